From an optimization exercise on the open Yosys and OpenROAD flow, aimed at a short achievable clock period and few clock cycles; shortcuts taken in it are not production practice. RTL that was checked went through simulation tests only; none was proved equivalent to the original. The runs stand in the order in which they began. Some may have run side by side, so a run need not build on the results above it, and the first need not be the original design. Some runs may be left out. An edit can pass the tests and still lose a function that they never use. No functional check of the RTL was part of run 3. Power and IR drop assume default switching activity.

`design/flow/run.sh`:
```
#!/bin/bash
# synth_recipe.tcl (not shown) runs the flow's synth.tcl, then flattens the netlist and writes it again
# the make line also repeats each setting of config.mk as NAME=value (left out here)
make -C /OpenROAD-flow-scripts/flow DESIGN_CONFIG=/design/flow/config.mk WORK_HOME=/design/flow/orfs CLKGATE_MAP_FILE= SYNTH_SCRIPT=/design/flow/synth_recipe.tcl finish
```
`design/flow/config.mk`:
```
export PLATFORM = sky130hd
export DESIGN_NAME = multicycle_proc
export DESIGN_NICKNAME = multicycle_proc
export VERILOG_FILES = /design/flow/design.v
export SDC_FILE = /design/flow/constraint.sdc
export NUM_CORES = 4
export LEC_CHECK = 0
export CAP_MARGIN = 20
export CORE_MARGIN = 2
export CORE_UTILIZATION = 40
export SLEW_MARGIN = 20
```
`design/flow/constraint.sdc`:
```
create_clock -name core_clock -period 6.5 [get_ports {CLK}]
set_input_delay 1.3000 -clock core_clock [delete_from_list [all_inputs] [get_ports {CLK}]]
set_output_delay 1.3000 -clock core_clock [all_outputs]
set_load 0.01 [all_outputs]
```
`design/flow/design.v`:
```
module multicycle_proc (
  input  logic        CLK,
  input  logic        Reset,
  input  logic [31:0] startPC,
  output logic        mem_req,
  output logic        mem_we,
  output logic [31:0] mem_addr,
  output logic [31:0] mem_wdata,
  input  logic [31:0] mem_rdata,
  input  logic        mem_ready,
  output logic [31:0] dmemOut,
  output logic        retire,
  output logic        halted
);
  localparam int ADDR_W       = 32;
  localparam bit ILLEGAL_HALT = 1'b1;
  localparam bit TRAP_ON_OVF  = 1'b0;
  typedef enum logic [2:0] {FETCH, DECODE, EXEC, MEM, WB, HALT} state_t;
  state_t            state_q, state_d;
  logic [ADDR_W-1:0] pc_q;
  logic [31:0]       instr_q, regA_q, regB_q, result_q, dmemOut_q;
  logic              retire_q, retire_d, run_q;
  logic [31:0]       regFile_q [32];
  logic [5:0]  opcode, funct;
  logic [4:0]  rsIdx, rtIdx, rdIdx, destIdx;
  logic [31:0] immSext, immZext, memAddrCalc, aluRes;
  logic        isRType, isLw, isSw, isBeq, isJ, memOp;
  logic        legalOp, overflow, illegal;
  assign opcode      = instr_q[31:26];
  assign rsIdx       = instr_q[25:21];
  assign rtIdx       = instr_q[20:16];
  assign rdIdx       = instr_q[15:11];
  assign funct       = instr_q[5:0];
  assign immSext     = {{16{instr_q[15]}}, instr_q[15:0]};
  assign immZext     = {16'h0000, instr_q[15:0]};
  assign isRType     = (opcode == 6'd0);
  assign isLw        = (opcode == 6'd35);
  assign isSw        = (opcode == 6'd43);
  assign isBeq       = (opcode == 6'd4);
  assign isJ         = (opcode == 6'd2);
  assign memOp       = isLw | isSw;
  assign destIdx     = isRType ? rdIdx : rtIdx;
  assign memAddrCalc = regA_q + immSext;
  assign illegal     = !legalOp || (memOp && (memAddrCalc[1:0] != 2'b00));
  always_comb begin
    aluRes   = 32'h0000_0000;
    overflow = 1'b0;
    legalOp  = 1'b1;
    if (isRType) begin
      case (funct)
        6'd32: begin
          aluRes   = regA_q + regB_q;
          overflow = (regA_q[31] == regB_q[31]) && (aluRes[31] != regA_q[31]);
        end
        6'd34: begin
          aluRes   = regA_q - regB_q;
          overflow = (regA_q[31] != regB_q[31]) && (aluRes[31] != regA_q[31]);
        end
        6'd36:   aluRes = regA_q & regB_q;
        6'd37:   aluRes = regA_q | regB_q;
        6'd42:   aluRes = {31'd0, $signed(regA_q) < $signed(regB_q)};
        default: legalOp = 1'b0;
      endcase
    end else begin
      case (opcode)
        6'd8: begin
          aluRes   = regA_q + immSext;
          overflow = (regA_q[31] == immSext[31]) && (aluRes[31] != regA_q[31]);
        end
        6'd13:        aluRes = regA_q | immZext;
        6'd35, 6'd43: aluRes = memAddrCalc;
        6'd4, 6'd2:   aluRes = 32'h0000_0000;
        default:      legalOp = 1'b0;
      endcase
    end
  end
  always_ff @(posedge CLK) begin
    if (Reset) begin
      state_q <= FETCH;
    end else begin
      state_q <= state_d;
    end
  end
  always_comb begin
    state_d  = state_q;
    retire_d = 1'b0;
    case (state_q)
      FETCH: begin
        if (run_q && mem_ready) state_d = DECODE;
      end
      DECODE: state_d = EXEC;
      EXEC: begin
        if (illegal) begin
          state_d  = ILLEGAL_HALT ? HALT : FETCH;
          retire_d = !ILLEGAL_HALT;
        end else if (memOp) begin
          state_d = MEM;
        end else if (isBeq || isJ) begin
          state_d  = FETCH;
          retire_d = 1'b1;
        end else if (TRAP_ON_OVF && overflow) begin
          state_d = HALT;
        end else begin
          state_d = WB;
        end
      end
      MEM: begin
        if (mem_ready) begin
          state_d  = isSw ? FETCH : WB;
          retire_d = isSw;
        end
      end
      WB: begin
        state_d  = FETCH;
        retire_d = 1'b1;
      end
      HALT:    state_d = HALT;
      default: state_d = HALT;
    endcase
  end
  always_ff @(posedge CLK) begin
    if (Reset) begin
      pc_q      <= startPC;
      instr_q   <= '0;
      regA_q    <= '0;
      regB_q    <= '0;
      result_q  <= '0;
      dmemOut_q <= '0;
      retire_q  <= 1'b0;
      run_q     <= 1'b0;
      for (int i = 0; i < 32; i++) regFile_q[i] <= '0;
    end else begin
      run_q    <= 1'b1;
      retire_q <= retire_d;
      case (state_q)
        FETCH: begin
          if (run_q && mem_ready) begin
            instr_q <= mem_rdata;
            pc_q    <= pc_q + 32'd4;
          end
        end
        DECODE: begin
          regA_q <= regFile_q[rsIdx];
          regB_q <= regFile_q[rtIdx];
        end
        EXEC: begin
          result_q <= aluRes;
          if (!illegal && isBeq && (regA_q == regB_q)) begin
            pc_q <= pc_q + {immSext[29:0], 2'b00};
          end else if (!illegal && isJ) begin
            pc_q <= {pc_q[31:28], instr_q[25:0], 2'b00};
          end
        end
        MEM: begin
          if (mem_ready) begin
            if (isSw) dmemOut_q <= regB_q;
            else      result_q  <= mem_rdata;
          end
        end
        WB: begin
          if (destIdx != 5'd0) regFile_q[destIdx] <= result_q;
          dmemOut_q <= result_q;
        end
        default: ;
      endcase
    end
  end
  assign mem_req   = run_q && ((state_q == FETCH) || (state_q == MEM));
  assign mem_we    = (state_q == MEM) && isSw;
  assign mem_addr  = (state_q == MEM) ? memAddrCalc : pc_q;
  assign mem_wdata = regB_q;
  assign dmemOut       = dmemOut_q;
  assign retire        = retire_q;
  assign halted        = (state_q == HALT);
endmodule
```
==> results of run 1 <==
what timing repair did:
| item | 4_1_cts | 5_1_grt |
|---|---|---|
| endpoints found under the setup margin | 0 | 6 |
| hold buffers | 0 | 0 |
| endpoints found under the hold margin | 0 | 0 |
| resized for setup | 0 | 3 |
stage by stage:
| stage | setup slack, ns | area (µm²) | total power, mW |
|---|---|---|---|
| floorplan | 1.61 | 71800 | 12.1 |
| CTS | 0.0888 | 80700 | 21.8 |
| global placement | 0.984 | 76200 | 14.0 |
| detailed placement | 0.985 | 76300 | 14.0 |
| global route | 0.0128 | 80800 | 22.4 |
| finish | 0.186 | 80800 | 21.8 |
worst min-delay path by stage:
stage | start | endpoint | slack, ns | depth (start not counted)
after floorplan | instr_q[29] | instr_q[29] | 0.47 | 2
after global routing | dmemOut_q[29] | dmemOut_q[29] | 0.53 | 2
final | dmemOut_q[26] | dmemOut_q[26] | 0.50 | 2
after CTS | dmemOut_q[26] | dmemOut_q[26] | 0.50 | 2
after detailed placement | dmemOut_q[26] | dmemOut_q[26] | 0.50 | 2
after global placement | dmemOut_q[29] | dmemOut_q[29] | 0.49 | 2
power by group through the flow:
stage	sequential [mW]	combinational [mW]	clock, mW
after global placement	9.47	4.52	0
after global routing	9.38	4.83	8.22
after CTS	9.33	4.53	7.93
after floorplan	9.28	2.81	0
final	9.35	4.60	7.87
after detailed placement	9.49	4.52	0
worst max-delay path: stages (launching register included):
cell,delay [ns]
dfxtp_1,0.47
inv_1,0.12
ha_1,0.38
a21oi_1,0.15
o21ai_0,0.14
a2111oi_2,0.66
a21oi_1,0.28
or3_1,0.46
a21oi_2,0.31
o21ba_2,0.21
o21ai_0,0.10
xnor2_1,0.19
o21ai_0,0.17
clkdlybuf4s50_1,0.56
kinds of logic after synthesis:
kind of cell / count (synthesis) / share of synthesized area
adders and majority gates: 189 / 0.0334
AOI/OAI and AO/OA: 864 / 0.0774
other: 1 / 0.0000523
muxes: 727 / 0.213
xor gates and xnor gates: 107 / 0.0131
and+or+nand+nor: 1800 / 0.137
buffers and inverters: 696 / 0.0374
DFF: 1221 / 0.488
metal layers:
metal / routed length, µm / vias up / GRT usage
li1: - / 21425 / -
met1: 100000 / 26082 / 0.364
met2: 129000 / 2730 / 0.478
met3: 23700 / 536 / 0.0595
met4: 12600 / 8 / 0.132
met5: 53 / - / 0
registers in the layout (all words and copies together), names as in the netlist:
signal and count:
retire_q 1, regFile_q 1024, state_q 3, regA_q 32, regB_q 32, dmemOut_q 32
result_q 32, run_q 1, pc_q 32, instr_q 32
layout make-up:
type	instances	area (µm²)
fill	15775	97400
sequential	1221	35100
multi-input combinational	3719	34600
clock buffer	184	3770
timing repair buffer	326	3260
tap	2355	2950
clock inverter	73	668
inverter	136	510
antenna	5	12.5
cell usage in the layout (no fill, tap or decap), types with 20 or more instances in the layout:
master and instances:
edfxtp_1 1056, mux4_2 640, and2_1 521, and3_1 495
nor2_1 278, nand2_1 261, a21oi_1 254, ha_1 185
o21ai_0 178, clkdlybuf4s50_1 165, clkbuf_16 143, inv_1 134
dfxtp_1 131, buf_4 130, a211oi_1 119, mux2i_1 78
xnor2_1 67, nor3_1 49, nand3_1 47, xor2_1 40
o211ai_1 38, clkbuf_1 37, a21o_1 34, conb_1 32
a221oi_1 27, buf_12 26, clkinv_1 25, dfxtp_2 25
nand4_1 23, o21a_1 20, o21bai_1 20
==> impl_metrics.ini, run 1 <==
[yosys]
yosysMostFrequentCell = edfxtp_1
synth.avg_cell_area_um2 = 12.8
ys_async_sr_fraction = 0
synthTopCellsByCount = edfxtp_1 (1056), mux4_2 (640), and2_1 (522)
ys_ff_latch = 1221
yosys.area.top_type = edfxtp_1
yosysSeqAreaShare = 0.488
netlist_area_um2 = 71700
yosysWarnings = 1
synth_area_leaders = edfxtp_1 (44%), mux4_2 (20%), dfxtp_1 (4.6%)
synth-edff-count = 1056
yosysTopAreaCellShare = 0.442
yosys_most_used_dff = edfxtp_1
syn_inst = 5605
ys_types = 90

[power]
switchingPower_mw = 6.73
swShare = 0.309
p_clk_frac = 0.361
power.sequential.fraction = 0.429
p_int_mw = 15.1
cellLeakagePower_nw = 29.0
ir_worst_vdd_v = 0.000218
power_frac_comb = 0.211
pwr_density_cell_nw_per_um2 = 270

[floorplanning]
pin_count = 167
num_rows = 155
dieWidth_um = 427
die_y_um = 427
fp.coreArea_um2 = 178000
dieArea_um2 = 183000
start_util = 0.402

[cts]
clk_pin_slew_worst_paths_ns = 0.06
htree_levels = 4
clk_path_buf_depth = 3
numCtsBuffers = 140
clock-sinks = 1221
root_buffer = clkbuf_16
worstSkewPairLatency_ns = 0.82
postCtsSetupBuffers = 0
tritoncts = built

[sta]
final-setup-viol-count = 0
setup-tns-final_ns = 0
relSlewSlack = 0.213
worst_pin_slew_ns = 1.17
clock.fmax_mhz = 158
finalHoldViolCount = 0
hold_slack_ns = 0.504
finalCriticalPeriod_ns = 6.31
fin_crit_sh = 0.971
clock_skew_ns = 0.0359
drv_slew = 0
rsz0062_at_grt = false

[worst_setup_path]
reg2regPathDepth = 10
crit_type = register to output port
reg2reg_setup_slack_ns = 1.38
critPathCaptureType = output port
cp-startpoint = regA_q[6]
cp.required_ns = 5.20
r2r-start = instr_q[31]
start_kind = register
r2r_end = regFile_q[16][25]
cp_max_fo = 6
cp_data_arrival_time_ns = 5.01
critPathCapture = mem_addr[27]

[layout]
syn2layout_area_growth_pct = 12.7
nets = 5800
instances_no_fill = 8019
drive_gt1_frac = 0.200
fin_util = 0.453

[grt]
first_global_vias = 50636
track_usage = 0.289
grt_overflow = 0
grt_pass1_wl_mm = 375
antenna_found_initial = 23
grt_max_degree = 130

[placed_design]
hpwl_mm = 172
finalWeightedCongestion = 0.965
place.port_buffers = 166
dp_cells = 7755

[routing]
routed_wl_mm = 265
vias_per_cell = 6.33
final_antenna_net_count = 0
drc = 0
vias = 50781
drt_iter0_markers = 6079
routedWlPerCell_um = 33.1
dr.pass1.iters = 6

[worst_hold_path]
hold_class = register to register

[flow_run]
drv_cap = 0

[outcome]
status = timing/DRC/antenna clean
Testbench counts, summed over its fixed seeds: cycles 34,522.
==> inputs of run 2 (changes only) <==
==> design/flow/design.v (replaced) <==
module multicycle_proc (
  input  logic        CLK,
  input  logic        Reset,
  input  logic [31:0] startPC,
  output logic        mem_req,
  output logic        mem_we,
  output logic [31:0] mem_addr,
  output logic [31:0] mem_wdata,
  input  logic [31:0] mem_rdata,
  input  logic        mem_ready,
  output logic [31:0] dmemOut,
  output logic        retire,
  output logic        halted
);
  localparam logic [1:0] OP_ADD = 2'd0, OP_AND = 2'd1, OP_OR = 2'd2, OP_SLT = 2'd3;
  logic        req_q, we_q, data_q;
  logic [31:0] addr_q, wdata_q, fpc_q;
  logic        d_valid;
  logic [31:0] d_ir, d_pc4;
  logic        e_valid, e_fwdA, e_fwdB, e_fwdS, e_sub, e_isBeq, e_pred, e_isLw, e_isSw;
  logic        e_wr, e_val, e_ill;
  logic [1:0]  e_op;
  logic [4:0]  e_dest;
  logic [31:0] e_opA, e_opB, e_sd, e_btgt;
  logic        m_valid, m_isLw, m_wr, m_val;
  logic [4:0]  m_dest;
  logic [31:0] m_res;
  logic        retire_q, halted_q;
  logic [31:0] dmemOut_q;
  logic [31:0] rf [1:31];
  logic stall_g, en;
  assign stall_g = req_q && !mem_ready;
  assign en      = !stall_g && !halted_q;
  logic [5:0]  opcode, funct;
  logic [4:0]  rs, rt, rd;
  logic        isR, rLegal, isAddi, isOri, isLw, isSw, isBeq, isJ, ill, beqSame;
  logic        usesRs, usesRt, wr, val, sub, useImm;
  logic [1:0]  op;
  logic [4:0]  dest;
  logic [31:0] imm, btgt, rsVal, rtVal, mWb;
  logic        stall_D, redirD;
  assign opcode  = d_ir[31:26];
  assign funct   = d_ir[5:0];
  assign rs      = d_ir[25:21];
  assign rt      = d_ir[20:16];
  assign rd      = d_ir[15:11];
  assign isR     = (opcode == 6'd0);
  assign rLegal  = (funct == 6'd32) || (funct == 6'd34) || (funct == 6'd36) ||
                   (funct == 6'd37) || (funct == 6'd42);
  assign isAddi  = (opcode == 6'd8);
  assign isOri   = (opcode == 6'd13);
  assign isLw    = (opcode == 6'd35);
  assign isSw    = (opcode == 6'd43);
  assign isBeq   = (opcode == 6'd4);
  assign isJ     = (opcode == 6'd2);
  assign ill     = !((isR && rLegal) || isAddi || isOri || isLw || isSw || isBeq || isJ);
  assign beqSame = isBeq && (rs == rt);
  assign usesRs  = (isR || isAddi || isOri || isLw || isSw || isBeq) && !beqSame;
  assign usesRt  = (isR || isSw || isBeq) && !beqSame;
  assign wr      = (isR && rLegal) || isAddi || isOri || isLw;
  assign val     = wr || isSw;
  assign dest    = isR ? rd : rt;
  assign sub     = isR && ((funct == 6'd34) || (funct == 6'd42));
  assign useImm  = !(isR || isBeq);
  assign imm     = isOri ? {16'h0000, d_ir[15:0]} : {{16{d_ir[15]}}, d_ir[15:0]};
  assign btgt    = d_pc4 + {{14{d_ir[15]}}, d_ir[15:0], 2'b00};
  always_comb begin
    op = OP_ADD;
    if (isR) begin
      case (funct)
        6'd36:   op = OP_AND;
        6'd37:   op = OP_OR;
        6'd42:   op = OP_SLT;
        default: op = OP_ADD;
      endcase
    end else if (isOri) begin
      op = OP_OR;
    end
  end
  assign mWb   = m_isLw ? mem_rdata : m_res;
  assign rsVal = (rs == 5'd0) ? 32'h0 : (m_valid && m_wr && (m_dest == rs)) ? mWb : rf[rs];
  assign rtVal = (rt == 5'd0) ? 32'h0 : (m_valid && m_wr && (m_dest == rt)) ? mWb : rf[rt];
  assign stall_D = d_valid && e_valid && e_isLw && (e_dest != 5'd0) &&
                   ((usesRs && (rs == e_dest)) || (usesRt && (rt == e_dest)));
  logic [31:0] aA, aB, aS, bx, sum, alu, res;
  logic        lt, eq, unal, e_halt, redirE, e_mem;
  assign aA  = e_fwdA ? m_res : e_opA;
  assign aB  = e_fwdB ? m_res : e_opB;
  assign aS  = e_fwdS ? m_res : e_sd;
  assign bx  = aB ^ {32{e_sub}};
  assign sum = aA + bx + {31'd0, e_sub};
  assign lt  = (aA[31] ^ aB[31]) ? aA[31] : sum[31];
  assign eq  = (aA == aB);
  always_comb begin
    case (e_op)
      OP_AND:  alu = aA & aB;
      OP_OR:   alu = aA | aB;
      OP_SLT:  alu = {31'd0, lt};
      default: alu = sum;
    endcase
  end
  assign res    = e_isSw ? aS : alu;
  assign e_mem  = e_isLw || e_isSw;
  assign unal   = e_mem && (sum[1:0] != 2'b00);
  assign e_halt = e_valid && (e_ill || unal);
  assign redirE = e_valid && e_isBeq && !e_pred && eq;
  assign redirD = d_valid && beqSame && !redirE;
  logic        fdone, accept, fIsJ;
  logic [31:0] fpc4, fpcNext;
  assign fdone  = req_q && !data_q;
  assign accept = fdone && !redirE && !redirD && !stall_D;
  assign fIsJ   = (mem_rdata[31:26] == 6'd2);
  assign fpc4   = fpc_q + 32'd4;
  always_comb begin
    if (redirE)              fpcNext = e_btgt;
    else if (redirD)         fpcNext = btgt;
    else if (accept && fIsJ) fpcNext = {fpc4[31:28], mem_rdata[25:0], 2'b00};
    else if (accept)         fpcNext = fpc4;
    else                     fpcNext = fpc_q;
  end
  always_ff @(posedge CLK) begin
    if (Reset) begin
      req_q    <= 1'b1;
      data_q   <= 1'b0;
      we_q     <= 1'b0;
      addr_q   <= startPC;
      wdata_q  <= '0;
      fpc_q    <= startPC;
      d_valid  <= 1'b0;
      e_valid  <= 1'b0;
      m_valid  <= 1'b0;
      halted_q <= 1'b0;
    end else if (en) begin
      fpc_q <= fpcNext;
      if (e_halt) begin
        req_q <= 1'b0;
        halted_q <= 1'b1;
      end else if (e_valid && e_mem) begin
        req_q   <= 1'b1;
        data_q  <= 1'b1;
        we_q    <= e_isSw;
        addr_q  <= sum;
        wdata_q <= aS;
      end else begin
        req_q   <= 1'b1;
        data_q  <= 1'b0;
        we_q    <= 1'b0;
        addr_q  <= fpcNext;
      end
      if (redirE)       d_valid <= 1'b0;
      else if (stall_D) d_valid <= 1'b1;
      else              d_valid <= accept;
      if (accept) begin
        d_ir  <= mem_rdata;
        d_pc4 <= fpc4;
      end
      e_valid <= d_valid && !stall_D && !redirE;
      e_fwdA  <= e_valid && e_wr && (e_dest == rs) && (rs != 5'd0);
      e_fwdB  <= e_valid && e_wr && (e_dest == rt) && (rt != 5'd0) && !useImm;
      e_fwdS  <= e_valid && e_wr && (e_dest == rt) && (rt != 5'd0);
      e_sub   <= sub;
      e_op    <= op;
      e_isBeq <= isBeq;
      e_pred  <= beqSame;
      e_isLw  <= isLw;
      e_isSw  <= isSw;
      e_wr    <= wr;
      e_val   <= val;
      e_ill   <= ill;
      e_dest  <= dest;
      e_opA   <= rsVal;
      e_opB   <= useImm ? imm : rtVal;
      e_sd    <= rtVal;
      e_btgt  <= btgt;
      m_valid <= e_valid && !e_halt;
      m_isLw  <= e_isLw;
      m_wr    <= e_wr;
      m_val   <= e_val;
      m_dest  <= e_dest;
      m_res   <= res;
    end
  end
  always_ff @(posedge CLK) begin
    if (Reset) begin
      retire_q  <= 1'b0;
      dmemOut_q <= '0;
      for (int i = 1; i < 32; i++) rf[i] <= '0;
    end else begin
      retire_q <= en && m_valid;
      if (en && m_valid) begin
        if (m_val) dmemOut_q <= mWb;
        if (m_wr && (m_dest != 5'd0)) rf[m_dest] <= mWb;
      end
    end
  end
  assign mem_req   = req_q;
  assign mem_we    = we_q;
  assign mem_addr  = addr_q;
  assign mem_wdata = wdata_q;
  assign dmemOut   = dmemOut_q;
  assign retire    = retire_q;
  assign halted    = halted_q;
endmodule
==> run 2 against run 1 <==
Effect of this change:
- global-route usage shrank 2.9 points
- highest routed layer is now met4
- core utilization up 0.28 points
- via count increased by 0.16%
- cell count grew 2.1%
- critical endpoint is now m_res[29]
==> impl_metrics.ini, run 2 <==
[outcome]
status = timing/DRC/antenna clean

[grt]
grt_use_met1 = 0.337
grt_max_degree = 164
grt-busiest-layer = met2
grt_overflow = 0
grtUsageMet3 = 0.0470
track_usage = 0.260
first_global_vias = 50379
grt_pass1_wl_mm = 361
use_met2 = 0.435
antenna_found_initial = 3

[power]
p_clk_frac = 0.366
switchingPower_mw = 6.88
power_frac_comb = 0.185
p_total_mw = 24.3
cellLeakagePower_nw = 30.8
swShare = 0.283
power.sequential.fraction = 0.450
ir_worst_vdd_v = 0.000196
pwr_density_cell_nw_per_um2 = 285
p_int_mw = 17.5

[worst_setup_path]
path_buf_inv = 1
cp.required_ns = 7.05
reg2reg_setup_slack_ns = 1.18
cp_max_fo = 15
cp_data_arrival_time_ns = 5.87
crit_chain = buf_4 > mux2i_1 > xnor2_1 > ha_1 > a21oi_1 > o311ai_0 > nor3b_1 > nand3b_1 > nand2_1 > o31ai_1 > o21ai_0 > xor2_1 > a2111oi_0 > a211oi_1
critPathCaptureType = register
slowest_delay_ns = 0.86
start_kind = register
crit_type = register to register
r2r-start = e_fwdB
crit_path_top_delay_cell = edfxtp_1
crit_family = compound AO/OA/AOI/OAI gates
cp-startpoint = e_fwdB

[cts]
htree_levels = 4
cts_hold_buf = 0
clk_pin_slew_worst_paths_ns = 0.06
clk_path_buf_depth = 3
worstSkewPairLatency_ns = 0.84
postCtsSetupBuffers = 0
clock-sinks = 1415
tritoncts = built
cts_resized = 0
numCtsBuffers = 152
root_buffer = clkbuf_16

[layout]
fill_cells = 16370
nets = 5757
syn2layout_area_growth_pct = 13.7
largest_register = rf
instances_no_fill = 8186
largest_reg_flops = 1024
regArea_um2 = 41700
mostFrequentLayoutCells = edfxtp_1 (1338), nor2_1 (1267), mux4_2 (623)
multiInputGateArea_um2 = 31700
layout_commonest_cell = edfxtp_1
drive_gt1_frac = 0.217

[floorplanning]
num_rows = 159
start_util = 0.401
pin_count = 167
dieWidth_um = 437
dieArea_um2 = 191000
die_y_um = 437
fp.coreArea_um2 = 187000

[yosys]
synth-adder-area-share = 0.0212
yosysTopAreaCellShare = 0.535
yosysWarnings = 1
ys_types = 96
ys_ff_latch = 1415
synth_compound_area_frac = 0.0581
synth.avg_cell_area_um2 = 13.6
yosysMostFrequentCell = edfxtp_1
synth_area_leaders = edfxtp_1 (53%), mux4_2 (19%), nor2_1 (6.4%)
synth-xor-area-share = 0.0168
netlist_area_um2 = 75100
synth-edff-count = 1338
yosys.area.top_type = edfxtp_1
yosysSeqAreaShare = 0.555
synth_mux_area_frac = 0.222
synthSimpleGateAreaFrac = 0.0941
yosys_most_used_dff = edfxtp_1
synthTopCellsByCount = edfxtp_1 (1338), nor2_1 (1273), mux4_2 (623)
synth_comb_area_leader = multiplexers
ys_async_sr_fraction = 0
syn_inst = 5541

[worst_hold_path]
hold_class = register to register
hp-start = e_val

[sta]
drv_slew = 0
clock_skew_ns = 0.0387
relSlewSlack = 0.238
worst_pin_slew_ns = 1.14
hold_slack_ns = 0.426
fin_crit_sh = 0.819
finalHoldViolCount = 0
finalCriticalPeriod_ns = 5.32
rsz0062_at_grt = false
final-setup-viol-count = 0
clock.fmax_mhz = 188

[routing]
final_antenna_net_count = 0
drc = 0
routed_wl_mm = 251
vias_per_cell = 6.21
dr.pass1.iters = 5
vias = 50860
routedWlPerCell_um = 30.6
drt_iter0_markers = 6404

[flow_run]
drv_cap = 0

[placed_design]
place.port_buffers = 166
dp_cells = 7905
hpwl_mm = 160
finalWeightedCongestion = 0.910
==> run 2: cell types whose count changed after synthesis, moves of 41 or more <==
| cell | before | now |
|---|---|---|
| and2_1 | 522 | 9 |
| mux2i_1 | 78 | 202 |
| o21ai_0 | 193 | 69 |
| nor2_1 | 295 | 1273 |
| buf_2 | 6 | 52 |
| a211oi_1 | 119 | 165 |
| mux2_2 | 8 | 52 |
| clkbuf_1 | 458 | 398 |
| edfxtp_1 | 1056 | 1338 |
| a21oi_1 | 255 | 142 |
| nand2_1 | 262 | 221 |
| dfxtp_1 | 165 | 77 |
| and3_1 | 495 | 20 |
| ha_1 | 185 | 123 |
==> run 2: layer usage <==
layer | share of wire | vias to the layer above
met5 | 0 | -
met4 | 0.040 | 0
met3 | 0.091 | 516
met2 | 0.49 | 2922
met1 | 0.38 | 26290
li1 | - | 21132
==> run 2: stage by stage <==
| step | setup WS, ns | util | area, µm² | TNS, ns |
|---|---|---|---|---|
| 5_1_grt | 1.07 | 0.456 | 85400 | 0 |
| 3_3_place_gp | 1.32 | 0.428 | 80100 | 0 |
| 4_1_cts | 1.31 | 0.456 | 85400 | 0 |
| 2_1_floorplan | -0.0929 | - | 75300 | -20.03 |
| 6_report | 1.18 | 0.456 | 85400 | 0 |
| 3_5_place_dp | 1.30 | 0.429 | 80300 | 0 |
==> run 2: cells by family (layout without fill, tap and decap cells) <==
kind of cell,after synthesis,in the layout
flip-flops,1415,1415
buffers and inverters,626,743
multiplexers,879,879
AND/OR/NAND/NOR,1724,1724
AO/OA/AOI/OAI,626,626
XOR/XNOR,144,144
adder cells (fa/ha/maj),126,126
other,1,34
==> run 2: cell type report <==
cell class	count	share of cell area
sequential	1415	0.489
multi-input combinational	3531	0.371
clock buffer	196	0.0484
timing repair buffer	340	0.0390
tap	2495	0.0366
clock inverter	82	0.0103
inverter	125	0.00555
antenna	2	0.0000586
==> run 2: worst register-to-register path: cells and delay by family, from the launching register on <==
family / cells / cell delay [ns]
AO/OA/AOI/OAI: 6 / 1.80
XOR/XNOR: 2 / 0.32
adder cells (fa/ha/maj): 1 / 0.27
buffers and inverters: 1 / 0.31
flip-flops: 1 / 0.86
multiplexers: 1 / 0.33
AND/OR/NAND/NOR: 3 / 1.15
==> run 2: path summary, 6_finish.rpt <==
check,end,depth (start not counted)
worst min-delay path,m_val,0
worst max-delay path,m_res[29],14
worst min register to register,m_val,0
worst max register to register,m_res[29],14
==> run 2: power by group through the flow <==
stage	clock network, mW	registers (mW)	logic, mW
after floorplan	0	10.9	2.94
after global placement	0	11.1	4.37
after detailed placement	0	11.1	4.43
after CTS	8.97	10.9	4.45
after global routing	9.30	11.0	4.75
final	8.90	10.9	4.49
Testbench counts for the RTL of run 2, summed over its fixed seeds: cycles 11,539.
==> inputs of run 3 (changes only) <==
==> design/flow/design.v (replaced) <==
module multicycle_proc (
  input  logic        CLK,
  input  logic        Reset,
  input  logic [31:0] startPC,
  output logic        mem_req,
  output logic        mem_we,
  output logic [31:0] mem_addr,
  output logic [31:0] mem_wdata,
  input  logic [31:0] mem_rdata,
  input  logic        mem_ready,
  output logic [31:0] dmemOut,
  output logic        retire,
  output logic        halted
);
  localparam logic [1:0] OP_ADD = 2'd0, OP_AND = 2'd1, OP_OR = 2'd2, OP_SLT = 2'd3;
  function automatic logic [31:0] ks_add(input logic [31:0] a, input logic [31:0] b,
                                         input logic cin);
    logic [31:0] g, p, gn, pn, x;
    x = a ^ b;
    g = a & b;
    p = x;
    g[0] = g[0] | (p[0] & cin);
    for (int l = 0; l < 5; l++) begin
      gn = g;
      pn = p;
      for (int i = (1 << l); i < 32; i++) begin
        gn[i] = g[i] | (p[i] & g[i - (1 << l)]);
        pn[i] = p[i] & p[i - (1 << l)];
      end
      g = gn;
      p = pn;
    end
    ks_add = x ^ {g[30:0], cin};
  endfunction
  logic        req_q, we_q, data_q;
  logic [31:0] addr_q, wdata_q, fpc_q;
  logic        d_valid, d_pred;
  logic [5:0]  d_idx;
  logic [31:0] d_ir, d_pc4;
  logic        e_valid, e_sub, e_isBeq, e_pred, e_isLw, e_isSw;
  logic        e_selSum, e_selAnd, e_selOr, e_selSlt;
  logic        e_wr, e_val, e_ill;
  logic [4:0]  e_dest;
  logic        e_same;
  logic [5:0]  e_idx;
  logic [31:0] e_opA, e_opB, e_sd, e_alt;
  logic        m_valid, m_isLw, m_wr, m_val;
  logic [4:0]  m_dest;
  logic [31:0] m_res;
  logic        retire_q, halted_q, mp_q;
  logic [31:0] mpTgt_q;
  logic [31:0] dmemOut_q;
  logic [31:0] rf [1:31];
  logic [63:0] bht_q;
  logic stall_g, en;
  assign stall_g = req_q && !mem_ready;
  assign en      = !stall_g && !halted_q;
  logic [5:0]  opcode, funct;
  logic [4:0]  rs, rt, rd;
  logic        isR, rLegal, isAddi, isOri, isLw, isSw, isBeq, isJ, ill, beqSame;
  logic        usesRs, usesRt, wr, val, sub, useImm, fwdA, fwdB, fwdS;
  logic [1:0]  op;
  logic [31:0] opA, opB, sdv;
  logic [4:0]  dest;
  logic [31:0] imm, btgt, rsVal, rtVal, mWb;
  logic        stall_D;
  assign opcode  = d_ir[31:26];
  assign funct   = d_ir[5:0];
  assign rs      = d_ir[25:21];
  assign rt      = d_ir[20:16];
  assign rd      = d_ir[15:11];
  assign isR     = (opcode == 6'd0);
  assign rLegal  = (funct == 6'd32) || (funct == 6'd34) || (funct == 6'd36) ||
                   (funct == 6'd37) || (funct == 6'd42);
  assign isAddi  = (opcode == 6'd8);
  assign isOri   = (opcode == 6'd13);
  assign isLw    = (opcode == 6'd35);
  assign isSw    = (opcode == 6'd43);
  assign isBeq   = (opcode == 6'd4);
  assign isJ     = (opcode == 6'd2);
  assign ill     = !((isR && rLegal) || isAddi || isOri || isLw || isSw || isBeq || isJ);
  assign beqSame = isBeq && (rs == rt);
  assign usesRs  = (isR || isAddi || isOri || isLw || isSw || isBeq) && !beqSame;
  assign usesRt  = (isR || isSw || isBeq) && !beqSame;
  assign wr      = (isR && rLegal) || isAddi || isOri || isLw;
  assign val     = wr || isSw;
  assign dest    = isR ? rd : rt;
  assign sub     = isR && ((funct == 6'd34) || (funct == 6'd42));
  assign useImm  = !(isR || isBeq);
  assign imm     = isOri ? {16'h0000, d_ir[15:0]} : {{16{d_ir[15]}}, d_ir[15:0]};
  assign btgt    = ks_add(d_pc4, {{14{d_ir[15]}}, d_ir[15:0], 2'b00}, 1'b0);
  always_comb begin
    op = OP_ADD;
    if (isR) begin
      case (funct)
        6'd36:   op = OP_AND;
        6'd37:   op = OP_OR;
        6'd42:   op = OP_SLT;
        default: op = OP_ADD;
      endcase
    end else if (isOri) begin
      op = OP_OR;
    end
  end
  assign mWb   = m_isLw ? mem_rdata : m_res;
  assign rsVal = (rs == 5'd0) ? 32'h0 : (m_valid && m_wr && (m_dest == rs)) ? mWb : rf[rs];
  assign rtVal = (rt == 5'd0) ? 32'h0 : (m_valid && m_wr && (m_dest == rt)) ? mWb : rf[rt];
  assign fwdA = e_valid && e_wr && (e_dest == rs) && (rs != 5'd0);
  assign fwdB = e_valid && e_wr && (e_dest == rt) && (rt != 5'd0);
  assign opA  = fwdA ? res : rsVal;
  assign sdv  = fwdB ? res : rtVal;
  assign opB  = useImm ? imm : sdv;
  assign stall_D = d_valid && e_valid && e_isLw && (e_dest != 5'd0) &&
                   ((usesRs && (rs == e_dest)) || (usesRt && (rt == e_dest)));
  logic [31:0] aA, aB, aS, bx, sum, res;
  logic        lt, eq, unal, e_halt, mp, e_mem, ev;
  assign aA  = e_opA;
  assign aB  = e_opB;
  assign aS  = e_sd;
  assign bx  = aB ^ {32{e_sub}};
  assign sum = ks_add(aA, bx, e_sub);
  assign lt  = (aA[31] ^ aB[31]) ? aA[31] : sum[31];
  assign eq  = (aA == aB);
  assign res    = ({32{e_selSum}} & sum) | ({32{e_selAnd}} & (aA & aB)) |
                  ({32{e_selOr}} & (aA | aB)) | {31'd0, e_selSlt & lt} | ({32{e_isSw}} & aS);
  assign ev     = e_valid && !mp_q;
  assign e_mem  = e_isLw || e_isSw;
  assign unal   = e_mem && (sum[1:0] != 2'b00);
  assign e_halt = ev && (e_ill || unal);
  assign mp     = ev && e_isBeq && !e_same && (eq != e_pred);
  logic        fdone, accept, fIsJ, fPred;
  logic [31:0] fpc4, fpcNext, fBtgt;
  assign fdone  = req_q && !data_q;
  assign accept = fdone && !mp_q && !stall_D;
  assign fIsJ   = (mem_rdata[31:26] == 6'd2);
  assign fPred  = (mem_rdata[31:26] == 6'd4) &&
                  ((mem_rdata[25:21] == mem_rdata[20:16]) || bht_q[fpc_q[7:2]]);
  assign fpc4   = ks_add(fpc_q, 32'd4, 1'b0);
  assign fBtgt  = ks_add({fpc_q[31:2], 2'b11}, {{14{mem_rdata[15]}}, mem_rdata[15:0], 2'b01}, 1'b0);
  logic [31:0] fSeq;
  assign fSeq = fIsJ ? {fpc4[31:28], mem_rdata[25:0], 2'b00} : fpc4;
  always_comb begin
    if (mp_q)                          fpcNext = mpTgt_q;
    else if (!accept)                  fpcNext = fpc_q;
    else if (fPred && !fIsJ)           fpcNext = fBtgt;
    else                               fpcNext = fSeq;
  end
  always_ff @(posedge CLK) begin
    if (Reset) begin
      req_q    <= 1'b1;
      data_q   <= 1'b0;
      we_q     <= 1'b0;
      addr_q   <= startPC;
      wdata_q  <= '0;
      fpc_q    <= startPC;
      d_valid  <= 1'b0;
      e_valid  <= 1'b0;
      bht_q    <= '0;
      m_valid  <= 1'b0;
      halted_q <= 1'b0;
      mp_q     <= 1'b0;
    end else if (en) begin
      mp_q    <= mp;
      mpTgt_q <= e_alt;
      fpc_q <= fpcNext;
      if (e_halt) begin
        req_q <= 1'b0;
        halted_q <= 1'b1;
      end else if (ev && e_mem) begin
        req_q   <= 1'b1;
        data_q  <= 1'b1;
        we_q    <= e_isSw;
        addr_q  <= sum;
        wdata_q <= aS;
      end else begin
        req_q   <= 1'b1;
        data_q  <= 1'b0;
        we_q    <= 1'b0;
        addr_q  <= fpcNext;
      end
      if (mp_q)         d_valid <= 1'b0;
      else if (stall_D) d_valid <= 1'b1;
      else              d_valid <= accept;
      if (fdone && !stall_D) begin
        d_ir   <= mem_rdata;
        d_pc4  <= fpc4;
        d_pred <= fPred;
        d_idx  <= fpc_q[7:2];
      end
      if (ev && e_isBeq && !e_same) bht_q[e_idx] <= eq;
      e_valid <= d_valid && !stall_D && !mp_q;
      e_sub    <= sub;
      e_selSum <= (op == OP_ADD) && !isSw;
      e_selAnd <= (op == OP_AND);
      e_selOr  <= (op == OP_OR);
      e_selSlt <= (op == OP_SLT);
      e_isBeq <= isBeq;
      e_pred  <= d_pred;
      e_same  <= beqSame;
      e_idx   <= d_idx;
      e_isLw  <= isLw;
      e_isSw  <= isSw;
      e_wr    <= wr;
      e_val   <= val;
      e_ill   <= ill;
      e_dest  <= dest;
      e_opA   <= opA;
      e_opB   <= opB;
      e_sd    <= sdv;
      e_alt   <= d_pred ? d_pc4 : btgt;
      m_valid <= ev && !e_halt;
      m_isLw  <= e_isLw;
      m_wr    <= e_wr;
      m_val   <= e_val;
      m_dest  <= e_dest;
      m_res   <= res;
    end
  end
  always_ff @(posedge CLK) begin
    if (Reset) begin
      retire_q  <= 1'b0;
      dmemOut_q <= '0;
      for (int i = 1; i < 32; i++) rf[i] <= '0;
    end else begin
      retire_q <= en && m_valid;
      if (en && m_valid) begin
        if (m_val) dmemOut_q <= mWb;
        if (m_wr && (m_dest != 5'd0)) rf[m_dest] <= mWb;
      end
    end
  end
  assign mem_req   = req_q;
  assign mem_we    = we_q;
  assign mem_addr  = addr_q;
  assign mem_wdata = wdata_q;
  assign dmemOut   = dmemOut_q;
  assign retire    = retire_q;
  assign halted    = halted_q;
endmodule
==> design/flow/flow/run.sh (new file) <==
#!/bin/bash
# Standard layout, with two changes to how ORFS sizes cells: resizing may swap a
# cell for one with another footprint, and ports get buf_4 buffers instead of
# the delay buffer buffer_ports picks by default. Full output goes to standard.log.
set -euo pipefail
bash standard.sh MATCH_CELL_FOOTPRINT=0 'BUFFER_PORTS_ARGS=-buffer_cell sky130_fd_sc_hd__buf_4' finish > standard.log 2>&1
==> design/flow/standard.sh (new file) <==
#!/bin/bash
# synth_recipe.tcl (not shown) runs the flow's synth.tcl, then flattens the netlist and writes it again
# the make line also repeats each setting of config.mk as NAME=value (left out here)
make -C /OpenROAD-flow-scripts/flow DESIGN_CONFIG=/design/flow/config.mk WORK_HOME=/design/flow/orfs CLKGATE_MAP_FILE= SYNTH_SCRIPT=/design/flow/synth_recipe.tcl "${@:-finish}"
--- a/design/flow/config.mk
+++ b/design/flow/config.mk
@@ -5,7 +5,10 @@
 export SDC_FILE = /design/flow/constraint.sdc
 export NUM_CORES = 4
 export LEC_CHECK = 0
+export ABC_CLOCK_PERIOD_IN_PS = 1000
 export CAP_MARGIN = 20
 export CORE_MARGIN = 2
 export CORE_UTILIZATION = 40
+export SETUP_SLACK_MARGIN = 4.0
 export SLEW_MARGIN = 20
+export TNS_END_PERCENT = 100
removed: design/flow/run.sh
==> run 3 against run 2 <==
Effect of this change:
- core utilization is 5.7 points higher
- critical endpoint is now e_opB[29]
- largest power group unchanged
- setup slack better by 1.7 ns
- critical path depth is 1 higher
- total power is 16% higher
- maximum frequency is 46% higher
- combinational power is 54% higher
- critical path type unchanged
- still clean on timing, DRC and antenna
- cell area is 19% higher
- via count is 18% higher
- synthesized area is 6.0% higher
==> impl_metrics.ini, run 3 <==
[yosys]
yosys.area.top_type = edfxtp_1
ys_types = 78
yosysSeqAreaShare = 0.559
yosysWarnings = 1
netlist_area_um2 = 79600
ys_ff_latch = 1530
yosysTopAreaCellShare = 0.522
synth.avg_cell_area_um2 = 13.1
yosysMostFrequentCell = edfxtp_1
yosys_most_used_dff = edfxtp_1
syn_inst = 6095
synth_area_leaders = edfxtp_1 (52%), mux4_2 (19%), nor2_1 (5.5%)
ys_async_sr_fraction = 0
synth-edff-count = 1383
synthTopCellsByCount = edfxtp_1 (1383), nor2_1 (1156), mux4_2 (657)

[cts]
numCtsBuffers = 166
clock-sinks = 1530
cts_hold_buf = 0
worstSkewPairLatency_ns = 0.86
root_buffer = clkbuf_16
tritoncts = built
clk_path_buf_depth = 3
htree_levels = 4
clk_pin_slew_worst_paths_ns = 0.07

[routing]
drc = 0
vias_per_cell = 6.39
routedWlPerCell_um = 33.8
dr.pass1.iters = 6
drt_iter0_markers = 8520
final_antenna_net_count = 0
routed_wl_mm = 319
vias = 60224

[sta]
clock.fmax_mhz = 274
final-setup-viol-count = 0
setup-tns-final_ns = 0
worst_pin_slew_ns = 1.39
hold_slack_ns = 0.401
drv_slew = 0
rsz0062_at_grt = true
clock_skew_ns = 0.0319
relSlewSlack = 0.0754
fin_crit_sh = 0.561
finalCriticalPeriod_ns = 3.64
finalHoldViolCount = 0

[grt]
grt_overflow = 0
grt_max_degree = 93
antenna_found_initial = 8
grt_pass1_wl_mm = 423
track_usage = 0.291
first_global_vias = 57707

[layout]
nets = 6876
fill_cells = 16067
reg.largest.list = rf (1024), bht_q (64)
mostFrequentLayoutCells = edfxtp_1 (1383), nor2_1 (1094), mux4_2 (657)
largest_reg_flops = 1024
instances_no_fill = 9429
layout_commonest_cell = edfxtp_1
syn2layout_area_growth_pct = 27.5
fin_util = 0.514
drive_gt1_frac = 0.371
fin_area_um2 = 101000
largest_register = rf

[floorplanning]
num_rows = 163
dieArea_um2 = 203000
fp.coreArea_um2 = 198000
die_y_um = 450
start_util = 0.403
pin_count = 167
dieWidth_um = 450

[power]
ir_worst_vdd_v = 0.000221
power.sequential.fraction = 0.418
cellLeakagePower_nw = 37.9
swShare = 0.304
p_clk_frac = 0.337
p_int_mw = 19.6
power_frac_comb = 0.245
pwr_density_cell_nw_per_um2 = 277
switchingPower_mw = 8.56

[flow_run]
drv_cap = 0

[worst_setup_path]
cp.required_ns = 7.10
critPathCaptureType = register
cp_data_arrival_time_ns = 4.24
cp_max_fo = 8
crit_type = register to register
start_kind = register

[placed_design]
finalWeightedCongestion = 0.946
placed_area_um2 = 84600
hpwl_mm = 170
place.port_buffers = 166
dp_cells = 8579

[worst_hold_path]
hold_class = register to register

[outcome]
status = timing/DRC/antenna clean
## run 3: cell types whose count changed in the layout (fill, tap and decap cells not counted), sizes merged, moves of 92 or more
cell           before   now
nor2             1274  1158
o21ai              72   254
nand2             222   584
mux2i             203   107
a211oi            165    55
buf               175   750
a21oi             142   234
clkdlybuf4s50     165     0
## run 3: path summary, 6_finish.rpt
path	start	to	slack, ns	cells past startpoint
worst max-delay path	e_sub	e_opB[29]	2.86	15
worst min-delay path	e_alt[4]	mpTgt_q[4]	0.40	0
worst min register to register	e_alt[4]	mpTgt_q[4]	0.40	0
worst max register to register	e_sub	e_opB[29]	2.86	15
## run 3: cell type report
class / count / area (µm²) / area share
Inverter: 177 / 707 / 0.00697
Clock inverter: 94 / 901 / 0.00888
Tap cell: 2640 / 3300 / 0.0325
Timing Repair Buffer: 793 / 9060 / 0.0893
Multi-Input combinational cell: 3977 / 38500 / 0.379
Antenna cell: 7 / 17.5 / 0.000173
Clock buffer: 211 / 4400 / 0.0434
Sequential cell: 1530 / 44600 / 0.440
## run 3: repair_timing
action,in CTS,in global routing
pin swaps,282,254
gates resized for setup,898,499
setup buffers,283,145
hold endpoints to repair,0,0
cloned,60,50
setup endpoints to repair,2703,1728
## run 3: routing by layer
metal,global-route usage,up-vias,share of wire
met5,0,-,0.00017
met4,0.149,8,0.081
met3,0.0579,1132,0.11
met2,0.481,4407,0.47
met1,0.364,30534,0.34
li1,-,24143,-
## run 3: cells by family after synthesis
family,after synthesis,synth area share
AO/OA/AOI/OAI,834,0.0635
XOR/XNOR,177,0.0195
adder cells (fa/ha/maj),164,0.0260
buffers and inverters,676,0.0323
flip-flops,1530,0.559
multiplexers,782,0.202
other,1,0.0000471
AND/OR/NAND/NOR,1931,0.0982
## run 3: worst max-delay path, cell delays in order, from the launching register on
cell      delay (ns)
edfxtp_1        0.49
buf_6           0.21
buf_4           0.16
xor2_1          0.16
ha_2            0.37
o21ai_2         0.07
nand2b_1        0.13
a31oi_4         0.13
nor4_4          0.31
o211a_4         0.29
a21bo_4         0.18
a31oi_4         0.09
xnor2_2         0.17
a221oi_4        0.29
o22ai_2         0.15
a21o_1          0.18
## run 3: through the flow
step	power, mW	setup slack (ns)
after detailed placement	17.0	1.64
after floorplan	15.1	-0.201
after global placement	17.0	1.71
after global routing	28.8	2.73
final	28.1	2.86
after CTS	27.5	2.81
## run 3: power by group through the flow
stage	sequential, mW	combinational (mW)	clock, mW
floorplan	11.8	3.33	0
global placement	12.0	4.95	0
detailed placement	12.1	4.99	0
CTS	11.7	6.22	9.55
global route	11.8	7.13	9.91
finish	11.8	6.90	9.48
==> inputs of run 4 (changes only) <==
--- a/design/flow/design.v
+++ b/design/flow/design.v
@@ -35,15 +35,15 @@
   logic        req_q, we_q, data_q;
   logic [31:0] addr_q, wdata_q, fpc_q;
   logic        d_valid, d_pred;
-  logic [5:0]  d_idx;
+  logic [7:0]  d_idx;
   logic [31:0] d_ir, d_pc4;
   logic        e_valid, e_sub, e_isBeq, e_pred, e_isLw, e_isSw;
   logic        e_selSum, e_selAnd, e_selOr, e_selSlt;
   logic        e_wr, e_val, e_ill;
   logic [4:0]  e_dest;
-  logic        e_same;
-  logic [5:0]  e_idx;
-  logic [31:0] e_opA, e_opB, e_sd, e_alt;
+  logic        e_same, e_off0;
+  logic [7:0]  e_idx;
+  logic [31:0] e_opA, e_opB, e_bx, e_sd, e_alt;
   logic        m_valid, m_isLw, m_wr, m_val;
   logic [4:0]  m_dest;
   logic [31:0] m_res;
@@ -51,7 +51,7 @@
   logic [31:0] mpTgt_q;
   logic [31:0] dmemOut_q;
   logic [31:0] rf [1:31];
-  logic [63:0] bht_q;
+  logic [255:0] bht_q;
   logic stall_g, en;
   assign stall_g = req_q && !mem_ready;
   assign en      = !stall_g && !halted_q;
@@ -117,7 +117,7 @@
   assign aA  = e_opA;
   assign aB  = e_opB;
   assign aS  = e_sd;
-  assign bx  = aB ^ {32{e_sub}};
+  assign bx  = e_bx;
   assign sum = ks_add(aA, bx, e_sub);
   assign lt  = (aA[31] ^ aB[31]) ? aA[31] : sum[31];
   assign eq  = (aA == aB);
@@ -127,14 +127,14 @@
   assign e_mem  = e_isLw || e_isSw;
   assign unal   = e_mem && (sum[1:0] != 2'b00);
   assign e_halt = ev && (e_ill || unal);
-  assign mp     = ev && e_isBeq && !e_same && (eq != e_pred);
+  assign mp     = ev && e_isBeq && !e_same && !e_off0 && (eq != e_pred);
   logic        fdone, accept, fIsJ, fPred;
   logic [31:0] fpc4, fpcNext, fBtgt;
   assign fdone  = req_q && !data_q;
   assign accept = fdone && !mp_q && !stall_D;
   assign fIsJ   = (mem_rdata[31:26] == 6'd2);
   assign fPred  = (mem_rdata[31:26] == 6'd4) &&
-                  ((mem_rdata[25:21] == mem_rdata[20:16]) || bht_q[fpc_q[7:2]]);
+                  ((mem_rdata[25:21] == mem_rdata[20:16]) || bht_q[fpc_q[9:2]]);
   assign fpc4   = ks_add(fpc_q, 32'd4, 1'b0);
   assign fBtgt  = ks_add({fpc_q[31:2], 2'b11}, {{14{mem_rdata[15]}}, mem_rdata[15:0], 2'b01}, 1'b0);
   logic [31:0] fSeq;
@@ -185,7 +185,7 @@
         d_ir   <= mem_rdata;
         d_pc4  <= fpc4;
         d_pred <= fPred;
-        d_idx  <= fpc_q[7:2];
+        d_idx  <= fpc_q[9:2];
       end
       if (ev && e_isBeq && !e_same) bht_q[e_idx] <= eq;
       e_valid <= d_valid && !stall_D && !mp_q;
@@ -197,6 +197,7 @@
       e_isBeq <= isBeq;
       e_pred  <= d_pred;
       e_same  <= beqSame;
+      e_off0  <= (d_ir[15:0] == 16'h0000);
       e_idx   <= d_idx;
       e_isLw  <= isLw;
       e_isSw  <= isSw;
@@ -206,6 +207,7 @@
       e_dest  <= dest;
       e_opA   <= opA;
       e_opB   <= opB;
+      e_bx    <= opB ^ {32{sub}};
       e_sd    <= sdv;
       e_alt   <= d_pred ? d_pc4 : btgt;
       m_valid <= ev && !e_halt;
==> run 4 against run 3 <==
Effect of this change:
- worst hold slack improved by 0.013 ns
- synthesized area rose by 13%
- clock-buffer cell count increased by 43
- cell count increased by 19%
- die area rose by 13%
- sequential power increased by 13%
- largest cell class unchanged
==> impl_metrics.ini, run 4 <==
[outcome]
status = timing/DRC/antenna clean

[sta]
worst_pin_slew_ns = 1.38
relSlewSlack = 0.0800
setup-tns-final_ns = 0
drv_slew = 0
final-setup-viol-count = 0
clock_skew_ns = 0.0796
clock.fmax_mhz = 261
rsz0062_at_grt = true
finalHoldViolCount = 0
timing.final.ws_setup_ns = 2.66
finalCriticalPeriod_ns = 3.84
fin_crit_sh = 0.590

[worst_setup_path]
cp.required_ns = 7.13
crit_path_top_delay_cell = or4_1
path_buf_inv = 8
reg2regPathDepth = 17
crit_chain = buf_6 > buf_12 > buf_8 > mux4_2 > mux2i_2 > o211ai_1 > or4_1 > nand4_1 > buf_6 > buf_12 > buf_6 > buf_6 > clkbuf_16 > nor2_4 > a211oi_2 > nor3_2 > a221o_1
crit_type = register to register
start_kind = register
critPathCaptureType = register
cp_data_arrival_time_ns = 4.46
crit_family = buffers and inverters
slowest_delay_ns = 0.55
crit_cells = 17
cp_max_fo = 6
cpMostUsedCell = buf_6

[yosys]
netlist_area_um2 = 90200
synthTopCellsByCount = edfxtp_1 (1420), nor2_1 (1239), mux4_2 (697)
synth_area_leaders = edfxtp_1 (47%), mux4_2 (17%), dfxtp_1 (7.5%)
synth.avg_cell_area_um2 = 12.4
yosysWarnings = 1
yosysMostFrequentCell = edfxtp_1
synth-edff-count = 1420
ys_async_sr_fraction = 0
yosysSeqAreaShare = 0.548
yosys.area.top_type = edfxtp_1
ys_ff_latch = 1759
yosys_most_used_dff = edfxtp_1
syn_inst = 7303
yosysTopAreaCellShare = 0.473
ys_types = 84

[grt]
antenna_found_initial = 13
grt_overflow = 0
grt_max_degree = 195
grt_pass1_wl_mm = 493
first_global_vias = 67886
track_usage = 0.297

[cts]
clk_pin_slew_worst_paths_ns = 0.06
numCtsBuffers = 188
tritoncts = built
root_buffer = clkbuf_16
clock-sinks = 1759
clk_path_buf_depth = 3
htree_levels = 4
worstSkewPairLatency_ns = 0.90

[routing]
top_layer_used = met5
drt_iter0_markers = 12460
routed_wl_mm = 384
vias_per_cell = 6.57
m1WireLength_mm = 128
dr_wl_met2_mm = 172
drc = 0
wl_met3_mm = 52.1
routedWlPerCell_um = 34.1
final_antenna_net_count = 0
vias = 73906
dr.pass1.iters = 8

[flow_run]
drv_cap = 0

[layout]
fill_cells = 17631
nets = 8318
mostFrequentLayoutCells = edfxtp_1 (1420), nor2_1 (1020), mux4_2 (697)
syn2layout_area_growth_pct = 34.8
drive_gt1_frac = 0.419
reg.largest.list = rf (1024), bht_q (256)
fin_util = 0.542
layout_commonest_cell = edfxtp_1
largest_reg_flops = 1024
largest_register = rf

[floorplanning]
fp.coreArea_um2 = 224000
pin_count = 167
dieWidth_um = 479
num_rows = 174
start_util = 0.402
dieArea_um2 = 229000
die_y_um = 479

[worst_hold_path]
hold_class = register to register
min_path_cells = 0

[power]
ir_worst_vdd_v = 0.000324
pwr_density_cell_nw_per_um2 = 266
cellLeakagePower_nw = 44.8

[placed_design]
place.port_buffers = 166
place_ws_ns = 1.41
finalWeightedCongestion = 0.939
hpwl_mm = 203
run 4: changes by cell type after synthesis, sizes merged, moves of 41 or more:
cell	delta
a21oi	+198
dfxtp	+192
clkbuf	+106
nand2	+165
xor2	-41
nor2	+83
nand3	+52
o21ai	+196
run 4: timing repair:
action	in CTS	in global routing
resized for setup	1234	1301
endpoints found under the setup margin	2997	2140
pin swaps	480	397
cloned	80	86
hold buffers	0	0
setup buffers	372	261
run 4: final timing paths:
kind | start | end | slack [ns]
max | fpc_q[2] | addr_q[27] | 2.66
min | d_idx[1] | e_idx[1] | 0.41
max reg2reg | fpc_q[2] | addr_q[27] | 2.66
min reg2reg | d_idx[1] | e_idx[1] | 0.41
run 4: worst reg2reg max path, cell delays in order, from the launching register on:
cell and delay (ns):
edfxtp_1 0.38, buf_6 0.11, buf_12 0.16, buf_8 0.15, mux4_2 0.52, mux2i_2 0.22
o211ai_1 0.14, or4_1 0.55, nand4_1 0.11, buf_6 0.17, buf_12 0.13, buf_6 0.08
buf_6 0.09, clkbuf_16 0.16, nor2_4 0.05, a211oi_2 0.22, nor3_2 0.07, a221o_1 0.28
run 4: metrics by stage:
stage	std cells	power [mW]	area (µm²)	hold WS (ns)
floorplan	7334	16.8	90500	0.400
global placement	10093	18.9	95600	0.402
detailed placement	10093	19.0	95600	0.405
CTS	10892	31.2	112000	0.419
global route	11240	33.1	122000	0.424
finish	11242	32.4	122000	0.413
run 4: kinds of logic (layout without fill, tap and decap cells):
logic type	Yosys count	after routing	share of synthesized area
AO/OA/AOI/OAI	1314	1314	0.0859
XOR/XNOR	164	164	0.0161
adder cells (fa/ha/maj)	161	161	0.0226
buffers and inverters	788	1670	0.0336
flip-flops	1759	1759	0.548
multiplexers	847	847	0.191
other	1	35	0.0000416
AND/OR/NAND/NOR	2269	2300	0.103
run 4: area by class of cell:
type                            count  area [µm²]  share of cell area
Multi-Input combinational cell   4818       46400               0.382
Tap cell                         2992        3740              0.0308
Clock buffer                      254        5190              0.0427
Timing Repair Buffer             1137       14900               0.122
Inverter                          185         761             0.00626
Timing Repair inverter              1        16.3            0.000134
Antenna cell                        3        7.51           0.0000618
Sequential cell                  1759       49600               0.408
Clock inverter                     93         990             0.00814
run 4: report_power, final:
group	internal [mW]	switching (mW)
sequential	12.8	0.498
combinational	3.55	4.51
clock	6.18	4.85
total	22.5	9.86
run 4: per-layer routing:
layer | global-route usage | up-vias
li1 | - | 29068
met1 | 0.385 | 37013
met2 | 0.465 | 6236
met3 | 0.0729 | 1575
met4 | 0.149 | 14
met5 | 0 | -
Testbench counts for the RTL of run 4, summed over its fixed seeds: cycles 10,911.
==> inputs of run 5 (changes only) <==
--- a/design/flow/design.v
+++ b/design/flow/design.v
@@ -32,6 +32,24 @@
     end
     ks_add = x ^ {g[30:0], cin};
   endfunction
+  function automatic logic [31:0] ks_carry(input logic [31:0] gi, input logic [31:0] pi,
+                                           input logic cin);
+    logic [31:0] g, p, gn, pn;
+    g = gi;
+    p = pi;
+    g[0] = g[0] | (p[0] & cin);
+    for (int l = 0; l < 5; l++) begin
+      gn = g;
+      pn = p;
+      for (int i = (1 << l); i < 32; i++) begin
+        gn[i] = g[i] | (p[i] & g[i - (1 << l)]);
+        pn[i] = p[i] & p[i - (1 << l)];
+      end
+      g = gn;
+      p = pn;
+    end
+    ks_carry = {g[30:0], cin};
+  endfunction
   logic        req_q, we_q, data_q;
   logic [31:0] addr_q, wdata_q, fpc_q;
   logic        d_valid, d_pred;
@@ -43,7 +61,7 @@
   logic [4:0]  e_dest;
   logic        e_same, e_off0;
   logic [7:0]  e_idx;
-  logic [31:0] e_opA, e_opB, e_bx, e_sd, e_alt;
+  logic [31:0] e_opA, e_opB, e_p, e_g, e_sd, e_alt;
   logic        m_valid, m_isLw, m_wr, m_val;
   logic [4:0]  m_dest;
   logic [31:0] m_res;
@@ -52,6 +70,8 @@
   logic [31:0] dmemOut_q;
   logic [31:0] rf [1:31];
   logic [255:0] bht_q;
+  logic         pb_q;
+  logic [7:0]   pidx_q;
   logic stall_g, en;
   assign stall_g = req_q && !mem_ready;
   assign en      = !stall_g && !halted_q;
@@ -110,17 +130,17 @@
   assign opA  = fwdA ? res : rsVal;
   assign sdv  = fwdB ? res : rtVal;
   assign opB  = useImm ? imm : sdv;
+  assign bx   = opB ^ {32{sub}};
   assign stall_D = d_valid && e_valid && e_isLw && (e_dest != 5'd0) &&
                    ((usesRs && (rs == e_dest)) || (usesRt && (rt == e_dest)));
-  logic [31:0] aA, aB, aS, bx, sum, res;
+  logic [31:0] aA, aB, aS, sum, res, bx;
   logic        lt, eq, unal, e_halt, mp, e_mem, ev;
   assign aA  = e_opA;
   assign aB  = e_opB;
   assign aS  = e_sd;
-  assign bx  = e_bx;
-  assign sum = ks_add(aA, bx, e_sub);
+  assign sum = e_p ^ ks_carry(e_g, e_p, e_sub);
   assign lt  = (aA[31] ^ aB[31]) ? aA[31] : sum[31];
-  assign eq  = (aA == aB);
+  assign eq  = (e_p == 32'h0);    
   assign res    = ({32{e_selSum}} & sum) | ({32{e_selAnd}} & (aA & aB)) |
                   ({32{e_selOr}} & (aA | aB)) | {31'd0, e_selSlt & lt} | ({32{e_isSw}} & aS);
   assign ev     = e_valid && !mp_q;
@@ -134,7 +154,7 @@
   assign accept = fdone && !mp_q && !stall_D;
   assign fIsJ   = (mem_rdata[31:26] == 6'd2);
   assign fPred  = (mem_rdata[31:26] == 6'd4) &&
-                  ((mem_rdata[25:21] == mem_rdata[20:16]) || bht_q[fpc_q[9:2]]);
+                  ((mem_rdata[25:21] == mem_rdata[20:16]) || pb_q);
   assign fpc4   = ks_add(fpc_q, 32'd4, 1'b0);
   assign fBtgt  = ks_add({fpc_q[31:2], 2'b11}, {{14{mem_rdata[15]}}, mem_rdata[15:0], 2'b01}, 1'b0);
   logic [31:0] fSeq;
@@ -159,7 +179,11 @@
       m_valid  <= 1'b0;
       halted_q <= 1'b0;
       mp_q     <= 1'b0;
+      pb_q     <= 1'b0;
+      pidx_q   <= '0;
     end else if (en) begin
+      pb_q   <= bht_q[fpc_q[9:2]];
+      pidx_q <= fpc_q[9:2];
       mp_q    <= mp;
       mpTgt_q <= e_alt;
       fpc_q <= fpcNext;
@@ -185,7 +209,7 @@
         d_ir   <= mem_rdata;
         d_pc4  <= fpc4;
         d_pred <= fPred;
-        d_idx  <= fpc_q[9:2];
+        d_idx  <= pidx_q;
       end
       if (ev && e_isBeq && !e_same) bht_q[e_idx] <= eq;
       e_valid <= d_valid && !stall_D && !mp_q;
@@ -207,7 +231,8 @@
       e_dest  <= dest;
       e_opA   <= opA;
       e_opB   <= opB;
-      e_bx    <= opB ^ {32{sub}};
+      e_p     <= opA ^ bx;
+      e_g     <= opA & bx;
       e_sd    <= sdv;
       e_alt   <= d_pred ? d_pc4 : btgt;
       m_valid <= ev && !e_halt;
--- a/design/flow/config.mk
+++ b/design/flow/config.mk
@@ -8,7 +8,9 @@
 export ABC_CLOCK_PERIOD_IN_PS = 1000
 export CAP_MARGIN = 20
 export CORE_MARGIN = 2
-export CORE_UTILIZATION = 40
+export CORE_UTILIZATION = 60
+export GPL_TIMING_DRIVEN = 1
+export PLACE_DENSITY = 0.72
 export SETUP_SLACK_MARGIN = 4.0
 export SLEW_MARGIN = 20
 export TNS_END_PERCENT = 100
==> run 5 against run 4 <==
Effect of this change:
- total power down 7.1%
- non-clock buffer count shrank 21
- largest power group unchanged
- die area fell by 32%
- still clean on timing, DRC and antenna
- clock power about the same
- cell area decreased by 4.0%
- maximum frequency increased by 2.7%
- critical path type unchanged
- via count rose by 5.9%
- routed wire length is 3.4% higher
- first-iteration DRC count increased by 32%
==> impl_metrics.ini, run 5 <==
[outcome]
status = timing/DRC/antenna clean

[cts]
numCtsBuffers = 186
cts_hold_buf = 0
clock-sinks = 1799
htree_levels = 4
clk_path_buf_depth = 3
tritoncts = built
clk_pin_slew_worst_paths_ns = 0.06
root_buffer = clkbuf_16
worstSkewPairLatency_ns = 0.89

[grt]
track_usage = 0.467
grt_overflow = 0
antenna_found_initial = 20
grt_max_degree = 190
grt_pass1_wl_mm = 515
first_global_vias = 71416

[layout]
fin_util = 0.770
largest_register = rf
reg.largest.list = rf (1024), bht_q (256)
largest_reg_flops = 1024
nets = 8186
layout_commonest_cell = edfxtp_1
regArea_um2 = 50700
drive_gt1_frac = 0.381
mostFrequentLayoutCells = edfxtp_1 (1451), nor2_1 (1216), mux4_2 (718)
syn2layout_area_growth_pct = 27.9
multiInputGateArea_um2 = 43700
fill_cells = 8359

[floorplanning]
pin_count = 167
fp.coreArea_um2 = 152000
start_util = 0.602
die_y_um = 394
dieWidth_um = 394
dieArea_um2 = 155000
num_rows = 143

[worst_setup_path]
crit_type = register to register
start_kind = register
cp.required_ns = 7.08
critPathCaptureType = register
cp_max_fo = 8
reg2regPathDepth = 9
cp_data_arrival_time_ns = 4.31

[worst_hold_path]
hold_class = register to register
hp-start = e_alt[20]
min_path_cells = 0

[yosys]
synth-edff-count = 1451
yosys_most_used_dff = edfxtp_1
synth_area_leaders = edfxtp_1 (48%), mux4_2 (18%), dfxtp_1 (7.6%)
yosysTopAreaCellShare = 0.477
ys_async_sr_fraction = 0
netlist_area_um2 = 91300
ys_types = 101
yosys.area.top_type = edfxtp_1
synthTopCellsByCount = edfxtp_1 (1451), nor2_1 (1293), mux4_2 (718)
ys_ff_latch = 1799
yosysSeqAreaShare = 0.554
syn_inst = 7289
yosysWarnings = 1
synth.avg_cell_area_um2 = 12.5
yosysMostFrequentCell = edfxtp_1

[power]
pwr_density_cell_nw_per_um2 = 258
ir_worst_vdd_v = 0.000299
cellLeakagePower_nw = 42.5
p_total_mw = 30.1

[placed_design]
hpwl_mm = 207
place.port_buffers = 166
place_ws_ns = 1.60
finalWeightedCongestion = 1.03

[sta]
fin_crit_sh = 0.575
finalCriticalPeriod_ns = 3.74
finalHoldViolCount = 0
rsz0062_at_grt = true
drv_slew = 0
clock.fmax_mhz = 268
final-setup-viol-count = 0
relSlewSlack = 0.154
worst_pin_slew_ns = 1.26
timing.final.ws_setup_ns = 2.76
clock_skew_ns = 0.0615

[routing]
routedWlPerCell_um = 38.8
vias_per_cell = 7.66
routed_wl_mm = 397
dr.pass1.iters = 14
vias = 78265
drc = 0
final_antenna_net_count = 0
drt_iter0_markers = 16419

[flow_run]
drv_cap = 0
-- run 5: worst paths after layout --
check           endpoint  slack (ns)
min          mpTgt_q[20]        0.41
max              e_p[20]        2.76
min reg2reg  mpTgt_q[20]        0.41
max reg2reg      e_p[20]        2.76
-- run 5: cell families (layout without fill, tap and decap cells) --
family	Yosys count	count (layout)	share of synthesized area
and+or+nand+nor	2288	2309	0.103
DFF	1799	1799	0.554
AOI/OAI and AO/OA	1361	1361	0.0907
muxes	862	862	0.193
buffers and inverters	738	1569	0.0325
xor gates and xnor gates	141	141	0.0135
adders and majority gates	99	99	0.0137
other	1	42	0.0000411
-- run 5: metrics by stage --
step	hold WS, ns	cells	cell area [µm²]	TNS (ns)
2_1_floorplan	0.400	7320	91400	-3076.59
3_3_place_gp	0.401	9091	95000	0
3_5_place_dp	0.405	9094	95100	0
4_1_cts	0.408	9891	111000	0
5_1_grt	0.416	10203	117000	0
6_report	0.411	10212	117000	0
-- run 5: per-layer routing --
layer	up-vias	GRT usage	share of wire
met1	37645	0.606	0.31
met2	8930	0.653	0.41
met5	-	0.00431	0.00094
met4	32	0.292	0.096
met3	2571	0.192	0.19
li1	29087	-	-
-- run 5: report_power, final --
group | switching [mW] | internal [mW] | total (mW) | leakage, nW
sequential | 0.499 | 13.0 | 13.5 | 17.5
clock | 4.96 | 5.81 | 10.8 | 2.86
combinational | 3.28 | 2.56 | 5.84 | 22.2
-- run 5: repair_timing --
| action | CTS | global route |
|---|---|---|
| pin swaps | 253 | 442 |
| setup endpoints to repair | 3041 | 1979 |
| setup buffers | 361 | 279 |
| gates resized for setup | 1175 | 741 |
| gates cloned | 96 | 31 |
-- run 5: layout make-up --
cell class                      instances  share of cell area
Antenna cell                           10            0.000214
Clock buffer                          250              0.0430
Clock inverter                         90             0.00733
Inverter                              113             0.00404
Multi-Input combinational cell       4804               0.374
Sequential cell                      1799               0.434
Tap cell                             2030              0.0218
Timing Repair Buffer                 1116               0.115
-- run 5: worst max-delay path, cell delays in order (launching register included) --
cell and delay (ns):
dfxtp_4 0.50, clkbuf_16 0.29, clkbuf_16 0.22, mux4_2 0.55
mux4_2 0.58, mux2i_2 0.27, a21oi_1 0.16, a221o_1 0.37
xnor2_1 0.17, ha_2 0.31
Testbench counts for the RTL of run 5, summed over its fixed seeds: cycles 10,917.
==> inputs of run 6 (changes only) <==
--- a/design/flow/design.v
+++ b/design/flow/design.v
@@ -32,12 +32,10 @@
     end
     ks_add = x ^ {g[30:0], cin};
   endfunction
-  function automatic logic [31:0] ks_carry(input logic [31:0] gi, input logic [31:0] pi,
-                                           input logic cin);
+  function automatic logic [31:0] ks_carry(input logic [31:0] gi, input logic [31:0] pi);
     logic [31:0] g, p, gn, pn;
     g = gi;
     p = pi;
-    g[0] = g[0] | (p[0] & cin);
     for (int l = 0; l < 5; l++) begin
       gn = g;
       pn = p;
@@ -48,13 +46,14 @@
       g = gn;
       p = pn;
     end
-    ks_carry = {g[30:0], cin};
+    ks_carry = g;
   endfunction
   logic        req_q, we_q, data_q;
   logic [31:0] addr_q, wdata_q, fpc_q;
   logic        d_valid, d_pred;
   logic [7:0]  d_idx;
-  logic [31:0] d_ir, d_pc4;
+  logic [31:0] d_ir, d_pc4, d_rsv, d_rtv;
+  logic        d_eA, d_eB, d_mA, d_mB;
   logic        e_valid, e_sub, e_isBeq, e_pred, e_isLw, e_isSw;
   logic        e_selSum, e_selAnd, e_selOr, e_selSlt;
   logic        e_wr, e_val, e_ill;
@@ -123,26 +122,60 @@
     end
   end
   assign mWb   = m_isLw ? mem_rdata : m_res;
-  assign rsVal = (rs == 5'd0) ? 32'h0 : (m_valid && m_wr && (m_dest == rs)) ? mWb : rf[rs];
-  assign rtVal = (rt == 5'd0) ? 32'h0 : (m_valid && m_wr && (m_dest == rt)) ? mWb : rf[rt];
-  assign fwdA = e_valid && e_wr && (e_dest == rs) && (rs != 5'd0);
-  assign fwdB = e_valid && e_wr && (e_dest == rt) && (rt != 5'd0);
-  assign opA  = fwdA ? res : rsVal;
+  logic mFwdS, mFwdT;
+  assign mFwdS = d_mA && m_valid;
+  assign mFwdT = d_mB && m_valid;
+  assign rsVal = mFwdS ? mWb : d_rsv;
+  assign rtVal = mFwdT ? mWb : d_rtv;
+  logic [4:0]  fRs, fRt;
+  logic [31:0] fRsVal, fRtVal;
+  assign fRs    = mem_rdata[25:21];
+  assign fRt    = mem_rdata[20:16];
+  assign fRsVal = (fRs == 5'd0) ? 32'h0 :
+                  (m_valid && m_wr && (m_dest == fRs)) ? m_res : rf[fRs];
+  assign fRtVal = (fRt == 5'd0) ? 32'h0 :
+                  (m_valid && m_wr && (m_dest == fRt)) ? m_res : rf[fRt];
+  logic        fa, fb;
+  logic [31:0] aE, bE, bxE, subm, pK, pE, gM, gE, pNext, gNext;
+  logic        gS, gN, faL, fbL, a0, b0, b0x;
+  assign fwdA = d_eA && e_valid;
+  assign fwdB = d_eB && e_valid;
+  assign fa   = fwdA && e_selSum;
+  assign fb   = fwdB && e_selSum && !useImm;
+  assign subm = {32{sub}};
+  assign aE   = fwdA ? resL : rsVal;
+  assign bE   = useImm ? imm : fwdB ? resL : rtVal;
+  assign bxE  = bE ^ subm;
+  assign faL  = fwdA && e_selSlt;
+  assign fbL  = fwdB && e_selSlt && !useImm;
+  assign a0   = fa ? sum[0] : faL ? lt : aE[0];
+  assign b0   = fb ? sum[0] : fbL ? lt : bE[0];
+  assign b0x  = b0 ^ sub;
+  assign opA  = {fa ? sum[31:1] : aE[31:1], a0};
+  assign opB  = {fb ? sum[31:1] : bE[31:1], b0};
   assign sdv  = fwdB ? res : rtVal;
-  assign opB  = useImm ? imm : sdv;
-  assign bx   = opB ^ {32{sub}};
-  assign stall_D = d_valid && e_valid && e_isLw && (e_dest != 5'd0) &&
-                   ((usesRs && (rs == e_dest)) || (usesRt && (rt == e_dest)));
-  logic [31:0] aA, aB, aS, sum, res, bx;
+  assign pK    = fa ? bxE : (aE ^ subm);
+  assign pE    = (fa && fb) ? subm : (aE ^ bxE);
+  assign pNext = (fa != fb) ? (sum ^ pK) : pE;
+  assign gM    = fa ? (fb ? 32'hFFFF_FFFF : bxE) : aE;
+  assign gS    = (fa && !fb) || (fb && !sub);
+  assign gN    = !fa && fb && sub;
+  assign gE    = (fa && fb) ? 32'h0 : (aE & bxE);
+  assign gNext = gS ? (sum & gM) : gN ? (~sum & gM) : gE;
+  assign stall_D = d_valid && e_valid && e_isLw && ((usesRs && d_eA) || (usesRt && d_eB));
+  logic [31:0] aA, aB, aS, sum, res, resL;
   logic        lt, eq, unal, e_halt, mp, e_mem, ev;
   assign aA  = e_opA;
   assign aB  = e_opB;
   assign aS  = e_sd;
-  assign sum = e_p ^ ks_carry(e_g, e_p, e_sub);
+  logic [31:0] cout;
+  assign cout = ks_carry(e_g, e_p);
+  assign sum  = e_p ^ {cout[30:0], e_sub};
   assign lt  = (aA[31] ^ aB[31]) ? aA[31] : sum[31];
   assign eq  = (e_p == 32'h0);    
-  assign res    = ({32{e_selSum}} & sum) | ({32{e_selAnd}} & (aA & aB)) |
-                  ({32{e_selOr}} & (aA | aB)) | {31'd0, e_selSlt & lt} | ({32{e_isSw}} & aS);
+  assign resL   = ({32{e_selAnd}} & (aA & aB)) | ({32{e_selOr}} & (aA | aB)) |
+                  ({32{e_isSw}} & aS);
+  assign res    = ({32{e_selSum}} & sum) | {31'd0, e_selSlt & lt} | resL;
   assign ev     = e_valid && !mp_q;
   assign e_mem  = e_isLw || e_isSw;
   assign unal   = e_mem && (sum[1:0] != 2'b00);
@@ -152,19 +185,23 @@
   logic [31:0] fpc4, fpcNext, fBtgt;
   assign fdone  = req_q && !data_q;
   assign accept = fdone && !mp_q && !stall_D;
-  assign fIsJ   = (mem_rdata[31:26] == 6'd2);
-  assign fPred  = (mem_rdata[31:26] == 6'd4) &&
+  assign fIsJ   = mem_rdata[27] && !mem_rdata[26];
+  assign fPred  = mem_rdata[28] && !mem_rdata[26] &&
                   ((mem_rdata[25:21] == mem_rdata[20:16]) || pb_q);
   assign fpc4   = ks_add(fpc_q, 32'd4, 1'b0);
-  assign fBtgt  = ks_add({fpc_q[31:2], 2'b11}, {{14{mem_rdata[15]}}, mem_rdata[15:0], 2'b01}, 1'b0);
-  logic [31:0] fSeq;
-  assign fSeq = fIsJ ? {fpc4[31:28], mem_rdata[25:0], 2'b00} : fpc4;
-  always_comb begin
-    if (mp_q)                          fpcNext = mpTgt_q;
-    else if (!accept)                  fpcNext = fpc_q;
-    else if (fPred && !fIsJ)           fpcNext = fBtgt;
-    else                               fpcNext = fSeq;
-  end
+  logic [31:0] fLo;
+  logic [13:0] fHi, fHiP, fHiM;
+  assign fLo   = ks_add({15'd0, fpc_q[17:2], 1'b1}, {15'd0, mem_rdata[15:0], 1'b1}, 1'b0);
+  assign fHiP  = fpc_q[31:18] + 14'd1;
+  assign fHiM  = fpc_q[31:18] - 14'd1;
+  assign fHi   = mem_rdata[15] ? (fLo[17] ? fpc_q[31:18] : fHiM) : (fLo[17] ? fHiP : fpc_q[31:18]);
+  assign fBtgt = {fHi, fLo[16:1], 2'b00};
+  logic [31:0] fBase, fTgt;
+  logic        redirF;
+  assign fBase   = mp_q ? mpTgt_q : !accept ? fpc_q : fpc4;
+  assign redirF  = accept && (fIsJ || fPred);
+  assign fTgt    = fIsJ ? {fpc4[31:28], mem_rdata[25:0], 2'b00} : fBtgt;
+  assign fpcNext = redirF ? fTgt : fBase;
   always_ff @(posedge CLK) begin
     if (Reset) begin
       req_q    <= 1'b1;
@@ -206,6 +243,21 @@
       else if (stall_D) d_valid <= 1'b1;
       else              d_valid <= accept;
       if (fdone && !stall_D) begin
+        d_rsv  <= fRsVal;
+        d_rtv  <= fRtVal;
+        d_eA   <= d_valid && wr && (dest == fRs) && (fRs != 5'd0);
+        d_eB   <= d_valid && wr && (dest == fRt) && (fRt != 5'd0);
+        d_mA   <= e_valid && e_wr && (e_dest == fRs) && (fRs != 5'd0);
+        d_mB   <= e_valid && e_wr && (e_dest == fRt) && (fRt != 5'd0);
+      end else begin
+        if (mFwdS) d_rsv <= mWb;
+        if (mFwdT) d_rtv <= mWb;
+        d_eA   <= 1'b0;
+        d_eB   <= 1'b0;
+        d_mA   <= e_valid && e_wr && (e_dest == rs) && (rs != 5'd0);
+        d_mB   <= e_valid && e_wr && (e_dest == rt) && (rt != 5'd0);
+      end
+      if (fdone && !stall_D) begin
         d_ir   <= mem_rdata;
         d_pc4  <= fpc4;
         d_pred <= fPred;
@@ -231,8 +283,8 @@
       e_dest  <= dest;
       e_opA   <= opA;
       e_opB   <= opB;
-      e_p     <= opA ^ bx;
-      e_g     <= opA & bx;
+      e_p     <= {pNext[31:1], a0 ^ b0x};
+      e_g     <= {gNext[31:1], (a0 & b0x) | ((a0 ^ b0x) & sub)};    
       e_sd    <= sdv;
       e_alt   <= d_pred ? d_pc4 : btgt;
       m_valid <= ev && !e_halt;
--- a/design/flow/config.mk
+++ b/design/flow/config.mk
@@ -8,9 +8,9 @@
 export ABC_CLOCK_PERIOD_IN_PS = 1000
 export CAP_MARGIN = 20
 export CORE_MARGIN = 2
-export CORE_UTILIZATION = 60
+export CORE_UTILIZATION = 45
 export GPL_TIMING_DRIVEN = 1
-export PLACE_DENSITY = 0.72
+export PLACE_DENSITY = 0.6
 export SETUP_SLACK_MARGIN = 4.0
 export SLEW_MARGIN = 20
 export TNS_END_PERCENT = 100
==> run 6 against run 5 <==
Effect of this change:
- still clean
- non-clock buffer count rose by 317
- total power rose by 11%
- die area rose by 41%
- register-to-register slack improved by 0.31 ns
- cell count rose by 19%
- worst hold slack got worse by 0.0096 ns
- clock skew rose by 0.057 ns
- setup slack improved by 0.31 ns
- largest power group unchanged
- highest routed layer unchanged
==> impl_metrics.ini, run 6 <==
[outcome]
status = timing/DRC/antenna clean

[grt]
track_usage = 0.377
use_met2 = 0.542
antenna_found_initial = 23
grt-busiest-layer = met2
grtUsageMet3 = 0.138
grt_pass1_wl_mm = 582
grt_max_degree = 92
first_global_vias = 77502
grt_overflow = 0
grt_use_met1 = 0.476

[worst_setup_path]
reg2reg_setup_slack_ns = 3.08
start_kind = register
crit_type = register to register
crit_path_top_delay_cell = edfxtp_1
cp_data_arrival_time_ns = 4.07
cpMostUsedCell = a21o_1
crit_chain = ha_4 > a21o_1 > a21o_1 > a211o_1 > a2111oi_4 > nor4_2 > buf_4 > o311a_4 > o21a_1 > o21ai_2 > mux2i_1 > xnor2_1
critPathCapture = e_alt[31]
cp_max_fo = 3
slowest_delay_ns = 0.55
cp.required_ns = 7.14
critPathCaptureType = register
r2r_end = e_alt[31]
r2r-start = d_ir[6]
reg2regPathDepth = 12
cp-startpoint = d_ir[6]

[layout]
syn2layout_area_growth_pct = 36.6
layout_commonest_cell = edfxtp_1
mostFrequentLayoutCells = edfxtp_1 (1519), nor2_1 (1262), mux4_2 (722)
largest_register = rf
largest_reg_flops = 1024
fin_area_um2 = 132000
nets = 9251
instances_no_fill = 12108
reg.largest.list = rf (1024), bht_q (256)
drive_gt1_frac = 0.415

[cts]
htree_levels = 4
numCtsBuffers = 198
cts_hold_buf = 0
clock-sinks = 1857
clk_pin_slew_worst_paths_ns = 0.06
worstSkewPairLatency_ns = 0.92
tritoncts = built
clk_path_buf_depth = 3
root_buffer = clkbuf_16

[placed_design]
finalWeightedCongestion = 0.965
place.port_buffers = 166
placed_area_um2 = 102000
hpwl_mm = 220
dp_cells = 10668

[routing]
drc = 0
routedWlPerCell_um = 36.7
vias_per_cell = 6.97
routed_wl_mm = 444
final_antenna_net_count = 0
drt_iter0_markers = 15626
dr.pass1.iters = 9
vias = 84435

[floorplanning]
start_util = 0.452
pin_count = 167
dieArea_um2 = 219000
dieWidth_um = 468
die_y_um = 468
fp.coreArea_um2 = 214000
num_rows = 170

[yosys]
netlist_area_um2 = 96900
yosysTopAreaCellShare = 0.471
synth-edff-count = 1519
ys_types = 95
syn_inst = 8104
yosys.area.top_type = edfxtp_1
synth_area_leaders = edfxtp_1 (47%), mux4_2 (17%), dfxtp_1 (7.0%)
yosysMostFrequentCell = edfxtp_1
yosys_most_used_dff = edfxtp_1
ys_ff_latch = 1857
yosysWarnings = 1
yosysSeqAreaShare = 0.541
synth.avg_cell_area_um2 = 12.0
ys_async_sr_fraction = 0
synthTopCellsByCount = edfxtp_1 (1519), nor2_1 (1349), nand2_1 (820)

[sta]
rsz0062_at_grt = true
drv_slew = 0
worst_pin_slew_ns = 1.29
fin_crit_sh = 0.527
finalHoldViolCount = 0
clock_skew_ns = 0.118
relSlewSlack = 0.137
final-setup-viol-count = 0
clock.fmax_mhz = 292
finalCriticalPeriod_ns = 3.42

[worst_hold_path]
hp-start = d_idx[3]
hold_class = register to register

[power]
p_total_mw = 33.3
cellLeakagePower_nw = 49.2
ir_worst_vdd_v = 0.000279
pwr_density_cell_nw_per_um2 = 252

[flow_run]
drv_cap = 0
-- run 6: changes by cell type in the layout (fill, tap and decap cells not counted), moves of 73 or more --
cell       change
buf_6         +76
nand2_4       +80
a21oi_2       +81
o21ai_0       +93
clkbuf_16     +86
buf_4         +73
-- run 6: cell families (layout without fill, tap and decap cells) --
family / Yosys count / after routing / synth area share
other cells: 1 / 39 / 0.0000387
xor+xnor: 251 / 251 / 0.0227
flops: 1857 / 1857 / 0.541
compound gates: 1627 / 1628 / 0.0977
mux: 903 / 903 / 0.187
simple gates: 2560 / 2592 / 0.108
fa+ha+maj: 89 / 89 / 0.0116
buf+inv: 816 / 1911 / 0.0324
-- run 6: layout make-up --
type,instances,area (µm²)
Clock buffer,271,5450
Inverter,110,454
Sequential cell,1857,52500
Multi-Input combinational cell,5495,50400
Fill cell,15416,82100
Antenna cell,7,17.5
Timing Repair Buffer,1433,18700
Clock inverter,97,1180
Tap cell,2838,3550
-- run 6: power breakdown --
part	total [mW]	internal [mW]	switching [mW]
Combinational	7.40	3.23	4.18
Clock	11.9	6.69	5.20
Sequential	14.0	13.5	0.511
-- run 6: timing repair --
item                                    in CTS  in global routing
setup buffers                              555                285
pin swaps                                  570                578
gates resized for setup                   1850               1108
endpoints found under the setup margin    3120               2108
gates cloned                               183                 42
-- run 6: worst min-delay path by stage --
stage | endpoint | slack (ns) | cells past startpoint
after floorplan | e_alt[0] | 0.40 | 0
after global placement | mpTgt_q[12] | 0.40 | 0
after detailed placement | e_idx[7] | 0.40 | 0
after CTS | e_idx[3] | 0.41 | 0
after global routing | e_idx[3] | 0.42 | 0
final | e_idx[3] | 0.40 | 0
-- run 6: through the flow --
stage / utilization / setup slack, ns / hold slack (ns) / setup TNS [ns]
final: 0.617 / 3.08 / 0.402 / 0
after global routing: 0.617 / 3.01 / 0.418 / 0
after CTS: 0.580 / 2.99 / 0.406 / 0
after detailed placement: 0.475 / 1.45 / 0.405 / 0
after global placement: 0.475 / 1.09 / 0.401 / 0
after floorplan: - / -3.32 / 0.400 / -6180.25
-- run 6: layer usage --
metal / part of all wire / vias to the layer above
met1: 0.32 / 41821
li1: - / 32428
met3: 0.16 / 2163
met2: 0.42 / 7997
met5: 0.00088 / -
met4: 0.093 / 26
-- run 6: critical path, delay by kind of cell (launching register included) --
| family | cells | cell delay [ns] |
|---|---|---|
| AO/OA/AOI/OAI | 7 | 1.69 |
| XOR/XNOR | 1 | 0.09 |
| buffers and inverters | 1 | 0.18 |
| adder cells (fa/ha/maj) | 1 | 0.31 |
| multiplexers | 1 | 0.25 |
| AND/OR/NAND/NOR | 1 | 0.11 |
| flip-flops | 1 | 0.55 |
Testbench counts for the RTL of run 6, summed over its fixed seeds: cycles 10,917.

## separate check: timing with driven ports
In the flow no input, the clock included, has a driving cell. The finished layouts below were timed again as built, in two steps.
Step 1 (the two cells are an assumption about what drives the block):
set clk [get_ports {CLK}]
set_driving_cell -lib_cell sky130_fd_sc_hd__clkbuf_16 $clk
set_driving_cell -lib_cell sky130_fd_sc_hd__buf_2 [delete_from_list [all_inputs] $clk]
Step 2, shift: input delay + t, output delay - t, t = (earliest + latest rising clock arrival at the registers) / 2. This alone moves slack from input paths to output paths.
Three values: ideal, step 1, step 2; two values: the first two.
run	t (ns)	setup WS [ns]	clock arrival spread, ns	worst register clock-pin slew, ns
run 1	0.890	0.186 / 0.095 / 0.985	0.037 / 0.036	0.07 / 0.07
run 2	0.908	1.178 / 1.178 / 1.178	0.039 / 0.040	0.07 / 0.07
run 3	0.930	2.855 / 2.855 / 2.023	0.047 / 0.047	0.07 / 0.07
run 4	0.951	2.664 / 2.664 / 1.862	0.092 / 0.092	0.07 / 0.07
run 5	0.944	2.764 / 2.764 / 2.053	0.065 / 0.064	0.09 / 0.09
run 6	0.956	3.076 / 3.076 / 2.175	0.121 / 0.121	0.07 / 0.07
After both steps every run listed still meets setup and hold. For run 6, which loses most, drivers alone change the setup slack by 0.000 ns; drivers and shift together by -0.901 ns.
